This design comes from an exercise in tuning for small area on the open sky130 flow, not from production work.
In this exercise RTL edits were held to simulation tests only and were not proved equivalent to the original.
Runs are listed by start time; runs that overlapped did not see each other's results, and the first one shown may already differ from the original design.
Some runs may be left out. An edit can pass the tests and still lose a function that they never use.
Power and IR drop assume default switching activity. The clock port is modelled as an ideal driver; clocking choices that lean on that would not hold on a real chip.

`design.v`:
```
package bus_pkg;
	typedef enum logic [2:0]
	{
		PH_IDLE       = 3'd0,  
		PH_ADDR_SHIFT = 3'd1,  
		PH_WAIT_BEAT  = 3'd2,  
		PH_DATA_SHIFT = 3'd3,  
		PH_BEAT_GAP   = 3'd4   
	} port_phase_t;
	typedef logic [12-1:0] bus_addr_t;
	typedef logic [13-1:0] burst_field_t;
endpackage
package bank_pkg;
	typedef logic [$clog2(4)-1:0] bank_index_t;
	typedef logic [8-1:0] word_t;
	typedef logic [$clog2(64)-1:0] word_addr_t;
endpackage
`timescale 1ns/10ps
module serial_slave_port (
	input  logic                  clk,
	input  logic                  reset,
	input  logic                  rx_address,
	input  logic                  rx_data,
	input  logic                  master_valid,
	input  logic                  read_en,
	input  logic                  write_en,
	input  bus_pkg::burst_field_t burst,
	output logic                  slave_ready,
	output logic                  rx_done,
	output logic                  txn_done,
	output bus_pkg::bus_addr_t    address,
	output bank_pkg::word_t       data,
	output logic                  read_strobe,
	output logic                  write_strobe
);
	localparam int ACNT_W = $clog2(12 + 1);
	localparam int DCNT_W = $clog2(8 + 1);
	localparam int DIDX_W = $clog2(8);
	localparam logic [ACNT_W-1:0] ADDR_END = ACNT_W'(12);
	localparam logic [ACNT_W-1:0] BEAT_END = ACNT_W'(8);
	localparam logic [DCNT_W-1:0] DATA_END = DCNT_W'(8);
	bus_pkg::port_phase_t addr_phase;
	bus_pkg::port_phase_t data_phase;
	logic [ACNT_W-1:0] addr_count;
	logic [DCNT_W-1:0] data_count;
	logic [13-2:0] beat_count;
	bus_pkg::burst_field_t burst_q;
	logic rd_q;
	logic wr_q;
	logic handshake;
	logic addr_idle;
	logic beat_end;
	logic more_beats;
	logic data_start;
	assign addr_idle = (addr_phase == bus_pkg::PH_IDLE) || (addr_phase == bus_pkg::PH_WAIT_BEAT);
	assign slave_ready = addr_idle && (data_phase == bus_pkg::PH_IDLE);
	assign handshake = master_valid && slave_ready;
	assign beat_end = (addr_phase == bus_pkg::PH_ADDR_SHIFT) ? (addr_count == ADDR_END)
		: (addr_count == BEAT_END);
	assign more_beats = burst_q[0] && (beat_count < burst_q[13-1:1]);
	assign data_start = handshake
		&& (((addr_phase == bus_pkg::PH_IDLE) && write_en)
		|| ((addr_phase == bus_pkg::PH_WAIT_BEAT) && wr_q));
	assign read_strobe  = rx_done && rd_q;
	assign write_strobe = rx_done && wr_q;
	always_ff @(posedge clk or posedge reset)
	begin
		if (reset)
		begin
			addr_phase <= bus_pkg::PH_IDLE;
			addr_count <= '0;
			beat_count <= '0;
			burst_q    <= '0;
			rd_q       <= 1'b0;
			wr_q       <= 1'b0;
			rx_done    <= 1'b0;
			txn_done   <= 1'b0;
		end
		else
		begin
			rx_done  <= 1'b0;
			txn_done <= 1'b0;
			case (addr_phase)
				bus_pkg::PH_IDLE:
				begin
					if (handshake)
					begin
						addr_phase <= bus_pkg::PH_ADDR_SHIFT;
						addr_count <= ACNT_W'(1);  
						beat_count <= '0;
						burst_q    <= burst;
						rd_q       <= read_en;
						wr_q       <= write_en;
					end
				end
				bus_pkg::PH_WAIT_BEAT:
				begin
					if (handshake)
					begin
						addr_phase <= bus_pkg::PH_BEAT_GAP;
						addr_count <= ACNT_W'(1);
						beat_count <= beat_count + 1'b1;
					end
				end
				bus_pkg::PH_ADDR_SHIFT, bus_pkg::PH_BEAT_GAP:
				begin
					if (beat_end)
					begin
						rx_done    <= 1'b1;
						addr_count <= '0;
						if (more_beats)
							addr_phase <= bus_pkg::PH_WAIT_BEAT;
						else
						begin
							addr_phase <= bus_pkg::PH_IDLE;
							txn_done   <= 1'b1;  
						end
					end
					else
						addr_count <= addr_count + 1'b1;
				end
				default:
					addr_phase <= bus_pkg::PH_IDLE;
			endcase
		end
	end
	always_ff @(posedge clk)
	begin
		if ((addr_phase == bus_pkg::PH_IDLE) && handshake)
			address[0] <= rx_address;
		else if ((addr_phase == bus_pkg::PH_ADDR_SHIFT) && (addr_count < ADDR_END))
			address[addr_count] <= rx_address;
		else if ((addr_phase == bus_pkg::PH_WAIT_BEAT) && handshake)
			address <= address + 1'b1;
	end
	always_ff @(posedge clk or posedge reset)
	begin
		if (reset)
		begin
			data_phase <= bus_pkg::PH_IDLE;
			data_count <= '0;
		end
		else
		begin
			case (data_phase)
				bus_pkg::PH_IDLE:
				begin
					if (data_start)
					begin
						data_phase <= bus_pkg::PH_DATA_SHIFT;
						data_count <= DCNT_W'(1);
					end
				end
				bus_pkg::PH_DATA_SHIFT:
				begin
					if (data_count < DATA_END)
						data_count <= data_count + 1'b1;
					else
					begin
						data_phase <= bus_pkg::PH_IDLE;  
						data_count <= '0;
					end
				end
				default:
					data_phase <= bus_pkg::PH_IDLE;
			endcase
		end
	end
	always_ff @(posedge clk)
	begin
		if (data_start)
			data[0] <= rx_data;
		else if ((data_phase == bus_pkg::PH_DATA_SHIFT) && (data_count < DATA_END))
			data[data_count[DIDX_W-1:0]] <= rx_data;
	end
endmodule
`timescale 1ns/10ps
module bank_router (
	input  logic                      clk,
	input  logic                      reset,
	input  logic                      master_valid,
	input  bank_pkg::bank_index_t     bank_sel,
	input  logic                      read_en,
	input  logic                      write_en,
	input  logic [4-1:0]  bank_ready,
	input  logic [4-1:0]  txn_done,
	output logic                      slave_ready,
	output logic [4-1:0]  bank_valid,
	output logic [4-1:0]  bank_read_en,
	output logic [4-1:0]  bank_write_en
);
	bank_pkg::bank_index_t owner;
	bank_pkg::bank_index_t sel;
	logic locked;
	logic active;
	logic handshake;
	assign active = locked && !txn_done[owner];
	assign sel = active ? owner : bank_sel;
	assign slave_ready = bank_ready[sel];
	assign handshake = master_valid && slave_ready;
	always_comb
	begin
		for (int i = 0; i < 4; i++)
		begin
			bank_valid[i]    = master_valid && (sel == bank_pkg::bank_index_t'(i));
			bank_read_en[i]  = read_en && (sel == bank_pkg::bank_index_t'(i));
			bank_write_en[i] = write_en && (sel == bank_pkg::bank_index_t'(i));
		end
	end
	always_ff @(posedge clk or posedge reset)
	begin
		if (reset)
		begin
			owner  <= '0;
			locked <= 1'b0;
		end
		else if (handshake && !active)
		begin
			owner  <= bank_sel;  
			locked <= 1'b1;
		end
		else if (locked && txn_done[owner])
			locked <= 1'b0;
	end
endmodule
`timescale 1ns/10ps
module slave_bank (
	input  logic                  clk,
	input  logic                  reset,
	input  logic                  master_valid,
	input  logic                  read_en,
	input  logic                  write_en,
	input  bus_pkg::burst_field_t burst,
	input  logic                  rx_address,
	input  logic                  rx_data,
	output logic                  slave_ready,
	output logic                  txn_done,
	output logic                  read_valid,
	output bank_pkg::word_t       read_byte
);
	bus_pkg::bus_addr_t address;
	bank_pkg::word_t data;
	bank_pkg::word_t mem [64];
	bank_pkg::word_addr_t word_addr;
	logic read_strobe;
	logic write_strobe;
	assign word_addr = address[$clog2(64)-1:0];
	serial_slave_port u_port (
		.clk          (clk),
		.reset        (reset),
		.rx_address   (rx_address),
		.rx_data      (rx_data),
		.master_valid (master_valid),
		.read_en      (read_en),
		.write_en     (write_en),
		.burst        (burst),
		.slave_ready  (slave_ready),
		.rx_done      (),
		.txn_done     (txn_done),
		.address      (address),
		.data         (data),
		.read_strobe  (read_strobe),
		.write_strobe (write_strobe)
	);
	always_ff @(posedge clk)
	begin
		if (write_strobe)
			mem[word_addr] <= data;
		if (read_strobe)
			read_byte <= mem[word_addr];
	end
	always_ff @(posedge clk or posedge reset)
	begin
		if (reset)
			read_valid <= 1'b0;
		else
			read_valid <= read_strobe;  
	end
endmodule
`timescale 1ns/10ps
module read_serializer (
	input  logic                     clk,
	input  logic                     reset,
	input  logic [4-1:0] read_valid,
	input  logic [4-1:0][8-1:0] read_byte,
	output logic                     tx_valid,
	output logic                     tx_data
);
	localparam int CNT_W = $clog2(8 + 1);
	bank_pkg::word_t pick;
	bank_pkg::word_t shift_q;
	logic [CNT_W-1:0] bits_left;
	logic load;
	always_comb
	begin
		pick = '0;
		for (int i = 0; i < 4; i++)
		begin
			if (read_valid[i])
				pick = read_byte[i];
		end
	end
	assign load = |read_valid;
	assign tx_valid = (bits_left != '0);
	assign tx_data = shift_q[0];  
	always_ff @(posedge clk or posedge reset)
	begin
		if (reset)
			bits_left <= '0;
		else if (load)
			bits_left <= CNT_W'(8);
		else if (bits_left != '0)
			bits_left <= bits_left - 1'b1;
	end
	always_ff @(posedge clk)
	begin
		if (load)
			shift_q <= pick;
		else if (bits_left != '0)
			shift_q <= shift_q >> 1;
	end
endmodule
`timescale 1ns/10ps
module serial_bus_slaves (
	input  logic                  clk,
	input  logic                  reset,
	input  logic                  master_valid,
	input  bank_pkg::bank_index_t bank_sel,
	input  logic                  read_en,
	input  logic                  write_en,
	input  bus_pkg::burst_field_t burst,
	input  logic                  rx_address,
	input  logic                  rx_data,
	output logic                  slave_ready,
	output logic                  tx_valid,
	output logic                  tx_data
);
	logic [4-1:0] bank_valid;
	logic [4-1:0] bank_read_en;
	logic [4-1:0] bank_write_en;
	logic [4-1:0] bank_ready;
	logic [4-1:0] txn_done;
	logic [4-1:0] read_valid;
	logic [4-1:0][8-1:0] read_byte;
	bank_router u_router (
		.clk           (clk),
		.reset         (reset),
		.master_valid  (master_valid),
		.bank_sel      (bank_sel),
		.read_en       (read_en),
		.write_en      (write_en),
		.bank_ready    (bank_ready),
		.txn_done      (txn_done),
		.slave_ready   (slave_ready),
		.bank_valid    (bank_valid),
		.bank_read_en  (bank_read_en),
		.bank_write_en (bank_write_en)
	);
	for (genvar i = 0; i < 4; i++)
	begin : g_bank
		slave_bank u_bank (
			.clk          (clk),
			.reset        (reset),
			.master_valid (bank_valid[i]),
			.read_en      (bank_read_en[i]),
			.write_en     (bank_write_en[i]),
			.burst        (burst),
			.rx_address   (rx_address),
			.rx_data      (rx_data),
			.slave_ready  (bank_ready[i]),
			.txn_done     (txn_done[i]),
			.read_valid   (read_valid[i]),
			.read_byte    (read_byte[i])
		);
	end
	read_serializer u_serializer (
		.clk        (clk),
		.reset      (reset),
		.read_valid (read_valid),
		.read_byte  (read_byte),
		.tx_valid   (tx_valid),
		.tx_data    (tx_data)
	);
endmodule
```
`run.sh`:
```
#!/bin/bash
# synth_recipe.tcl (not shown) runs the flow's synth.tcl, then flattens the netlist and writes it again
# the make line also repeats each setting of config.mk as NAME=value (left out here)
make -C /OpenROAD-flow-scripts/flow DESIGN_CONFIG=/design/flow/config.mk WORK_HOME=/design/flow/orfs CLKGATE_MAP_FILE= SYNTH_SCRIPT=/design/flow/synth_recipe.tcl finish
```
`config.mk`:
```
export PLATFORM = sky130hd
export DESIGN_NAME = serial_bus_slaves
export DESIGN_NICKNAME = serial_bus_slaves
export VERILOG_FILES = /design/flow/design.v
export SDC_FILE = /design/flow/constraint.sdc
export NUM_CORES = 4
export LEC_CHECK = 0
export CAP_MARGIN = 20
export CORE_MARGIN = 2
export CORE_UTILIZATION = 40
export SLEW_MARGIN = 20
```
`constraint.sdc`:
```
create_clock -name core_clock -period 5.0 [get_ports {clk}]
set_input_delay 1.0000 -clock core_clock [delete_from_list [all_inputs] [get_ports {clk}]]
set_output_delay 1.0000 -clock core_clock [all_outputs]
set_load 0.01 [all_outputs]
```
==> summary.md, run 1 <==
| Metric | Value |
|---|---|
| Pre-CTS setup slack | `526 ps` |
| Final GP Congestion | `0.888` |
| Mapped Cells | `5849` |
| Crit start category | `input port` |
| Setup Buffers After CTS | `0` |
| I/O pin count | `25` |
| Crit end category | `primary output` |
| Top cells by area, synth | `edfxtp_1 68%, mux4_2 5.0%, dfrtp_1 4.6%` |
| Die area | `240000 sq um` |
| Vias per cell | `5.83` |
| Clock root buffer | `clkbuf_16` |
| Outcome | `finished clean` |
| CP Cell Sequence | `clkdlybuf4s50_1 -> nor4_1 -> a211o_1 -> o211ai_1 -> a211oi_2 -> clkdlybuf4s50_1` |
| Core region area | `235000 sq um` |
| Final setup viols | `0` |
| IO Port Bufs | `24` |
| Crit. path cell count | `6` |
| Initial antenna violation count | `15` |
| HPWL after detailed placement | `151000 microns` |
| Global-route wire length before repair | `364000 microns` |
| Final Skew | `25.9 ps` |
| CP max stage delay | `700 ps` |
| Flops & latches, synth | `2319` |
| Hold_buf cts | `0` |
| CTS buffer count | `226` |
| Xor/xnor share of the synthesized area | `0.296%` |
| Total Wirelength | `246000 microns` |
| Area post-placement | `99300 sq um` |
| Min setup slack post-route | `549 ps` |
| HP Start | `g_bank[2].u_bank.u_port.data_count[3]` |
| Worst Hold Depth | `2` |
| H-tree levels | `4` |
| Most frequent CP cell | `clkdlybuf4s50_1` |
| CTS max path bufs | `3` |
| Routed vias | `54500` |
| CP top delay family | `buffers and inverters` |
| Final TNS setup | `0 ps` |
| Warnings from Yosys | `4` |
| Pwr dens | `581 nW/um^2` |
| Post-synth EDFFs | `2144` |
| Initial Util | `40.2%` |
| Area leader, netlist | `edfxtp_1` |
| Worst R2R Path Depth | `7` |
| GRT overflow | `0` |
| Share of the clock period used by the worst path | `89.0%` |
| Adder-Cell Fraction of Synth Area | `1.15%` |
| Most common cell after layout, fill and taps aside | `edfxtp_1` |
| CTS sink cnt | `2319` |
| Max Fclk | `0.225 GHz` |
| 1st-iter DRT viols | `5957` |
| Final Util | `45.3%` |
| Die span in y | `490 microns` |
| CP Class | `in2out` |
| Top cell type's share of synthesized area | `68.1%` |
| FILL cells | `20400` |
| Syn Std Cell Area | `94600 sq um` |
| Detail Route Antenna Nets | `0` |
| Required @ worst endpoint | `4000 ps` |
| Skew-Pair Late Insertion Delay | `880 ps` |
| Synth-to-Final Area Change | `12.8%` |
| Final hold vios | `0` |
| Simple-Gate Fraction of Synth Area | `5.91%` |
| Hold crit path type | `reg2reg` |
| LEAKAGE | `35.2 nW` |
| Mean Syn Cell Area | `16.2 sq um` |
| Worst rel slew slack | `14.3%` |
| Clk slew on worst S/H paths | `60 ps` |
| Placed Cells | `8929` |
| Min cycle time layout | `4450 ps` |
| All-Layer GR Usage | `20.0%` |
| Die X-Extent | `490 microns` |
| Main combinational cell family by area after synthesis | `multiplexers` |
| Compound-Gate Fraction of Synth Area | `8.61%` |
| Post-CTS Resized | `0` |
| Least-Margin Pin Slew | `1250 ps` |
| Maximum fanout along the worst path | `8` |
| CTS tree | `built` |
| Nets | `6117` |
| Reg-to-reg startpoint | `g_bank[0].u_bank.u_port.address[2]` |
| WL/cell | `26.3 microns` |
| CP Launch Point | `bank_sel[0]` |
| TritonRoute pass-1 iters | `6` |
| Slew Viols, Final | `0` |
| Vias in the first global route | `53400` |
| Crit path DAT | `3450 ps` |
| Post-synth cell types | `83` |
| CP bufs+invs | `2` |
| Final instance area | `107000 sq um` |
| Ys flop type | `edfxtp_1` |
| Peak supply drop | `469 uV` |
| Residual DRC count | `0` |
| Seq/Total Area, Yosys | `72.7%` |
| Post-Syn Nets | `5958` |
| Row count | `178` |
| Max-cap violations | `0` |
| RSZ-0062 raised after global routing | `false` |
| Mux share of post-synthesis cell area | `9.27%` |
| Non-filler cells, final | `9356` |
| Ys async rst share | `7.55%` |
| Slowest stage cell, crit path | `clkdlybuf4s50_1` |
| Share of layout cells above drive strength 1 | `17.1%` |
| Pin count of the biggest net entering global routing | `122` |
| Commonest non-fill, non-tap cells in the layout | `2144 x edfxtp_1, 441 x nor2_1, 356 x nand2_1` |
[through the flow]
step | power (W) | hold slack (ps)
floorplan | 0.0379 | 441
global placement | 0.0449 | 465
detailed placement | 0.0453 | 464
CTS | 0.0621 | 477
global route | 0.0643 | 520
finish | 0.0619 | 469
[cell usage after synthesis (16+ instances only)]
| cell | instances |
|---|---|
| a211oi_1 | 18 |
| a21o_1 | 25 |
| a21oi_1 | 169 |
| a221o_1 | 28 |
| a221oi_1 | 201 |
| a22o_1 | 57 |
| a22oi_1 | 158 |
| a31oi_1 | 23 |
| and2_1 | 34 |
| and3_1 | 33 |
| buf_1 | 33 |
| buf_2 | 119 |
| buf_4 | 20 |
| clkbuf_1 | 176 |
| dfrtp_1 | 175 |
| edfxtp_1 | 2144 |
| ha_1 | 87 |
| inv_1 | 92 |
| mux2_2 | 212 |
| mux2i_1 | 157 |
| mux4_2 | 212 |
| nand2_1 | 356 |
| nand2b_1 | 24 |
| nand3_1 | 93 |
| nand3b_1 | 19 |
| nand4_1 | 26 |
| nor2_1 | 446 |
| nor2b_1 | 38 |
| nor3_1 | 54 |
| o211ai_1 | 35 |
| o21ai_0 | 248 |
| o22a_1 | 16 |
| o22ai_1 | 74 |
| or3_1 | 16 |
| or4_1 | 16 |
| xnor2_1 | 19 |
[power by group]
part	switching, W	internal (W)
sequential	0.00104	0.0248
clock	0.00735	0.00956
combinational	0.0130	0.00622
total	0.0213	0.0406
[final timing paths]
kind | slack [ps] | endpoint
max | 550 | slave_ready
min | 470 | g_bank[2].u_bank.u_port.data_count[3]
max reg2reg | 1160 | g_bank[0].u_bank.read_byte[3]
min reg2reg | 470 | g_bank[2].u_bank.u_port.data_count[3]
max in group asynchronous | 3340 | g_bank[2].u_bank.u_port.data_phase[0]
min in group asynchronous | 570 | g_bank[2].u_bank.u_port.burst_q[8]
[layer usage]
layer,global-route usage [%],vias up,wire [microns]
met5,0,-,55
met4,7.22,10,8280
met1,27.9,28100,103000
met3,3.54,457,18700
met2,31.5,2286,116000
li1,-,23600,-
[worst register-to-register path, cell delays in order, from the launching register on]
cell       delay, ps
edfxtp_1         900
buf_4            420
nor2b_2          240
a22o_1           240
nand2_1           60
o21ai_0          120
a2111oi_0       1120
nand4_1          380
[cell families after synthesis]
logic type,Yosys count
flops,2319
simple gates,1217
compound gates,1162
mux,584
buf+inv,448
fa+ha+maj,87
xor+xnor,32
[registers in the layout, indices dropped and copies added (netlist names)]
signal / flops
g_bank.u_bank.u_port.data_count: 16
u_router.locked: 1
u_serializer.shift_q: 8
g_bank.u_bank.u_port.addr_count: 16
g_bank.u_bank.read_valid: 4
g_bank.u_bank.u_port.data_phase: 4
g_bank.u_bank.u_port.wr_q: 4
g_bank.u_bank.u_port.data: 32
g_bank.u_bank.u_port.beat_count: 48
g_bank.u_bank.u_port.addr_phase: 12
g_bank.u_bank.mem: 2048
g_bank.u_bank.u_port.burst_q: 52
u_router.owner: 2
g_bank.u_bank.u_port.rx_done: 4
u_serializer.bits_left: 4
g_bank.u_bank.read_byte: 32
g_bank.u_bank.u_port.rd_q: 4
g_bank.u_bank.u_port.address: 24
g_bank.u_bank.u_port.txn_done: 4
[area by class of cell]
cell class / instances / area [sq um] / share of cell area [%]
well taps: 3150 / 3940 / 3.70
clock inverters: 133 / 1240 / 1.16
inverters: 96 / 364 / 0.341
clock buffers: 288 / 6040 / 5.67
repair buffers: 283 / 2340 / 2.19
diodes: 5 / 12.5 / 0.0117
flip-flops and latches: 2319 / 68800 / 64.5
multi-input cells: 3082 / 23900 / 22.4
==> run 2, diff against run 1 <==
==> design.v (replaced) <==
`timescale 1ns/10ps
module serial_bus_slaves (
	input  logic        clk,
	input  logic        reset,
	input  logic        master_valid,
	input  logic [1:0]  bank_sel,
	input  logic        read_en,
	input  logic        write_en,
	input  logic [12:0] burst,
	input  logic        rx_address,
	input  logic        rx_data,
	output logic        slave_ready,
	output logic        tx_valid,
	output logic        tx_data
);
	logic        busy;     
	logic        cont;     
	logic [3:0]  cnt;      
	logic        done;     
	logic        rd_q;
	logic        wr_q;
	logic [1:0]  bank;
	logic [11:0] rem;      
	logic [5:0]  addr;     
	logic [7:0]  data;     
	logic        hs;
	logic        beat_end;
	assign slave_ready = !busy;
	assign hs = master_valid && !busy;
	assign beat_end = busy && (cnt == (cont ? 4'd8 : 4'd12));
	always_ff @(posedge clk or posedge reset)
	begin
		if (reset)
		begin
			busy <= 1'b0;
			cont <= 1'b0;
			cnt  <= 4'd0;
			done <= 1'b0;
		end
		else
		begin
			done <= beat_end;
			if (hs)
			begin
				busy <= 1'b1;
				cnt  <= 4'd1;
			end
			else if (beat_end)
			begin
				busy <= 1'b0;
				cnt  <= 4'd0;
				cont <= (rem != 12'd0);
			end
			else if (busy)
				cnt <= cnt + 4'd1;
		end
	end
	always_ff @(posedge clk)
	begin
		if (hs && !cont)
		begin
			rd_q <= read_en;
			wr_q <= write_en;
			bank <= bank_sel;
			rem  <= burst[0] ? burst[12:1] : 12'd0;
		end
		else if (hs)
			rem <= rem - 12'd1;
	end
	always_ff @(posedge clk)
	begin
		if (hs && cont)
			addr <= addr + 6'd1;
		else if ((hs && !cont) || (busy && !cont && (cnt < 4'd6)))
			addr <= {rx_address, addr[5:1]};
	end
	always_ff @(posedge clk)
	begin
		if (hs || (busy && (cnt < 4'd8)))
			data <= {rx_data, data[7:1]};
	end
	logic [5:0]  ph;       
	logic [1:0]  wb_bank;
	logic [5:0]  wb_addr;
	logic [7:0]  wb_data;
	logic [5:0]  ws;       
	logic [5:0]  rs;       
	logic [3:0][63:0][7:0] ring;
	logic [3:0][7:0][7:0] tap;  
	logic [7:0]  cap;      
	always_ff @(posedge clk)
		ph <= ph + 6'd1;
	always_ff @(posedge clk)
	begin
		if (done && wr_q)
		begin
			wb_bank <= bank;
			wb_addr <= addr;
			wb_data <= data;
		end
	end
	assign ws = wb_addr + ph;
	assign rs = addr + ph;
	always_comb
	begin
		for (int b = 0; b < 4; b++)
			for (int j = 0; j < 8; j++)
				tap[b][j] = ((wb_bank == 2'(b)) && (ws == 6'(8 * j)))
					? wb_data : ring[b][(8 * j + 63) % 64];
	end
	always_ff @(posedge clk)
	begin
		for (int b = 0; b < 4; b++)
			for (int q = 0; q < 64; q++)
				if (q % 8 == 0)
					ring[b][q] <= tap[b][q / 8];
				else
					ring[b][q] <= ring[b][q - 1];
	end
	always_ff @(posedge clk)
	begin
		if (rs[2:0] == 3'd0)
			cap <= tap[bank][rs[5:3]];
	end
	logic       rv;
	logic [3:0] bits_left;
	logic [7:0] shift_q;
	assign tx_valid = (bits_left != 4'd0);
	assign tx_data  = shift_q[0];
	always_ff @(posedge clk or posedge reset)
	begin
		if (reset)
		begin
			rv        <= 1'b0;
			bits_left <= 4'd0;
		end
		else
		begin
			rv <= done && rd_q;
			if (rv)
				bits_left <= 4'd8;
			else if (bits_left != 4'd0)
				bits_left <= bits_left - 4'd1;
		end
	end
	always_ff @(posedge clk)
	begin
		if (rv)
			shift_q <= cap;
		else if (bits_left != 4'd0)
			shift_q <= shift_q >> 1;
	end
endmodule
==> run 2 against run 1 <==
  * Still clean
  * Flip-flop and latch count is 191 lower
  * Sequential power fell by 32%
  * Maximum frequency down 5.0%
  * Count of clock-buffer cells in the layout down 19
==> summary.md, run 2 <==
| Metric | Value |
|---|---|
| Peak supply drop | `310 uV (-34%)` |
| CTS buffer count | `184 (-19%)` |
| CTS tree | `built` |
| Crit end category | `flip-flop` |
| Skew-Pair Late Insertion Delay | `810 ps (-70 ps)` |
| CP Cell Sequence | `ha_1 -> a211oi_2 -> nor3b_2 -> a31o_2 -> buf_4 -> nor4_4 -> buf_4 -> mux2_2 -> mux2_2 -> o32ai_1 -> nor4_1 -> o311a_1` |
| Synth-to-Final Area Change | `17.6%` |
| WL/cell | `18.8 microns (-29%)` |
| Most common cell after layout, fill and taps aside | `dfxtp_1` |
| Post-CTS Resized | `0 (unchanged)` |
| All-Layer GR Usage | `14.9% (-5.1 points)` |
| Top cells by area, synth | `dfxtp_1 80%, mux2_2 5.5%, edfxtp_1 3.6%` |
| Die span in y | `362 microns (-26%)` |
| Initial antenna violation count | `7 (-8)` |
| Outcome | `finished clean` |
| Required @ worst endpoint | `5680 ps (+1680 ps)` |
| Top reg by flops | `ring` |
| Flops & latches, synth | `2128 (-8.2%)` |
| 1st-iter DRT viols | `1980 (-67%)` |
| Detail Route Antenna Nets | `0 (unchanged)` |
| Pwr dens | `571 nW/um^2 (-1.7%)` |
| Max reg flops | `2048 (unchanged)` |
| Residual DRC count | `0 (unchanged)` |
| HPWL after detailed placement | `63900 microns (-58%)` |
| Post-synth cell types | `92 (+11%)` |
| Vias in the first global route | `22600 (-58%)` |
| Row count | `131 (-26%)` |
| Core region area | `128000 sq um (-46%)` |
| Slowest stage cell, crit path | `nor4_1` |
| Final setup viols | `0 (unchanged)` |
| RSZ-0062 raised after global routing | `false` |
| GRT overflow | `0 (unchanged)` |
| Top cell type's share of synthesized area | `80.1% (+12 points)` |
| Area leader, netlist | `dfxtp_1` |
| LEAKAGE | `24.1 nW (-31%)` |
| Max Fclk | `0.213 GHz (-5.0%)` |
| Final GP Congestion | `0.880 (-0.90%)` |
| Commonest non-fill, non-tap cells in the layout | `2054 x dfxtp_1, 250 x mux2_2, 189 x clkbuf_16` |
| Ys flop type | `dfxtp_1` |
| Hold Path End | `ring[888]` |
| Die area | `131000 sq um (-45%)` |
| Syn Std Cell Area | `51300 sq um (-46%)` |
| Least-Margin Pin Slew | `1130 ps (-127 ps)` |
| Final TNS setup | `0 ps (unchanged)` |
| Total Wirelength | `97700 microns (-60%)` |
| Final Skew | `50.7 ps (+24.8 ps)` |
| Max-cap violations | `0 (unchanged)` |
| Clk slew on worst S/H paths | `70 ps (about the same)` |
| Post-synth EDFFs | `62 (-97%)` |
| Ys async rst share | `0.564% (-7.0 points)` |
| HP Start | `ring[880]` |
| IO Port Bufs | `24 (unchanged)` |
| Worst Hold Depth | `0 (-2)` |
| H-tree levels | `4 (unchanged)` |
| Min cycle time layout | `4690 ps (+234 ps)` |
| Warnings from Yosys | `1 (-3)` |
| CP max stage delay | `840 ps (+140 ps)` |
| Share of the clock period used by the worst path | `93.7% (+4.7 points)` |
| Share of layout cells above drive strength 1 | `19.6% (+2.5 points)` |
| Crit start category | `flip-flop` |
| Worst rel slew slack | `22.8% (+8.5 points)` |
| Post-Syn Nets | `3237 (-46%)` |
| Global-route wire length before repair | `145000 microns (-60%)` |
| Vias per cell | `4.47 (-23%)` |
| Hold crit path type | `reg2reg` |
| FILL cells | `10800 (-47%)` |
| CTS max path bufs | `3 (unchanged)` |
| I/O pin count | `25 (unchanged)` |
| Worst R2R Path Depth | `12 (+5)` |
| R2R setup slack | `310 ps (-850 ps)` |
| Clock root buffer | `clkbuf_16` |
| Most common cell in the netlist | `dfxtp_1` |
| Worst r2r dst | `cap[7]` |
| Seq/Total Area, Yosys | `84.3% (+12 points)` |
| Nets | `3427 (-44%)` |
| Routed vias | `23300 (-57%)` |
| Hold_buf cts | `0 (unchanged)` |
| Initial Util | `40.3% (+0.058 points)` |
| Die X-Extent | `362 microns (-26%)` |
| Final hold vios | `0 (unchanged)` |
| Mean Syn Cell Area | `16.1 sq um (-0.66%)` |
| Mapped Cells | `3197 (-45%)` |
| CP Class | `reg2reg` |
| N_diodes | `0 (-5)` |
| Pin count of the biggest net entering global routing | `38 (-69%)` |
| TritonRoute pass-1 iters | `7 (+1)` |
| Maximum fanout along the worst path | `11 (+3)` |
| CTS sink cnt | `2128 (-8.2%)` |
| Crit path DAT | `5370 ps (+1920 ps)` |
| Setup Buffers After CTS | `0 (unchanged)` |
| Slew Viols, Final | `0 (unchanged)` |
| Reg-to-reg startpoint | `ph[1]` |
| Top flop regs | `ring: 2048 flops, rem: 12 flops` |
| Power Total | `0.0345 W (-44%)` |
| Post-synth top cells | `2054 x dfxtp_1, 250 x mux2_2, 101 x nand2_1, 83 x nor2_1, 75 x clkbuf_1` |
-- run 2: metrics by stage --
step / hold slack, ps / worst slack, ps / std cells / area (sq um) / util, %
5_1_grt: 314 / 140 / 5204 / 60400 / 47.4
3_5_place_dp: 312 / 388 / 4863 / 53900 / 42.3
2_1_floorplan: 310 / 1290 / 3197 / 51300 / -
6_report: 299 / 315 / 5204 / 60400 / 47.4
4_1_cts: 303 / 350 / 5204 / 60400 / 47.3
3_3_place_gp: 309 / 418 / 4863 / 53900 / 42.3
-- run 2: where the power goes --
part           switching, W  internal, W  leakage, nW  total [W]
registers          0.000217       0.0175         17.3     0.0177
logic               0.00137     0.000717         3.61    0.00209
clock network       0.00612      0.00855         3.18     0.0147
total               0.00771       0.0268         24.1     0.0345
-- run 2: final cells by class --
type / count / area (sq um) / share of cell area, %
sequential: 2128 / 43300 / 71.7
multi-input combinational: 956 / 7660 / 12.7
clock buffer: 269 / 5390 / 8.93
tap: 1662 / 2080 / 3.44
clock inverter: 72 / 1090 / 1.80
timing repair buffer: 103 / 833 / 1.38
inverter: 14 / 52.6 / 0.0870
-- run 2: logic make-up (layout without fill, tap and decap cells) --
group           count (synthesis)  in the layout  share of synthesized area, %
mux                           272            272                          5.99
xor+xnor                       31             31                         0.529
fa+ha+maj                      18             18                         0.468
compound gates                263            263                          3.91
simple gates                  372            372                          3.87
flops                        2128           2128                          84.3
buf+inv                       113            458                         0.941
-- run 2: critical path: cells and delay by family, from the launching register on --
family                   cells  cell delay (ps)
flip-flops                   1              470
AO/OA/AOI/OAI                4             1170
multiplexers                 2              310
adder cells (fa/ha/maj)      1              300
buffers and inverters        2              480
AND/OR/NAND/NOR              3             1810
-- run 2: how the worst max path moves through the flow --
stage,to,cells past startpoint,start
floorplan,cap[4],11,wb_addr[0]
global placement,cap[1],12,wb_addr[0]
detailed placement,cap[1],12,ph[0]
CTS,cap[1],12,ph[0]
global route,cap[3],11,wb_addr[0]
finish,cap[7],12,ph[1]
-- run 2: per-layer routing --
layer	part of all wire (%)	vias to the layer above	wire (microns)	track usage, %
met4	3.2	2	3090	6.09
met3	5.3	202	5210	3.26
met1	49	11300	47500	21.1
met5	0.011	-	11	0
met2	43	635	41800	22.2
li1	-	11100	-	-
==> run 3, diff against run 2 <==
--- a/design.v
+++ b/design.v
@@ -82,13 +82,14 @@
 	logic [5:0]  ph;       
 	logic [1:0]  wb_bank;
-	logic [5:0]  wb_addr;
+	logic [5:0]  ws;       
 	logic [7:0]  wb_data;
-	logic [5:0]  ws;       
 	logic [5:0]  rs;       
 	logic [3:0][63:0][7:0] ring;
-	logic [3:0][7:0][7:0] tap;  
+	logic [3:0][7:0][7:0] tap;   
+	logic [3:0][7:0][7:0] tapt;  
 	logic [7:0]  cap;      
 	always_ff @(posedge clk)
 		ph <= ph + 6'd1;
+	assign rs = addr + ph;
 	always_ff @(posedge clk)
 	begin
@@ -96,16 +97,20 @@
 		begin
 			wb_bank <= bank;
-			wb_addr <= addr;
+			ws      <= rs + 6'd1;
 			wb_data <= data;
 		end
+		else
+			ws <= ws + 6'd1;
 	end
-	assign ws = wb_addr + ph;
-	assign rs = addr + ph;
 	always_comb
 	begin
 		for (int b = 0; b < 4; b++)
 			for (int j = 0; j < 8; j++)
-				tap[b][j] = ((wb_bank == 2'(b)) && (ws == 6'(8 * j)))
-					? wb_data : ring[b][(8 * j + 63) % 64];
+			begin
+				tapt[b][j] = ((wb_bank == 2'(b)) && (ws == 6'(8 * j)))
+					? wb_data
+					: (ring[b][(8 * j + 63) % 64] ^ {8{((j + 7) % 2) == 1}});
+				tap[b][j] = tapt[b][j] ^ {8{(j % 2) == 1}};
+			end
 	end
 	always_ff @(posedge clk)
@@ -121,5 +126,5 @@
 	begin
 		if (rs[2:0] == 3'd0)
-			cap <= tap[bank][rs[5:3]];
+			cap <= tapt[bank][rs[5:3]];
 	end
 	logic       rv;
--- a/config.mk
+++ b/config.mk
@@ -9,3 +9,5 @@
 export CORE_MARGIN = 2
 export CORE_UTILIZATION = 40
+export CTS_CLUSTER_DIAMETER = 100
+export CTS_CLUSTER_SIZE = 30
 export SLEW_MARGIN = 20
==> run 3 against run 2 <==
  * Flip-flop and latch count is the same
  * Register-to-register slack gained 690 ps
  * Area after synthesis is essentially flat
  * Maximum frequency grew 17%
  * Worst setup slack gained 690 ps
  * Core utilization shrank 3.6 points
  * Largest cell class unchanged
  * Still clean
  * Clock power shrank 47%
  * Power shrank 14%
  * Worst hold slack gained 19 ps
  * Via count shrank 3.5%
==> summary.md, run 3 <==
| Metric | Value |
|---|---|
| Outcome | `finished clean` |
| Nets | `3357 (-2.0%)` |
| Least-Margin Pin Slew | `1100 ps (-21.7 ps)` |
| Share of the clock period used by the worst path | `79.9% (-14 points)` |
| Crit path DAT | `4420 ps (-950 ps)` |
| IO Port Bufs | `24 (unchanged)` |
| Final Skew | `37.6 ps (-13.1 ps)` |
| Top flop regs | `ring: 2048 flops, rem: 12 flops` |
| Max reg flops | `2048 (unchanged)` |
| Max Fclk | `0.250 GHz (+17%)` |
| Final GP Congestion | `0.822 (-6.6%)` |
| Synth-to-Final Area Change | `8.67%` |
| TritonRoute pass-1 iters | `5 (-2)` |
| Crit end category | `flip-flop` |
| Mean Syn Cell Area | `15.6 sq um (-3.0%)` |
| Mapped Cells | `3293 (+3.0%)` |
| Die span in y | `362 microns (about the same)` |
| CP Cell Sequence | `ha_1 -> inv_1 -> fa_1 -> nand2b_1 -> o2bb2ai_1 -> xor2_4 -> buf_12 -> mux2i_1 -> mux4_2 -> o32ai_1` |
| Skew-Pair Late Insertion Delay | `700 ps (-110 ps)` |
| Core region area | `127000 sq um (-0.13%)` |
| Global-route wire length before repair | `134000 microns (-7.6%)` |
| Maximum fanout along the worst path | `31 (+20)` |
| CP Class | `reg2reg` |
| Initial Util | `40.3% (about the same)` |
| Share of layout cells above drive strength 1 | `5.93% (-14 points)` |
| FILL cells | `11200 (+4.2%)` |
| Flops & latches, synth | `2128 (unchanged)` |
| WL/cell | `18.0 microns (-4.1%)` |
| Total Wirelength | `89900 microns (-7.9%)` |
| Required @ worst endpoint | `5430 ps (-250 ps)` |
| LEAKAGE | `21.9 nW (-9.0%)` |
| Warnings from Yosys | `1 (unchanged)` |
| Most common cell in the netlist | `dfxtp_1` |
| CTS tree | `built` |
| Initial antenna violation count | `3 (-4)` |
| H-tree levels | `3 (-1)` |
| Commonest non-fill, non-tap cells in the layout | `2060 x dfxtp_1, 192 x mux2i_1, 111 x a21oi_1` |
| CTS buffer count | `81 (-56%)` |
| Final hold vios | `0 (unchanged)` |
| Die area | `131000 sq um (about the same)` |
| Post-CTS Resized | `0 (unchanged)` |
| HPWL after detailed placement | `59300 microns (-7.2%)` |
| GRT overflow | `0 (unchanged)` |
| Crit start category | `flip-flop` |
| Row count | `131 (unchanged)` |
| Power Total | `0.0295 W (-14%)` |
| Area post-placement | `53500 sq um (-0.69%)` |
| Post-Syn Nets | `3329 (+2.8%)` |
| RSZ-0062 raised after global routing | `false` |
| Slew Viols, Final | `0 (unchanged)` |
| Ys flop type | `dfxtp_1` |
| Top cell type's share of synthesized area | `80.4% (+0.29 points)` |
| Final TNS setup | `0 ps (unchanged)` |
| CTS sink cnt | `2128 (unchanged)` |
| Clock root buffer | `clkbuf_16` |
| Area leader, netlist | `dfxtp_1` |
| Most common cell after layout, fill and taps aside | `dfxtp_1` |
| Hold crit path type | `reg2reg` |
| 1st-iter DRT viols | `1630 (-18%)` |
| I/O pin count | `25 (unchanged)` |
| Post-synth top cells | `2060 x dfxtp_1, 192 x mux2i_1, 111 x a21oi_1, 92 x nor2_1, 73 x clkbuf_1` |
| Routed vias | `22400 (-3.5%)` |
| Final instance area | `55800 sq um (-7.7%)` |
| Peak supply drop | `307 uV (-0.91%)` |
| Post-synth cell types | `77 (-16%)` |
| Vias per cell | `4.49 (+0.42%)` |
| Vias in the first global route | `21600 (-4.7%)` |
| Syn Std Cell Area | `51300 sq um (about the same)` |
| Die X-Extent | `362 microns (about the same)` |
| CP max stage delay | `840 ps (about the same)` |
| Worst rel slew slack | `26.4% (+3.6 points)` |
| Min cycle time layout | `3990 ps (-693 ps)` |
| Seq/Total Area, Yosys | `84.2% (about the same)` |
| CTS max path bufs | `3 (unchanged)` |
| Max-cap violations | `0 (unchanged)` |
| Pre-CTS setup slack | `1000 ps (+613 ps)` |
| Slowest stage cell, crit path | `xor2_4` |
| Pin count of the biggest net entering global routing | `39 (+2.6%)` |
| Hold Slack | `318 ps (+19.0 ps)` |
| Setup Buffers After CTS | `0 (unchanged)` |
| N_diodes | `0 (unchanged)` |
| Ys async rst share | `0.564% (unchanged)` |
| Final setup viols | `0 (unchanged)` |
| Clk slew on worst S/H paths | `110 ps (+40 ps)` |
| All-Layer GR Usage | `13.6% (-1.4 points)` |
| Post-synth EDFFs | `56 (-9.7%)` |
| Pwr dens | `530 nW/um^2 (-7.3%)` |
| Hold_buf cts | `0 (unchanged)` |
| Detail Route Antenna Nets | `0 (unchanged)` |
| Top cells by area, synth | `dfxtp_1 80%, mux2i_1 3.7%, edfxtp_1 3.3%` |
| Min setup slack post-route | `1010 ps (+693 ps)` |
| Residual DRC count | `0 (unchanged)` |
| Top reg by flops | `ring` |
## run 3: cell count changes in the layout (fill, tap and decap cells not counted), sizes merged, moves of 15 or more
cell    before  now
mux2i       15  192
buf         79   44
a221o        0   17
mux4         1   20
nand2      101   68
clkinv      39    6
a21oi       33  111
mux2       256   22
inv         25   59
clkbuf     269   92
nor4        23    2
o21ai       46   61
bufinv      19    0
o21a         4   40
## run 3: kinds of logic (layout without fill, tap and decap cells)
kind of cell,after synthesis,in the layout,synth area share (%)
and+or+nand+nor,344,344,3.46
xor gates and xnor gates,32,32,0.573
muxes,234,234,5.11
adders and majority gates,14,14,0.356
AOI/OAI and AO/OA,361,361,4.75
DFF,2128,2128,84.2
buffers and inverters,180,225,1.51
## run 3: power by group
part           leakage [nW]  switching [W]  internal, W  total (W)
clock network          1.09        0.00472      0.00307    0.00779
logic                  3.30        0.00149      0.00103    0.00252
registers              17.5       0.000556       0.0187     0.0192
total                  21.9        0.00677       0.0228     0.0295
## run 3: worst max-delay path: cells and delay by family (launching register included)
| kind | cells | cell delay (ps) |
|---|---|---|
| fa+ha+maj | 2 | 600 |
| xor+xnor | 1 | 840 |
| flops | 1 | 420 |
| simple gates | 1 | 150 |
| buf+inv | 2 | 390 |
| compound gates | 2 | 360 |
| mux | 2 | 950 |
## run 3: per-stage QoR
step	instances	utilization (%)
2_1_floorplan	3293	-
3_3_place_gp	4899	42.0
3_5_place_dp	4900	42.0
4_1_cts	5000	43.8
5_1_grt	5000	43.8
6_report	5000	43.8
## run 3: layout make-up
cell class / count / area, sq um / area share [%]
multi-input cells: 985 / 7360 / 13.2
well taps: 1662 / 2080 / 3.73
clock buffers: 92 / 2110 / 3.79
inverters: 57 / 214 / 0.384
repair buffers: 68 / 653 / 1.17
clock inverters: 8 / 118 / 0.211
flip-flops and latches: 2128 / 43200 / 77.5
## run 3: path summary, 6_finish.rpt
path                            start          to  slack (ps)  cells after the start
max                           addr[0]      cap[6]        1010                     10
min                        ring[1165]  ring[1173]         320                      0
max reg2reg                   addr[0]      cap[6]        1010                     10
min reg2reg                ring[1165]  ring[1173]         320                      0
max in group asynchronous       reset        cont        4060                      2
min in group asynchronous       reset        done         600                      2
## run 3: metal layers
metal / wire [microns] / global-route usage, % / up-vias
met3: 3330 / 2.29 / 145
met2: 39100 / 20.9 / 425
met4: 2660 / 4.62 / 0
met5: 0 / 0 / -
met1: 44800 / 19.4 / 10900
li1: - / - / 10900
==> run 4, diff against run 3 <==
--- a/design.v
+++ b/design.v
@@ -129,30 +129,21 @@
 	end
 	logic       rv;
-	logic [3:0] bits_left;
-	logic [7:0] shift_q;
-	assign tx_valid = (bits_left != 4'd0);
-	assign tx_data  = shift_q[0];
+	logic [8:0] sr;
+	assign tx_valid = (sr[8:1] != 8'd0);
+	assign tx_data  = sr[0];
 	always_ff @(posedge clk or posedge reset)
 	begin
 		if (reset)
 		begin
-			rv        <= 1'b0;
-			bits_left <= 4'd0;
+			rv      <= 1'b0;
+			sr[8:1] <= 8'd0;
 		end
 		else
 		begin
-			rv <= done && rd_q;
-			if (rv)
-				bits_left <= 4'd8;
-			else if (bits_left != 4'd0)
-				bits_left <= bits_left - 4'd1;
+			rv      <= done && rd_q;
+			sr[8:1] <= rv ? {1'b1, cap[7:1]} : {1'b0, sr[8:2]};
 		end
 	end
 	always_ff @(posedge clk)
-	begin
-		if (rv)
-			shift_q <= cap;
-		else if (bits_left != 4'd0)
-			shift_q <= shift_q >> 1;
-	end
+		sr[0] <= rv ? cap[0] : sr[1];
 endmodule
==> run 4 against run 3 <==
  * Critical path depth rose by 2
  * Synthesized cell count fell by 1.2%
  * Clock skew decreased by 4.5 ps
  * Largest power group unchanged
  * Highest routed layer unchanged
==> summary.md, run 4 <==
| Metric | Value |
|---|---|
| Metal2 WL | `36400 microns (-6.9%)` |
| Detail Route Antenna Nets | `0 (unchanged)` |
| Pint | `0.0226 W (-0.69%)` |
| Worst R2R Path Depth | `12 (+2)` |
| Pwr dens | `532 nW/um^2 (+0.54%)` |
| Die span in y | `359 microns (-0.97%)` |
| Max-cap violations | `0 (unchanged)` |
| Area post-placement | `52600 sq um (-1.7%)` |
| Switching Share | `22.7% (-0.21 points)` |
| Final hold vios | `0 (unchanged)` |
| DR top layer | `met4` |
| Final setup viols | `0 (unchanged)` |
| I/O pin count | `25 (unchanged)` |
| Ys flop type | `dfxtp_1` |
| Xor/xnor share of the synthesized area | `0.547% (-0.026 points)` |
| Global-route wire length before repair | `130000 microns (-3.2%)` |
| Simple-Gate Fraction of Synth Area | `3.93% (+0.47 points)` |
| Maximum fanout along the worst path | `24 (-23%)` |
| Die area | `129000 sq um (-1.9%)` |
| Post-synth EDFFs | `48 (-14%)` |
| Top flop regs | `ring: 2048 flops, rem: 12 flops, sr: 9 flops` |
| Max reg flops | `2048 (unchanged)` |
| Met3 WL post-DR | `3790 microns (+14%)` |
| Final Skew | `33.1 ps (-4.49 ps)` |
| Top cells by area, synth | `dfxtp_1 82%, edfxtp_1 2.9%, mux2i_1 2.7%` |
| Core region area | `125000 sq um (-1.7%)` |
| Skew-Pair Late Insertion Delay | `690 ps (about the same)` |
| Commonest non-fill, non-tap cells in the layout | `2061 x dfxtp_1, 136 x mux2i_1, 130 x nand2_1` |
| 1st-iter DRT viols | `1545 (-5.2%)` |
| Routed vias | `21600 (-3.7%)` |
| Final instance area | `54900 sq um (-1.5%)` |
| Syn Std Cell Area | `50300 sq um (-2.0%)` |
| Seq pwr share | `65.1% (about the same)` |
| Required @ worst endpoint | `5510 ps (+80 ps)` |
| Share of the clock period used by the worst path | `83.6% (+3.7 points)` |
| Hold crit path type | `reg2reg` |
| CTS buffer count | `81 (unchanged)` |
| Vias in the first global route | `20500 (-5.0%)` |
| Mapped Cells | `3252 (-1.2%)` |
| Mean Syn Cell Area | `15.5 sq um (-0.72%)` |
| Mux share of post-synthesis cell area | `4.12% (-0.99 points)` |
| Initial antenna violation count | `6 (+3)` |
| Residual DRC count | `0 (unchanged)` |
| Power share of the combinational group | `8.0% (-0.5 points)` |
| WL/cell | `17.4 microns (-3.2%)` |
| Post-synth top cells | `2061 x dfxtp_1, 136 x mux2i_1, 130 x nand2_1, 104 x nor2_1, 96 x a21oi_1` |
| Crit end category | `flip-flop` |
| Area leader, netlist | `dfxtp_1` |
| Min cycle time layout | `4180 ps (+185 ps)` |
| Final GP Congestion | `0.825 (+0.44%)` |
| FILL cells | `11100 (-1.1%)` |
| CP Cell Sequence | `ha_1 -> inv_1 -> fa_1 -> nand2b_1 -> o2bb2ai_1 -> xor2_4 -> buf_4 -> mux2i_1 -> a21oi_1 -> nand4_1 -> nand3_1 -> o32ai_1` |
| CTS max path bufs | `3 (unchanged)` |
| Clock root buffer | `clkbuf_16` |
| Reg-to-reg startpoint | `ph[0]` |
| Nets | `3340 (-0.51%)` |
| Hold_buf cts | `0 (unchanged)` |
| IO Port Bufs | `24 (unchanged)` |
| Initial Util | `40.2% (-0.12 points)` |
| Worst rel slew slack | `33.6% (+7.2 points)` |
| Slowest stage cell, crit path | `xor2_4` |
| Most common cell in the netlist | `dfxtp_1` |
| LEAKAGE | `21.8 nW (-0.77%)` |
| Synth-to-Final Area Change | `9.18%` |
| CP Class | `reg2reg` |
| Top reg by flops | `ring` |
| HPWL after detailed placement | `57400 microns (-3.2%)` |
| CTS sink cnt | `2125 (-0.14%)` |
| Top cell type's share of synthesized area | `82.0% (+1.6 points)` |
| Worst r2r dst | `cap[6]` |
| Multi-input gate area | `6490 sq um (-12%)` |
| All-Layer GR Usage | `13.5% (-0.11 points)` |
| Slew Viols, Final | `0 (unchanged)` |
| Outcome | `finished clean` |
| Die X-Extent | `359 microns (-0.97%)` |
| Most common cell after layout, fill and taps aside | `dfxtp_1` |
| Share of layout cells above drive strength 1 | `6.43% (+0.50 points)` |
| WL met1 | `44600 microns (-0.51%)` |
| CP top delay family | `compound AO/OA/AOI/OAI gates` |
| Vias per cell | `4.34 (-3.2%)` |
| H-tree levels | `3 (unchanged)` |
| Final TNS setup | `0 ps (unchanged)` |
| Hold Path End | `ring[1837]` |
| Row count | `130 (-0.76%)` |
| Post-synth cell types | `75 (-2.6%)` |
| Warnings from Yosys | `1 (unchanged)` |
| CP bufs+invs | `2 (unchanged)` |
| TritonRoute pass-1 iters | `5 (unchanged)` |
| Clock Power Share | `26.9% (+0.5 points)` |
| HP Start | `ring[1829]` |
| CP max stage delay | `750 ps (-90 ps)` |
| Ys async rst share | `0.753% (+0.19 points)` |
| Crit path DAT | `4690 ps (+270 ps)` |
| N_diodes | `0 (unchanged)` |
| GRT overflow | `0 (unchanged)` |
| Storage cell area | `43100 sq um (-0.28%)` |
| Adder-Cell Fraction of Synth Area | `0.338% (-0.018 points)` |
| CTS tree | `built` |
| Main combinational cell family by area after synthesis | `multiplexers` |
| Pin count of the biggest net entering global routing | `49 (+26%)` |
| Seq/Total Area, Yosys | `85.7% (+1.4 points)` |
| Flops & latches, synth | `2125 (-0.14%)` |
| Compound-Gate Fraction of Synth Area | `3.87% (-0.88 points)` |
| Sw power | `0.00664 W (-1.9%)` |
| Worst Hold Depth | `0 (unchanged)` |
| RSZ-0062 raised after global routing | `false` |
| Total Wirelength | `86700 microns (-3.6%)` |
| Setup Buffers After CTS | `0 (unchanged)` |
| Post-Syn Nets | `3287 (-1.3%)` |
| Clk slew on worst S/H paths | `120 ps (about the same)` |
| Max Fclk | `0.239 GHz (-4.4%)` |
| Least-Margin Pin Slew | `996 ps (-109 ps)` |
| R2R setup slack | `820 ps (-190 ps)` |
| Post-CTS Resized | `0 (unchanged)` |
| Crit start category | `flip-flop` |
| Peak supply drop | `409 uV (+34%)` |
-- run 4: logic make-up after synthesis --
family,after synthesis
muxes,175
and+or+nand+nor,413
AOI/OAI and AO/OA,311
buffers and inverters,186
xor gates and xnor gates,29
DFF,2125
adders and majority gates,13
-- run 4: layout make-up --
cell class | instances | area share (%)
inverters | 69 | 0.472
clock inverters | 4 | 0.0889
clock buffers | 101 | 4.06
multi-input cells | 941 | 11.8
flip-flops and latches | 2125 | 78.5
well taps | 1650 | 3.76
repair buffers | 87 | 1.32
-- run 4: worst max-delay path by stage --
stage               startpoint  slack, ps  cells after the start      to
floorplan                ph[0]       1790                     12  cap[0]
CTS                      ph[0]        810                     12  cap[6]
finish                   ph[0]        820                     12  cap[6]
detailed placement       ph[0]        850                     12  cap[1]
global placement         ws[4]        930                      7  cap[3]
global route             ph[0]        470                     12  cap[0]
-- run 4: per-stage QoR --
stage               hold WS (ps)  util, %  instances  power [W]  setup slack, ps
floorplan                    310        -       3252     0.0207             1790
global placement             309     42.0       4872     0.0217              930
detailed placement           312     42.0       4872     0.0218              849
CTS                          319     43.8       4977     0.0295              808
global route                 310     43.8       4977     0.0304              468
finish                       317     43.8       4977     0.0292              822
-- run 4: routing by layer --
metal | up-vias | GRT usage, %
met3 | 101 | 1.90
li1 | 10700 | -
met4 | 0 | 3.82
met2 | 417 | 20.1
met1 | 10400 | 20.3
met5 | - | 0
-- run 4: power groups by stage --
stage	combinational (W)	clock, W	sequential [W]
after floorplan	0.00153	0	0.0192
after detailed placement	0.00233	0	0.0194
after global placement	0.00231	0	0.0194
after CTS	0.00234	0.00812	0.0191
final	0.00233	0.00786	0.0190
after global routing	0.00253	0.00869	0.0192
==> run 5, diff against run 4 <==
==> flow/run.sh (new file) <==
#!/bin/bash
# Standard layout with three changes: port buffers are the smallest buffer,
# CTS clusters up to 30 sinks within 100 um and adds no dummy loads, and
# power recovery after global routing downsizes cells with timing slack.
set -euo pipefail
bash standard.sh \
	"BUFFER_PORTS_ARGS=-buffer_cell sky130_fd_sc_hd__buf_1" \
	"CTS_ARGS=-sink_clustering_enable -repair_clock_nets -sink_clustering_size 30 -sink_clustering_max_diameter 100 -dont_use_dummy_load" \
	"RECOVER_POWER=100" \
	finish > flow.log 2>&1
==> standard.sh (new file) <==
#!/bin/bash
# synth_recipe.tcl (not shown) runs the flow's synth.tcl, then flattens the netlist and writes it again
# the make line also repeats each setting of config.mk as NAME=value (left out here)
make -C /OpenROAD-flow-scripts/flow DESIGN_CONFIG=/design/flow/config.mk WORK_HOME=/design/flow/orfs CLKGATE_MAP_FILE= SYNTH_SCRIPT=/design/flow/synth_recipe.tcl "${@:-finish}"
removed: run.sh
==> run 5 against run 4 <==
  * Now fails the layout checks on max-capacitance violations, max-slew violations
  * Core utilization shrank 0.55 points
  * Highest routed layer is now met5
  * Sequential share of layout area grew 1.0 points
  * Largest power group unchanged
  * Area after synthesis stayed put
==> summary.md, run 5 <==
| Metric | Value |
|---|---|
| LEAKAGE | `21.4 nW (-1.6%)` |
| Share of the clock period used by the worst path | `89.2% (+5.6 points)` |
| GRT overflow | `0 (unchanged)` |
| Initial antenna violation count | `4 (-2)` |
| Detail Route Antenna Nets | `0 (unchanged)` |
| Min setup slack post-route | `542 ps (-280 ps)` |
| Slowest stage cell, crit path | `xor2_1` |
| Post-synth cell types | `75 (unchanged)` |
| Least-Margin Pin Slew | `1880 ps (+883 ps)` |
| Die area | `129000 sq um (unchanged)` |
| Mapped Cells | `3252 (unchanged)` |
| Setup Buffers After CTS | `0 (unchanged)` |
| Max reg flops | `2048 (unchanged)` |
| Skew-Pair Late Insertion Delay | `680 ps (about the same)` |
| CTS max path bufs | `3 (unchanged)` |
| Maximum fanout along the worst path | `25 (+4.2%)` |
| Top cell type's share of synthesized area | `82.0% (unchanged)` |
| Worst rel slew slack | `-25.5% (-59 points)` |
| Ys async rst share | `0.753% (unchanged)` |
| Area leader, netlist | `dfxtp_1` |
| RSZ-0062 raised after global routing | `false` |
| Residual DRC count | `0 (unchanged)` |
| Row count | `130 (unchanged)` |
| IO Port Bufs | `24 (unchanged)` |
| Hold crit path type | `reg2reg` |
| Required @ worst endpoint | `5370 ps (-140 ps)` |
| CTS buffer count | `81 (unchanged)` |
| Top cells by area, synth | `dfxtp_1 82%, edfxtp_1 2.9%, mux2i_1 2.7%` |
| I/O pin count | `25 (unchanged)` |
| Initial Util | `40.2% (unchanged)` |
| WL/cell | `17.4 microns (-0.36%)` |
| CP max stage delay | `750 ps (about the same)` |
| Simple-Gate Fraction of Synth Area | `3.93% (unchanged)` |
| Post-CTS Resized | `0 (unchanged)` |
| Vias in the first global route | `20600 (+0.56%)` |
| Final instance area | `54200 sq um (-1.3%)` |
| Failed Checks | `max-capacitance violations, max-slew violations` |
| Post-synth EDFFs | `48 (unchanged)` |
| Most common cell in the netlist | `dfxtp_1` |
| Final Skew | `69.9 ps (+36.8 ps)` |
| Hold_buf cts | `0 (unchanged)` |
| Final setup viols | `0 (unchanged)` |
| HPWL after detailed placement | `56100 microns (-2.3%)` |
| Worst R2R Path Depth | `13 (+1)` |
| Top reg by flops | `ring` |
| TritonRoute pass-1 iters | `5 (unchanged)` |
| Commonest non-fill, non-tap cells in the layout | `2061 x dfxtp_1, 136 x mux2i_1, 130 x nand2_1` |
| Compound-Gate Fraction of Synth Area | `3.87% (unchanged)` |
| All-Layer GR Usage | `13.3% (-0.12 points)` |
| Post-synth top cells | `2061 x dfxtp_1, 136 x mux2i_1, 130 x nand2_1, 104 x nor2_1, 96 x a21oi_1` |
| CTS tree | `built` |
| Clk slew on worst S/H paths | `120 ps (about the same)` |
| Main combinational cell family by area after synthesis | `multiplexers` |
| Nets | `3332 (-0.24%)` |
| Outcome | `complete, but fails checks` |
| Crit start category | `flip-flop` |
| Global-route wire length before repair | `128000 microns (-1.4%)` |
| Flops & latches, synth | `2125 (unchanged)` |
| Mux share of post-synthesis cell area | `4.12% (unchanged)` |
| CTS sink cnt | `2125 (unchanged)` |
| Clock root buffer | `clkbuf_16` |
| Most frequent CP cell | `nand3_1` |
| Die span in y | `359 microns (unchanged)` |
| Seq/Total Area, Yosys | `85.7% (unchanged)` |
| Pre-CTS setup slack | `821 ps (-28.2 ps)` |
| Vias per cell | `4.36 (+0.32%)` |
| Adder-Cell Fraction of Synth Area | `0.338% (unchanged)` |
| Synth-to-Final Area Change | `7.81%` |
| Xor/xnor share of the synthesized area | `0.547% (unchanged)` |
| Worst Hold Depth | `0 (unchanged)` |
| HP Start | `ring[672]` |
| Pwr dens | `531 nW/um^2 (-0.33%)` |
| Share of layout cells above drive strength 1 | `4.49% (-1.9 points)` |
| Die X-Extent | `359 microns (unchanged)` |
| CP Class | `reg2reg` |
| Reg-to-reg startpoint | `addr[0]` |
| Peak supply drop | `326 uV (-20%)` |
| Ys flop type | `dfxtp_1` |
| Pin count of the biggest net entering global routing | `33 (-33%)` |
| Crit path DAT | `4830 ps (+140 ps)` |
| Final TNS setup | `0 ps (unchanged)` |
| Warnings from Yosys | `1 (unchanged)` |
| Most common cell after layout, fill and taps aside | `dfxtp_1` |
| Final hold vios | `0 (unchanged)` |
| CP Cell Sequence | `ha_1 -> inv_1 -> fa_1 -> nand2b_1 -> o2bb2ai_1 -> xor2_1 -> buf_4 -> clkbuf_2 -> mux2_1 -> o221ai_1 -> nand3_1 -> nand3_1 -> o32ai_1` |
| Min cycle time layout | `4460 ps (+280 ps)` |
| N_diodes | `0 (unchanged)` |
| Area post-placement | `52400 sq um (-0.41%)` |
| Max-cap violations | `1 (+1)` |
| Mean Syn Cell Area | `15.5 sq um (unchanged)` |
| Crit end category | `flip-flop` |
| Total Wirelength | `85800 microns (-1.0%)` |
| Worst r2r dst | `cap[7]` |
| R2R setup slack | `540 ps (-280 ps)` |
| FILL cells | `11200 (+0.69%)` |
| H-tree levels | `3 (unchanged)` |
| Hold Path End | `ring[680]` |
| Top flop regs | `ring: 2048 flops, rem: 12 flops, sr: 9 flops` |
| Routed vias | `21600 (-0.32%)` |
| Syn Std Cell Area | `50300 sq um (unchanged)` |
| Post-Syn Nets | `3287 (unchanged)` |
| 1st-iter DRT viols | `1623 (+5.0%)` |
| Core region area | `125000 sq um (unchanged)` |
| Slew Viols, Final | `29 (+29)` |
| Max Fclk | `0.224 GHz (-6.3%)` |
| Final GP Congestion | `0.817 (-0.99%)` |
==> run 5: cell count changes in the layout (fill, tap and decap cells not counted), sizes merged <==
| cell | change |
|---|---|
| buf | -18 |
| clkbuf | +14 |
| clkdlybuf4s50 | -24 |
| clkinv | -1 |
| clkinvlp | -1 |
| inv | -2 |
==> run 5: stage by stage <==
step / power (W) / std cells / util, % / hold WS, ps
finish: 0.0288 / 4945 / 43.3 / 272
global route: 0.0300 / 4945 / 43.3 / 271
CTS: 0.0291 / 4945 / 43.5 / 273
detailed placement: 0.0217 / 4864 / 41.9 / 312
global placement: 0.0217 / 4864 / 41.9 / 310
floorplan: 0.0207 / 3252 / - / 310
==> run 5: cell type report <==
class                      count  area (sq um)  share of cell area [%]
inverter                      69           259                   0.478
multi-input combinational    941          6400                    11.8
clock buffer                  81          2030                    3.74
sequential                  2125         43100                    79.5
tap                         1650          2060                    3.81
timing repair buffer          79           380                   0.701
==> run 5: how the worst max path moves through the flow <==
stage,end,startpoint,depth (start not counted),slack (ps)
final,cap[7],addr[0],13,540
after global routing,cap[7],addr[0],13,260
after CTS,cap[5],ws[5],7,720
after detailed placement,cap[5],ws[5],7,820
after global placement,cap[5],ws[5],7,770
after floorplan,cap[0],ph[0],12,1790
==> run 5: logic make-up (layout without fill, tap and decap cells) <==
kind of cell | Yosys count | count (layout)
flip-flops | 2125 | 2125
adder cells (fa/ha/maj) | 13 | 13
AO/OA/AOI/OAI | 311 | 311
buffers and inverters | 186 | 229
XOR/XNOR | 29 | 29
AND/OR/NAND/NOR | 413 | 413
multiplexers | 175 | 175
==> run 5: critical path, delay by kind of cell, from the launching register on <==
| kind | cells | cell delay (ps) |
|---|---|---|
| muxes | 1 | 450 |
| xor gates and xnor gates | 1 | 750 |
| AOI/OAI and AO/OA | 3 | 560 |
| and+or+nand+nor | 3 | 370 |
| buffers and inverters | 3 | 990 |
| adders and majority gates | 2 | 590 |
| DFF | 1 | 420 |
==> run 5: report_power, final <==
part           internal [W]  switching (W)
combinational      0.000764        0.00151
sequential           0.0185       0.000494
clock               0.00293        0.00455
total                0.0222        0.00655
==> run 5: metal layers <==
layer | vias to the layer above | GRT usage [%] | share of wire [%]
met2 | 343 | 19.3 | 41
met4 | 2 | 4.78 | 3.2
li1 | 10600 | - | -
met5 | - | 0 | 0.015
met1 | 10400 | 20.2 | 52
met3 | 142 | 2.00 | 3.8
==> run 6, diff against run 5 <==
==> flow/run.sh (replaced) <==
#!/bin/bash
# Standard layout with two changes: port buffers are the smallest buffer,
# and CTS clusters up to 30 sinks within 100 um and adds no dummy loads.
# make's output (every tool's) goes to flow.log; ORFS keeps each step's log
# under orfs/logs as usual.
set -euo pipefail
bash standard.sh \
	"BUFFER_PORTS_ARGS=-buffer_cell sky130_fd_sc_hd__buf_1" \
	"CTS_ARGS=-sink_clustering_enable -repair_clock_nets -sink_clustering_size 30 -sink_clustering_max_diameter 100 -dont_use_dummy_load" \
	finish > flow.log 2>&1
==> run 6 against run 5 <==
  * Via count rose by 0.26%
  * Critical endpoint is now cap[5]
  * Flip-flop and latch count did not move
  * Non-clock buffer count unchanged
  * Combinational power up 2%
  * Now clean on timing, DRC and antenna
  * Largest cell class unchanged
  * Die area stayed put
  * Sequential power is essentially flat
  * Clock power barely moved
  * Final area up 0.41%
  * Power grew 0.17%
  * Clock skew shrank 1.8 ps
  * Maximum frequency up 3.2%
==> summary.md, run 6 <==
| Metric | Value |
|---|---|
| Crit start category | `flip-flop` |
| Final setup viols | `0 (unchanged)` |
| Peak supply drop | `326 uV (about the same)` |
| CTS max path bufs | `3 (unchanged)` |
| GRT overflow | `0 (unchanged)` |
| Synth-to-Final Area Change | `8.26%` |
| Die span in y | `359 microns (unchanged)` |
| Min cycle time layout | `4320 ps (-140 ps)` |
| Nets | `3332 (unchanged)` |
| Initial antenna violation count | `4 (unchanged)` |
| Least-Margin Pin Slew | `971 ps (-907 ps)` |
| Vias per cell | `4.37 (+0.26%)` |
| Share of the clock period used by the worst path | `86.4% (-2.8 points)` |
| Share of layout cells above drive strength 1 | `5.98% (+1.5 points)` |
| Final TNS setup | `0 ps (unchanged)` |
| CP Class | `reg2reg` |
| CP Cell Sequence | `nor2b_1 -> nand3_1 -> o21ai_0 -> mux4_2 -> o22ai_1 -> a211oi_1 -> o32ai_1` |
| N_diodes | `0 (unchanged)` |
| Max Fclk | `0.232 GHz (+3.2%)` |
| CP max stage delay | `730 ps (-20 ps)` |
| Hold crit path type | `reg2reg` |
| Area leader, netlist | `dfxtp_1` |
| Hold_buf cts | `0 (unchanged)` |
| Maximum fanout along the worst path | `15 (-40%)` |
| CP Launch Point | `ws[5]` |
| Max-cap violations | `0 (-1)` |
| Worst rel slew slack | `35.3% (+61 points)` |
| Pwr dens | `529 nW/um^2 (-0.24%)` |
| Mean Syn Cell Area | `15.5 sq um (unchanged)` |
| Outcome | `finished clean` |
| Ys flop type | `dfxtp_1` |
| Post-synth EDFFs | `48 (unchanged)` |
| CP bufs+invs | `0 (-3)` |
| CTS tree | `built` |
| Slowest stage cell, crit path | `nor2b_1` |
| Post-synth top cells | `2061 x dfxtp_1, 136 x mux2i_1, 130 x nand2_1, 104 x nor2_1, 96 x a21oi_1` |
| Post-Syn Nets | `3287 (unchanged)` |
| Detail Route Antenna Nets | `0 (unchanged)` |
| Initial Util | `40.2% (unchanged)` |
| Required @ worst endpoint | `5380 ps (about the same)` |
| TritonRoute pass-1 iters | `6 (+1)` |
| Residual DRC count | `0 (unchanged)` |
| Worst R2R Path Depth | `7 (-6)` |
| Reg-to-reg startpoint | `ws[5]` |
| Flops & latches, synth | `2125 (unchanged)` |
| WL/cell | `17.3 microns (-0.18%)` |
| Post-CTS Resized | `0 (unchanged)` |
| Ys async rst share | `0.753% (unchanged)` |
| 1st-iter DRT viols | `1495 (-7.9%)` |
| Most common cell after layout, fill and taps aside | `dfxtp_1` |
| Clock root buffer | `clkbuf_16` |
| Slew Viols, Final | `0 (-100%)` |
| FILL cells | `11200 (-0.35%)` |
| RSZ-0062 raised after global routing | `false` |
| Top reg by flops | `ring` |
| Top cell type's share of synthesized area | `82.0% (unchanged)` |
| CTS sink cnt | `2125 (unchanged)` |
| Min setup slack post-route | `682 ps (+140 ps)` |
| Total Wirelength | `85700 microns (-0.18%)` |
| R2R setup slack | `680 ps (+140 ps)` |
| Pin count of the biggest net entering global routing | `33 (unchanged)` |
| Final GP Congestion | `0.817 (unchanged)` |
| Storage cell area | `43100 sq um (unchanged)` |
| Crit end category | `flip-flop` |
| Top flop regs | `ring: 2048 flops, rem: 12 flops, sr: 9 flops` |
| Mapped Cells | `3252 (unchanged)` |
| Syn Std Cell Area | `50300 sq um (unchanged)` |
| Top cells by area, synth | `dfxtp_1 82%, edfxtp_1 2.9%, mux2i_1 2.7%` |
| Routed vias | `21600 (+0.26%)` |
| Worst r2r dst | `cap[5]` |
| Worst Hold Depth | `0 (unchanged)` |
| Die area | `129000 sq um (unchanged)` |
| Final hold vios | `0 (unchanged)` |
| Warnings from Yosys | `1 (unchanged)` |
| Row count | `130 (unchanged)` |
| Post-synth cell types | `75 (unchanged)` |
| LEAKAGE | `21.5 nW (+0.58%)` |
| H-tree levels | `3 (unchanged)` |
| Final Skew | `68.1 ps (-1.79 ps)` |
| Most common cell in the netlist | `dfxtp_1` |
| HP Start | `ring[672]` |
| Multi-input gate area | `6500 sq um (+1.6%)` |
| Skew-Pair Late Insertion Delay | `670 ps (about the same)` |
| IO Port Bufs | `24 (unchanged)` |
| CP top delay family | `compound AO/OA/AOI/OAI gates` |
| Core region area | `125000 sq um (unchanged)` |
| Max reg flops | `2048 (unchanged)` |
| Global-route wire length before repair | `128000 microns (unchanged)` |
| Vias in the first global route | `20600 (unchanged)` |
| Final Util | `43.5% (+0.18 points)` |
| Hold Slack | `272 ps (-0.197 ps)` |
| Clk slew on worst S/H paths | `110 ps (about the same)` |
| Pre-CTS setup slack | `821 ps (unchanged)` |
| I/O pin count | `25 (unchanged)` |
| Power Total | `0.0288 W (+0.17%)` |
| CTS buffer count | `81 (unchanged)` |
| Seq/Total Area, Yosys | `85.7% (unchanged)` |
| Crit path DAT | `4700 ps (-130 ps)` |
| Hold Path End | `ring[680]` |
| HPWL after detailed placement | `56100 microns (unchanged)` |
| Commonest non-fill, non-tap cells in the layout | `2061 x dfxtp_1, 136 x mux2i_1, 130 x nand2_1` |
| Setup Buffers After CTS | `0 (unchanged)` |
| Die X-Extent | `359 microns (unchanged)` |
| All-Layer GR Usage | `13.3% (unchanged)` |
[run 6: kinds of logic after synthesis]
| kind of cell | after synthesis | share of synthesized area (%) |
|---|---|---|
| buf+inv | 186 | 1.51 |
| flops | 2125 | 85.7 |
| mux | 175 | 4.12 |
| simple gates | 413 | 3.93 |
| compound gates | 311 | 3.87 |
| xor+xnor | 29 | 0.547 |
| fa+ha+maj | 13 | 0.338 |
[run 6: per-stage QoR]
stage / std cells / area, sq um
6_report: 4945 / 54500
5_1_grt: 4945 / 54500
4_1_cts: 4945 / 54400
3_5_place_dp: 4864 / 52400
3_3_place_gp: 4864 / 52400
2_1_floorplan: 3252 / 50300
[run 6: worst max-delay path by stage]
| stage | end | slack, ps | cells past startpoint |
|---|---|---|---|
| after floorplan | cap[0] | 1790 | 12 |
| after global placement | cap[5] | 770 | 7 |
| after detailed placement | cap[5] | 820 | 7 |
| after CTS | cap[5] | 720 | 7 |
| after global routing | cap[5] | 410 | 7 |
| final | cap[5] | 680 | 7 |
[run 6: layer usage]
metal	vias up	track usage [%]	wire length (microns)
li1	10700	-	-
met4	2	4.78	2760
met1	10400	20.2	44000
met5	-	0	4
met2	369	19.3	35400
met3	141	2.00	3430
[run 6: final cells by class]
class                   count  share of cell area [%]
flip-flops and latches   2125                    79.2
well taps                1650                    3.79
multi-input cells         941                    11.9
repair buffers             79                   0.924
inverters                  69                   0.476
clock buffers              81                    3.72
[run 6: where the power goes]
part	total (W)	leakage [nW]	internal [W]	switching [W]
sequential	0.0190	17.6	0.0185	0.000509
combinational	0.00231	2.99	0.000795	0.00151
clock	0.00748	0.998	0.00293	0.00455
total	0.0288	21.5	0.0223	0.00657
[run 6: worst register-to-register path: cells and delay by family (launching register included)]
kind,cells,cell delay (ps)
and+or+nand+nor,2,1440
DFF,1,710
AOI/OAI and AO/OA,4,1520
muxes,1,360
==> run 7, diff against run 6 <==
==> flow/run.sh (replaced) <==
#!/bin/bash
# Standard layout with two changes: port buffers are the smallest buffer,
# and CTS clusters up to 34 sinks within 80 um and adds no dummy loads.
# make's output (every tool's) goes to flow.log; ORFS keeps each step's log
# under orfs/logs as usual.
set -euo pipefail
bash standard.sh \
	"BUFFER_PORTS_ARGS=-buffer_cell sky130_fd_sc_hd__buf_1" \
	"CTS_ARGS=-sink_clustering_enable -repair_clock_nets -sink_clustering_size 34 -sink_clustering_max_diameter 80 -dont_use_dummy_load" \
	finish > flow.log 2>&1
==> run 7 against run 6 <==
  * Still clean
  * Final cell count fell by 0.14%
  * Area after synthesis unchanged
  * Critical endpoint unchanged
  * Critical path depth is the same
  * Worst setup slack better by 49 ps
  * Sequential share of layout area increased by 0.29 points
  * Largest power group unchanged
==> summary.md, run 7 <==
| Metric | Value |
|---|---|
| Outcome | `finished clean` |
| Final setup viols | `0 (unchanged)` |
| Initial Util | `40.2% (unchanged)` |
| Die span in y | `359 microns (unchanged)` |
| Global-route wire length before repair | `127000 microns (-0.33%)` |
| Total Wirelength | `85800 microns (+0.21%)` |
| Least-Margin Pin Slew | `958 ps (-13.4 ps)` |
| Post-synth top cells | `2061 x dfxtp_1, 136 x mux2i_1, 130 x nand2_1, 104 x nor2_1, 96 x a21oi_1` |
| Top reg by flops | `ring` |
| Hold Path End | `ring[680]` |
| Worst Hold Depth | `0 (unchanged)` |
| Synth-to-Final Area Change | `7.86%` |
| Seq pwr share | `66.7% (+0.7 points)` |
| All-Layer GR Usage | `13.3% (-0.039 points)` |
| RSZ-0062 raised after global routing | `false` |
| Initial antenna violation count | `5 (+1)` |
| Share of layout cells above drive strength 1 | `5.75% (-0.23 points)` |
| CTS sink cnt | `2125 (unchanged)` |
| Pwr dens | `526 nW/um^2 (-0.67%)` |
| Post-Syn Nets | `3287 (unchanged)` |
| CTS max path bufs | `3 (unchanged)` |
| 1st-iter DRT viols | `1593 (+6.6%)` |
| Syn Std Cell Area | `50300 sq um (unchanged)` |
| Slew Viols, Final | `0 (unchanged)` |
| Top flop regs | `ring: 2048 flops, rem: 12 flops, sr: 9 flops` |
| GRT overflow | `0 (unchanged)` |
| Sw power | `0.00654 W (-0.47%)` |
| Most common cell in the netlist | `dfxtp_1` |
| Crit start category | `flip-flop` |
| Peak supply drop | `363 uV (+11%)` |
| H-tree levels | `3 (unchanged)` |
| Seq/Total Area, Yosys | `85.7% (unchanged)` |
| Clk slew on worst S/H paths | `120 ps (about the same)` |
| Mapped Cells | `3252 (unchanged)` |
| Ys async rst share | `0.753% (unchanged)` |
| Post-synth cell types | `75 (unchanged)` |
| Skew-Pair Late Insertion Delay | `650 ps (-20 ps)` |
| CTS tree | `built` |
| Storage cell area | `43100 sq um (unchanged)` |
| Max-cap violations | `0 (unchanged)` |
| WL/cell | `17.4 microns (+0.35%)` |
| CTS buffer count | `73 (-9.9%)` |
| Share of the clock period used by the worst path | `85.4% (-0.98 points)` |
| Die X-Extent | `359 microns (unchanged)` |
| Ys flop type | `dfxtp_1` |
| Clock Power Share | `25.2% (-0.8 points)` |
| HPWL after detailed placement | `56100 microns (unchanged)` |
| Row count | `130 (unchanged)` |
| FILL cells | `11200 (+0.22%)` |
| Switching Share | `22.9% (+0.13 points)` |
| Post-synth EDFFs | `48 (unchanged)` |
| Final TNS setup | `0 ps (unchanged)` |
| Flops & latches, synth | `2125 (unchanged)` |
| Final hold vios | `0 (unchanged)` |
| Hold crit path type | `reg2reg` |
| Required @ worst endpoint | `5410 ps (+30 ps)` |
| Worst r2r dst | `cap[5]` |
| Residual DRC count | `0 (unchanged)` |
| TritonRoute pass-1 iters | `8 (+2)` |
| Most common cell after layout, fill and taps aside | `dfxtp_1` |
| Top cell type's share of synthesized area | `82.0% (unchanged)` |
| Area post-placement | `52400 sq um (unchanged)` |
| Mean Syn Cell Area | `15.5 sq um (unchanged)` |
| Setup Buffers After CTS | `0 (unchanged)` |
| Routed vias | `21500 (-0.62%)` |
| Vias per cell | `4.35 (-0.47%)` |
| Power share of the combinational group | `8.1% (about the same)` |
| Pin count of the biggest net entering global routing | `35 (+6.1%)` |
| Max reg flops | `2048 (unchanged)` |
| Warnings from Yosys | `1 (unchanged)` |
| Min cycle time layout | `4270 ps (-48.9 ps)` |
| Clock root buffer | `clkbuf_16` |
| R2R setup slack | `730 ps (+50 ps)` |
| Crit path DAT | `4680 ps (-20 ps)` |
| Die area | `129000 sq um (unchanged)` |
| Slowest stage cell, crit path | `nor2b_1` |
| I/O pin count | `25 (unchanged)` |
| Final GP Congestion | `0.817 (unchanged)` |
| Commonest non-fill, non-tap cells in the layout | `2061 x dfxtp_1, 136 x mux2i_1, 130 x nand2_1` |
| Final instance area | `54300 sq um (-0.36%)` |
| Top cells by area, synth | `dfxtp_1 82%, edfxtp_1 2.9%, mux2i_1 2.7%` |
| Core region area | `125000 sq um (unchanged)` |
| Crit end category | `flip-flop` |
| CP Class | `reg2reg` |
| Worst R2R Path Depth | `7 (unchanged)` |
| IO Port Bufs | `24 (unchanged)` |
| Pint | `0.0220 W (-1.2%)` |
| CP max stage delay | `750 ps (+20 ps)` |
| Area leader, netlist | `dfxtp_1` |
| LEAKAGE | `21.4 nW (-0.46%)` |
| Vias in the first global route | `20600 (-0.097%)` |
| Reg-to-reg startpoint | `ws[5]` |
| Nets | `3324 (-0.24%)` |
| Maximum fanout along the worst path | `15 (unchanged)` |
| Final Skew | `60.8 ps (-7.26 ps)` |
| Multi-input gate area | `6500 sq um (unchanged)` |
| Post-CTS Resized | `0 (unchanged)` |
| Worst rel slew slack | `36.1% (+0.89 points)` |
| HP Start | `ring[672]` |
| Hold_buf cts | `0 (unchanged)` |
| CP Cell Sequence | `nor2b_1 -> nand3_1 -> o21ai_0 -> mux4_2 -> o22ai_1 -> a211oi_1 -> o32ai_1` |
| Max Fclk | `0.234 GHz (+1.1%)` |
| Detail Route Antenna Nets | `0 (unchanged)` |
==> run 7: cell counts after synthesis <==
Identical to the previous run, type by type.
==> run 7: cell families after synthesis <==
| kind of cell | Yosys count | share of synthesized area, % |
|---|---|---|
| flops | 2125 | 85.7 |
| simple gates | 413 | 3.93 |
| compound gates | 311 | 3.87 |
| buf+inv | 186 | 1.51 |
| mux | 175 | 4.12 |
| xor+xnor | 29 | 0.547 |
| fa+ha+maj | 13 | 0.338 |
==> run 7: cell type report <==
cell class / count / area share, %
multi-input combinational: 941 / 12.0
antenna: 1 / 0.00461
inverter: 69 / 0.477
sequential: 2125 / 79.4
timing repair buffer: 79 / 0.927
tap: 1650 / 3.81
clock buffer: 73 / 3.37
==> run 7: worst max-delay path by stage <==
stage	from	cells after the start	slack, ps	endpoint
2_1_floorplan	ph[0]	12	1790	cap[0]
3_3_place_gp	ws[5]	7	770	cap[5]
3_5_place_dp	ws[5]	7	820	cap[5]
4_1_cts	ws[5]	7	760	cap[5]
5_1_grt	ws[5]	7	450	cap[5]
6_report	ws[5]	7	730	cap[5]
==> run 7: metrics by stage <==
step	hold WS, ps	util, %	worst slack [ps]	instances	power (W)
3_5_place_dp	312	41.9	821	4864	0.0217
4_1_cts	258	43.3	763	4937	0.0288
2_1_floorplan	310	-	1790	3252	0.0207
5_1_grt	252	43.3	453	4937	0.0297
3_3_place_gp	310	41.9	766	4864	0.0217
6_report	258	43.3	730	4938	0.0285
==> run 7: metal layers <==
metal | part of all wire, % | global-route usage [%] | vias to the layer above
li1 | - | - | 10600
met2 | 41 | 19.2 | 391
met5 | 0.0047 | 0 | -
met1 | 51 | 20.2 | 10300
met3 | 4.6 | 2.05 | 151
met4 | 3.2 | 4.64 | 2
==> run 7: worst max-delay path, delay by kind of cell (launching register included) <==
family           cells  cell delay (ps)
AO/OA/AOI/OAI        4             1470
AND/OR/NAND/NOR      2             1480
flip-flops           1              700
multiplexers         1              360
==> run 7: power groups by stage <==
stage / Combinational [W] / Clock, W / Sequential (W)
6_report: 0.00231 / 0.00718 / 0.0190
3_3_place_gp: 0.00229 / 0 / 0.0194
3_5_place_dp: 0.00230 / 0 / 0.0194
5_1_grt: 0.00250 / 0.00800 / 0.0192
4_1_cts: 0.00231 / 0.00745 / 0.0191
2_1_floorplan: 0.00153 / 0 / 0.0192
==> run 8, diff against run 7 <==
==> flow/run.sh (replaced) <==
#!/bin/bash
# Standard synthesis, then its combinational logic re-mapped for area (the
# registers are kept as they are), then the standard layout with two changes:
# port buffers are the smallest buffer, and CTS clusters up to 34 sinks within
# 80 um and adds no dummy loads.  Each tool's output goes to a log of its own
# here: synth.log, remap.log and layout.log (ORFS also keeps each step's log
# under orfs/logs).
set -euo pipefail
here=$(pwd)
flow=$here/flow
res=$here/orfs/results/$FLOW_PLATFORM/serial_bus_slaves/base
bash standard.sh synth > synth.log 2>&1
cp $res/1_2_yosys.v $here/standard_synth.v
REMAP_LIB=$FLOW_HOME/platforms/$FLOW_PLATFORM/lib/sky130_fd_sc_hd__tt_025C_1v80.lib \
REMAP_IN=$here/standard_synth.v REMAP_OUT=$res/1_2_yosys.v REMAP_TOP=$FLOW_TOP \
REMAP_SCRIPT=$flow/remap.abc REMAP_STAT=$here/remap_stat.txt \
REMAP_DONT_USE="$(cat $flow/dont_use.txt)" \
	yosys -c $flow/remap.tcl > remap.log 2>&1
rm -f $res/1_synth.odb $res/1_synth.sdc
bash standard.sh \
	"BUFFER_PORTS_ARGS=-buffer_cell sky130_fd_sc_hd__buf_1" \
	"CTS_ARGS=-sink_clustering_enable -repair_clock_nets -sink_clustering_size 34 -sink_clustering_max_diameter 80 -dont_use_dummy_load" \
	finish > layout.log 2>&1
==> flow/dont_use.txt (new file) <==
sky130_fd_sc_hd__probe_p_8 sky130_fd_sc_hd__probec_p_8 sky130_fd_sc_hd__lpflow_bleeder_1 sky130_fd_sc_hd__lpflow_clkbufkapwr_1 sky130_fd_sc_hd__lpflow_clkbufkapwr_16 sky130_fd_sc_hd__lpflow_clkbufkapwr_2 sky130_fd_sc_hd__lpflow_clkbufkapwr_4 sky130_fd_sc_hd__lpflow_clkbufkapwr_8 sky130_fd_sc_hd__lpflow_clkinvkapwr_1 sky130_fd_sc_hd__lpflow_clkinvkapwr_16 sky130_fd_sc_hd__lpflow_clkinvkapwr_2 sky130_fd_sc_hd__lpflow_clkinvkapwr_4 sky130_fd_sc_hd__lpflow_clkinvkapwr_8 sky130_fd_sc_hd__lpflow_decapkapwr_12 sky130_fd_sc_hd__lpflow_decapkapwr_3 sky130_fd_sc_hd__lpflow_decapkapwr_4 sky130_fd_sc_hd__lpflow_decapkapwr_6 sky130_fd_sc_hd__lpflow_decapkapwr_8 sky130_fd_sc_hd__lpflow_inputiso0n_1 sky130_fd_sc_hd__lpflow_inputiso0p_1 sky130_fd_sc_hd__lpflow_inputiso1n_1 sky130_fd_sc_hd__lpflow_inputiso1p_1 sky130_fd_sc_hd__lpflow_inputisolatch_1 sky130_fd_sc_hd__lpflow_isobufsrc_1 sky130_fd_sc_hd__lpflow_isobufsrc_16 sky130_fd_sc_hd__lpflow_isobufsrc_2 sky130_fd_sc_hd__lpflow_isobufsrc_4 sky130_fd_sc_hd__lpflow_isobufsrc_8 sky130_fd_sc_hd__lpflow_isobufsrckapwr_16 sky130_fd_sc_hd__lpflow_lsbuf_lh_hl_isowell_tap_1 sky130_fd_sc_hd__lpflow_lsbuf_lh_hl_isowell_tap_2 sky130_fd_sc_hd__lpflow_lsbuf_lh_hl_isowell_tap_4 sky130_fd_sc_hd__lpflow_lsbuf_lh_isowell_4 sky130_fd_sc_hd__lpflow_lsbuf_lh_isowell_tap_1 sky130_fd_sc_hd__lpflow_lsbuf_lh_isowell_tap_2 sky130_fd_sc_hd__lpflow_lsbuf_lh_isowell_tap_4 
==> flow/remap.abc (new file) <==
strash
&get -n
&st
&syn3
&dch -f
&nf -R 1000
&put
==> flow/remap.tcl (new file) <==
# Re-maps the standard synthesis's combinational logic for area, keeping every
# register instance (name and cell type) as the standard synthesis left it.
# Reads and writes the netlist named by REMAP_IN and REMAP_OUT.
yosys -import
set lib $::env(REMAP_LIB)
read_liberty -ignore_miss_func $lib
# Registers stay as they are: their cells are black boxes here.
setattr -mod -set blackbox 1 sky130_fd_sc_hd__*df* sky130_fd_sc_hd__*dl*
read_verilog $::env(REMAP_IN)
hierarchy -check -top $::env(REMAP_TOP)
flatten
# Back to plain library cells (black boxes with port directions) for mapping.
hierarchy -top $::env(REMAP_TOP)
read_liberty -lib -overwrite $lib
opt_clean -purge
set args [list -script $::env(REMAP_SCRIPT) -liberty $lib]
foreach c $::env(REMAP_DONT_USE) { lappend args -dont_use $c }
abc {*}$args
setundef -zero
splitnets
opt_clean -purge
hilomap -singleton -hicell sky130_fd_sc_hd__conb_1 HI -locell sky130_fd_sc_hd__conb_1 LO
insbuf -buf sky130_fd_sc_hd__buf_4 A X
hierarchy -top $::env(REMAP_TOP)
check -assert
tee -o $::env(REMAP_STAT) stat -liberty $lib
write_verilog -noattr -noexpr -nohex -nodec $::env(REMAP_OUT)
==> run 8 against run 7 <==
  * Still clean on timing, DRC and antenna
  * Global-route usage up 1.1 points
  * Via count rose by 0.35%
  * Clock power is 1% higher
  * First-iteration DRC count up 16%
  * Count of clock-buffer cells in the layout increased by 2
  * Largest power group unchanged
==> summary.md, run 8 <==
| Metric | Value |
|---|---|
| GRT overflow | `0 (unchanged)` |
| Die span in y | `353 microns (-1.6%)` |
| Warnings from Yosys | `1 (unchanged)` |
| CTS tree | `built` |
| Maximum fanout along the worst path | `20 (+5)` |
| Storage cell area | `43100 sq um (unchanged)` |
| Final hold vios | `0 (unchanged)` |
| Min cycle time layout | `4600 ps (+330 ps)` |
| LEAKAGE | `20.7 nW (-3.3%)` |
| Non-filler cells, final | `4895 (-0.87%)` |
| Initial antenna violation count | `5 (unchanged)` |
| Max-cap violations | `0 (unchanged)` |
| HPWL after detailed placement | `62100 microns (+11%)` |
| WL/cell | `18.6 microns (+6.9%)` |
| Min setup slack post-route | `401 ps (-330 ps)` |
| IO Port Bufs | `24 (unchanged)` |
| Multi-input gate area | `5650 sq um (-13%)` |
| Crit start category | `flip-flop` |
| Final setup viols | `0 (unchanged)` |
| Pwr dens | `527 nW/um^2 (+0.27%)` |
| Hold crit path type | `reg2reg` |
| Post-Syn Nets | `3140 (-4.5%)` |
| Detail Route Antenna Nets | `0 (unchanged)` |
| H-tree levels | `3 (unchanged)` |
| Placed Cells | `4817 (-0.97%)` |
| Share of layout cells above drive strength 1 | `4.29% (-1.5 points)` |
| Slew Viols, Final | `0 (unchanged)` |
| Mapped Cells | `3118 (-4.1%)` |
| Clk slew on worst S/H paths | `110 ps (about the same)` |
| Row count | `128 (-1.5%)` |
| Final Skew | `73.0 ps (+12.2 ps)` |
| Outcome | `finished clean` |
| Synth-to-Final Area Change | `9.19%` |
| Residual DRC count | `0 (unchanged)` |
| Hold_buf cts | `0 (unchanged)` |
| Peak supply drop | `301 uV (-17%)` |
| Syn Std Cell Area | `48700 sq um (-3.1%)` |
| Pin count of the biggest net entering global routing | `37 (+5.7%)` |
| I/O pin count | `25 (unchanged)` |
| 1st-iter DRT viols | `1848 (+16%)` |
| Top flop regs | `ring: 2048 flops, rem: 12 flops, sr: 9 flops` |
| Top reg by flops | `ring` |
| FILL cells | `10900 (-2.6%)` |
| Power Total | `0.0281 W (-1.7%)` |
| Mean Syn Cell Area | `15.6 sq um (+1.0%)` |
| TritonRoute pass-1 iters | `5 (-3)` |
| Vias in the first global route | `19900 (-3.4%)` |
| Final TNS setup | `0 ps (unchanged)` |
| Required @ worst endpoint | `5440 ps (+30 ps)` |
| Skew-Pair Late Insertion Delay | `680 ps (+30 ps)` |
| Vias per cell | `4.40 (+1.2%)` |
| Die area | `125000 sq um (-3.1%)` |
| Total Wirelength | `91000 microns (+6.0%)` |
| Most common cell after layout, fill and taps aside | `dfxtp_1` |
| Crit end category | `flip-flop` |
| Die X-Extent | `353 microns (-1.6%)` |
| All-Layer GR Usage | `14.4% (+1.1 points)` |
| Crit path DAT | `5040 ps (+360 ps)` |
| CTS sink cnt | `2125 (unchanged)` |
| Share of the clock period used by the worst path | `92.0% (+6.6 points)` |
| Pre-CTS setup slack | `256 ps (-565 ps)` |
| Least-Margin Pin Slew | `1100 ps (+137 ps)` |
| Clock root buffer | `clkbuf_16` |
| RSZ-0062 raised after global routing | `false` |
| Worst rel slew slack | `27.0% (-9.2 points)` |
| Final GP Congestion | `0.871 (+6.6%)` |
| Routed vias | `21600 (+0.35%)` |
| CP Class | `reg2reg` |
| CTS buffer count | `75 (+2.7%)` |
| Max Fclk | `0.217 GHz (-7.2%)` |
| Max reg flops | `2048 (unchanged)` |
| Global-route wire length before repair | `132000 microns (+3.7%)` |
| Commonest non-fill, non-tap cells in the layout | `2061 x dfxtp_1, 171 x nand2_1, 165 x nor2_1` |
| CTS max path bufs | `3 (unchanged)` |
| Core region area | `121000 sq um (-3.1%)` |
| Initial Util | `40.1% (about the same)` |
| Nets | `3291 (-0.99%)` |
## run 8: final timing paths
check | end | startpoint | slack [ps] | depth (start not counted)
worst max register to register | cap[3] | addr[0] | 400 | 13
max in group asynchronous | rv | reset | 4260 | 2
min in group asynchronous | cnt[3] | reset | 330 | 2
worst min-delay path | ring[430] | ring[422] | 260 | 0
worst max-delay path | cap[3] | addr[0] | 400 | 13
worst min register to register | ring[430] | ring[422] | 260 | 0
## run 8: layout make-up
type                       instances  area share, %
sequential                      2125           81.0
multi-input combinational        980           10.6
tap                             1625           3.82
clock buffer                      75           3.53
timing repair buffer              74          0.898
inverter                          13         0.0917
antenna                            3         0.0141
## run 8: power by group
group / internal, W / switching [W]
sequential: 0.0187 / 0.000508
combinational: 0.000510 / 0.00112
clock: 0.00273 / 0.00453
total: 0.0219 / 0.00615
## run 8: through the flow
| step | hold slack (ps) | utilization [%] | cell area (sq um) |
|---|---|---|---|
| floorplan | 310 | - | 48700 |
| global placement | 310 | 42.3 | 51300 |
| detailed placement | 312 | 42.3 | 51300 |
| CTS | 262 | 43.8 | 53200 |
| global route | 258 | 43.8 | 53200 |
| finish | 258 | 43.8 | 53200 |
## run 8: critical path: stages, from the launching register on
cell and delay, ps:
edfxtp_1 510, nand2_1 150, a21oi_1 110, maj3_1 430, maj3_1 410, xnor2_1 480, xor2_2 370, nor2_2 900
nand2_1 120, o221ai_1 110, a211oi_1 90, a211oi_1 260, o21ai_0 250, o22ai_1 190
## run 8: repair_timing
item	4_1_cts	5_1_grt
resized for setup	0	1
hold endpoints to repair	0	0
endpoints found under the setup margin	0	1
setup buffers	0	0
## run 8: metal layers
metal	track usage, %	vias up	share of wire (%)
met5	0	-	0
met4	4.25	0	2.3
met3	2.28	127	4.8
met2	20.9	477	41
met1	22.0	10400	52
li1	-	10500	-
==> run 9, diff against run 8 <==
--- a/flow/run.sh
+++ b/flow/run.sh
@@ -3,5 +3,5 @@
 # registers are kept as they are), then the standard layout with two changes:
 # port buffers are the smallest buffer, and CTS clusters up to 34 sinks within
-# 80 um and adds no dummy loads.  Each tool's output goes to a log of its own
+# 80 um, adds no dummy loads, and uses clkbuf_8 above the leaf level.  Each tool's output goes to a log of its own
 # here: synth.log, remap.log and layout.log (ORFS also keeps each step's log
 # under orfs/logs).
@@ -20,4 +20,4 @@
 bash standard.sh \
 	"BUFFER_PORTS_ARGS=-buffer_cell sky130_fd_sc_hd__buf_1" \
-	"CTS_ARGS=-sink_clustering_enable -repair_clock_nets -sink_clustering_size 34 -sink_clustering_max_diameter 80 -dont_use_dummy_load" \
+	"CTS_ARGS=-sink_clustering_enable -repair_clock_nets -sink_clustering_size 34 -sink_clustering_max_diameter 80 -dont_use_dummy_load -root_buf sky130_fd_sc_hd__clkbuf_8 -tree_buf sky130_fd_sc_hd__clkbuf_8" \
 	finish > layout.log 2>&1
==> run 9 against run 8 <==
  * Final cell count barely moved
  * Flip-flop and latch count unchanged
  * Largest cell class unchanged
  * Non-clock buffer count unchanged
==> summary.md, run 9 <==
| Metric | Value |
|---|---|
| Outcome | `finished clean` |
| 1st-iter DRT viols | `1790 (-3.1%)` |
| GRT overflow | `0 (unchanged)` |
| Final TNS setup | `0 ps (unchanged)` |
| Global-route wire length before repair | `132000 microns (about the same)` |
| Min cycle time layout | `4560 ps (-39.1 ps)` |
| RSZ-0062 raised after global routing | `false` |
| Met1 usage in global routing | `22.0% (about the same)` |
| Crit start category | `flip-flop` |
| Pint | `0.0217 W (-0.85%)` |
| Max Fclk | `0.219 GHz (+0.86%)` |
| LEAKAGE | `20.7 nW (-0.22%)` |
| Synth-to-Final Area Change | `8.99%` |
| Core region area | `121000 sq um (unchanged)` |
| Nets | `3291 (unchanged)` |
| Pin count of the biggest net entering global routing | `37 (unchanged)` |
| Final GP Congestion | `0.871 (unchanged)` |
| GRT busiest layer | `met1` |
| Top reg by flops | `ring` |
| Detail Route Antenna Nets | `0 (unchanged)` |
| Top flop regs | `ring: 2048 flops, rem: 12 flops, sr: 9 flops` |
| Total Wirelength | `90900 microns (about the same)` |
| Skew-Pair Late Insertion Delay | `800 ps (+120 ps)` |
| Power share of the combinational group | `5.8% (about the same)` |
| Placed Cells | `4817 (unchanged)` |
| Crit path DAT | `5120 ps (+80 ps)` |
| CP Cell Sequence | `nand2_1 -> a21oi_1 -> maj3_1 -> maj3_1 -> xnor2_1 -> xor2_2 -> nor2_2 -> nand2_1 -> o221ai_1 -> a211oi_1 -> a211oi_1 -> o21ai_0 -> o22ai_1` |
| H-tree levels | `3 (unchanged)` |
| Maximum fanout along the worst path | `20 (unchanged)` |
| CP Class | `reg2reg` |
| TritonRoute pass-1 iters | `5 (unchanged)` |
| CP max stage delay | `900 ps (about the same)` |
| Clock root buffer | `clkbuf_8` |
| CP bufs+invs | `0 (unchanged)` |
| Storage cell area | `43100 sq um (unchanged)` |
| Least-Margin Pin Slew | `1090 ps (-1.21 ps)` |
| Met3 usage | `2.31% (+0.031 points)` |
| Power Total | `0.0278 W (-0.74%)` |
| CTS buffer count | `75 (unchanged)` |
| Clock Power Share | `25.3% (-0.6 points)` |
| Max reg flops | `2048 (unchanged)` |
| Die area | `125000 sq um (unchanged)` |
| Slew Viols, Final | `0 (unchanged)` |
| CP top delay family | `simple AND/OR/NAND/NOR gates` |
| Crit end category | `flip-flop` |
| Die span in y | `353 microns (unchanged)` |
| HPWL after detailed placement | `62100 microns (unchanged)` |
| Routed vias | `21500 (-0.20%)` |
| Share of layout cells above drive strength 1 | `4.29% (unchanged)` |
| Seq pwr share | `68.8% (+0.5 points)` |
| Worst R2R Path Depth | `13 (unchanged)` |
| Peak supply drop | `300 uV (-0.38%)` |
| Share of the clock period used by the worst path | `91.2% (-0.78 points)` |
| Final setup viols | `0 (unchanged)` |
| Clk slew on worst S/H paths | `110 ps (about the same)` |
| All-Layer GR Usage | `14.4% (about the same)` |
| Crit. path cell count | `13 (unchanged)` |
| Switching Share | `22.0% (+0.086 points)` |
| Final Skew | `79.8 ps (+6.75 ps)` |
| Non-filler cells, final | `4896 (+0.020%)` |
| Mean Syn Cell Area | `15.6 sq um (unchanged)` |
| Worst rel slew slack | `26.9% (-0.096 points)` |
| Initial Util | `40.1% (unchanged)` |
| Worst r2r dst | `cap[3]` |
| Max-cap violations | `0 (unchanged)` |
| CTS sink cnt | `2125 (unchanged)` |
| Most common cell after layout, fill and taps aside | `dfxtp_1` |
| Residual DRC count | `0 (unchanged)` |
| Final hold vios | `0 (unchanged)` |
| Warnings from Yosys | `1 (unchanged)` |
| Syn Std Cell Area | `48700 sq um (unchanged)` |
| CTS max path bufs | `3 (unchanged)` |
| Row count | `128 (unchanged)` |
| R2R setup slack | `440 ps (+40 ps)` |
| Mapped Cells | `3118 (unchanged)` |
| Slowest stage cell, crit path | `nor2_2` |
| Commonest non-fill, non-tap cells in the layout | `2061 x dfxtp_1, 171 x nand2_1, 165 x nor2_1` |
| Die X-Extent | `353 microns (unchanged)` |
| Pwr dens | `524 nW/um^2 (-0.56%)` |
| I/O pin count | `25 (unchanged)` |
| Initial antenna violation count | `6 (+1)` |
| Vias in the first global route | `19900 (+0.035%)` |
| Sw power | `0.00613 W (-0.35%)` |
| IO Port Bufs | `24 (unchanged)` |
| Hold crit path type | `in2async` |
| Multi-input gate area | `5650 sq um (unchanged)` |
| WL/cell | `18.6 microns (about the same)` |
| FILL cells | `10900 (+0.16%)` |
| Post-Syn Nets | `3140 (unchanged)` |
| Reg-to-reg startpoint | `addr[0]` |
| Vias per cell | `4.39 (-0.22%)` |
| Required @ worst endpoint | `5560 ps (+120 ps)` |
| CTS tree | `built` |
| Met2 Usage GRT | `20.9% (about the same)` |
run 9: worst max path at each step:
stage	from	end	slack, ps
after floorplan	addr[0]	cap[7]	660
after global placement	addr[0]	cap[6]	140
after detailed placement	addr[0]	cap[1]	260
after CTS	addr[0]	cap[1]	230
after global routing	addr[0]	cap[3]	60
final	addr[0]	cap[3]	440
run 9: what timing repair did:
item,in CTS,in global routing
hold buffers,0,0
gates resized for setup,0,1
setup buffers,0,0
setup endpoints to repair,0,1
run 9: through the flow:
stage / setup slack, ps / area [sq um] / util [%] / hold WS (ps)
3_5_place_dp: 256 / 51300 / 42.3 / 312
5_1_grt: 63.1 / 53100 / 43.7 / 175
6_report: 440 / 53100 / 43.7 / 203
4_1_cts: 230 / 53100 / 43.7 / 127
2_1_floorplan: 662 / 48700 / - / 310
3_3_place_gp: 138 / 51300 / 42.3 / 310
run 9: metal layers:
| layer | routed length (microns) | vias to the layer above |
|---|---|---|
| met5 | 0 | - |
| met2 | 37500 | 462 |
| li1 | - | 10500 |
| met4 | 2150 | 0 |
| met1 | 46700 | 10400 |
| met3 | 4520 | 121 |
run 9: area by class of cell:
type                    instances  area share, %
well taps                    1625           3.83
repair buffers                 74          0.900
multi-input cells             980           10.6
inverters                      13         0.0919
clock buffers                  75           3.34
diodes                          4         0.0189
flip-flops and latches       2125           81.2
run 9: power groups by stage:
stage	Sequential (W)	Clock, W	Combinational (W)
floorplan	0.0194	0	0.000928
global placement	0.0195	0	0.00158
detailed placement	0.0196	0	0.00161
CTS	0.0192	0.00729	0.00161
global route	0.0193	0.00787	0.00177
finish	0.0192	0.00705	0.00163
run 9: worst reg2reg max path, stage by stage (launching register included):
cell	delay (ps)
edfxtp_1	500
nand2_1	150
a21oi_1	110
maj3_1	430
maj3_1	410
xnor2_1	480
xor2_2	370
nor2_2	900
nand2_1	140
o221ai_1	110
a211oi_1	90
a211oi_1	240
o21ai_0	240
o22ai_1	180

## separate check: timing with driven ports
The results above use ideal ports. As a check the final layouts listed here were re-extracted and re-timed, cells and wires unchanged. Step 1 assumes that a clkbuf_16 drives the clock port and a buf_2 every other input. Step 2 moves the port delays by t, midway between the first and last clock arrival at a register: inputs arrive t later, outputs are due t later. That takes back most of the time a late clock gives input paths. Three values: ideal, step 1, step 2; two values: the first two.
run	t (ns)	setup slack, ns	hold slack, ns	worst register clock-pin slew, ns	worst data-port slew with drivers (ns)
run 1	0.945	0.549 / 0.465 / 0.465	0.469 / 0.469 / 0.469	0.07 / 0.07	0.21
run 2	0.859	0.315 / 0.315 / 0.315	0.299 / 0.299 / 0.299	0.07 / 0.07	0.05
run 3	0.753	1.007 / 1.007 / 1.007	0.318 / 0.318 / 0.318	0.11 / 0.11	0.03
run 4	0.738	0.822 / 0.822 / 0.822	0.317 / 0.317 / 0.317	0.12 / 0.12	0.04
run 5	0.706	0.542 / 0.542 / 0.542	0.272 / 0.272 / 0.272	0.12 / 0.12	0.05
run 6	0.706	0.682 / 0.682 / 0.682	0.272 / 0.272 / 0.272	0.12 / 0.12	0.04
run 7	0.700	0.730 / 0.730 / 0.730	0.258 / 0.258 / 0.258	0.12 / 0.12	0.05
run 8	0.713	0.401 / 0.401 / 0.401	0.258 / 0.258 / 0.258	0.12 / 0.12	0.03
run 9	0.839	0.440 / 0.440 / 0.440	0.203 / 0.147 / 0.257	0.12 / 0.12	0.03
For run 1, which loses most, drivers alone change the setup slack by -0.084 ns; drivers and shift together by -0.084 ns.
